This design comes from an exercise in tuning for small area on the open sky130 flow, not from production work. Only simulation tests tie the RTL to the original design; equivalence was not proved. Runs are listed by start time; runs that overlapped did not see each other's results, and the first one shown may already differ from the original design. The series may have gaps, and a smaller design here may also do less where the tests do not look. Power figures rest on the tool's default switching activity, not on a simulated workload.

**run.sh**
```bash
#!/bin/bash
# synth_recipe.tcl (not shown) runs the flow's synth.tcl, then flattens the netlist and writes it again
# the make line also repeats each setting of config.mk as NAME=value (left out here)
make -C /OpenROAD-flow-scripts/flow DESIGN_CONFIG=/design/flow/config.mk WORK_HOME=/design/flow/orfs CLKGATE_MAP_FILE= SYNTH_SCRIPT=/design/flow/synth_recipe.tcl finish
```
**config.mk**
```make
export PLATFORM = sky130hd
export DESIGN_NAME = risc_op_issue
export DESIGN_NICKNAME = risc_op_issue
export VERILOG_FILES = /design/flow/design.v
export SDC_FILE = /design/flow/constraint.sdc
export NUM_CORES = 4
export LEC_CHECK = 0
export CAP_MARGIN = 20
export CORE_MARGIN = 2
export CORE_UTILIZATION = 25
export PLACE_DENSITY = 0.3
export SLEW_MARGIN = 20
```
**constraint.sdc**
```tcl
create_clock -name core_clock -period 9.0 [get_ports {clk}]
set_input_delay 1.8000 -clock core_clock [delete_from_list [all_inputs] [get_ports {clk}]]
set_output_delay 1.8000 -clock core_clock [all_outputs]
set_load 0.01 [all_outputs]
```
**design.v**
```verilog
module risc_op_issue (
    input  logic        clk,
    input  logic        rst,
    input  logic        instr_valid,
    input  logic [31:0] instr,
    output logic        instr_ready,
    output logic [31:0] alu_x1,
    output logic [31:0] alu_x2,
    output logic [19:0] alu_instr,
    output logic        alu_cin,
    output logic        alu_opcode_4,
    input  logic [31:0] alu_y,
    input  logic        alu_cout,
    output logic        wb_valid,
    output logic [4:0]  wb_rd,
    output logic [31:0] wb_data,
    output logic        illegal,
    input  logic [4:0]  dbg_addr,
    output logic [31:0] dbg_data,
    output logic [31:0] retired
);
    typedef enum logic [1:0] {IDLE, EXEC, WB} state_t;
    localparam logic [6:0] OPC_OP     = 7'b0110011;
    localparam logic [6:0] OPC_OP_IMM = 7'b0010011;
    state_t      state_q, state_d;
    logic [31:0] instr_q, instr_d;
    logic [31:0] result_q, result_d;
    logic [4:0]  wb_rd_q, wb_rd_d;
    logic        wb_valid_q, wb_valid_d;
    logic [31:0] rf_q [32];
    logic        rf_we;
    logic        supported;
    logic        unused_cout;
    assign unused_cout = alu_cout;
    assign supported = (instr_q[6:0] == OPC_OP) || (instr_q[6:0] == OPC_OP_IMM);
    always_comb begin
        state_d      = state_q;
        instr_d      = instr_q;
        result_d     = result_q;
        wb_rd_d      = wb_rd_q;
        wb_valid_d   = 1'b0;
        rf_we        = 1'b0;
        instr_ready  = 1'b0;
        illegal      = 1'b0;
        alu_x1       = '0;
        alu_x2       = '0;
        alu_instr    = '0;
        alu_cin      = 1'b0;
        alu_opcode_4 = 1'b0;
        case (state_q)
            IDLE: begin
                instr_ready = 1'b1;
                if (instr_valid) begin
                    instr_d = instr;
                    state_d = EXEC;
                end
            end
            EXEC: begin
                alu_x1       = rf_q[instr_q[19:15]];
                alu_x2       = rf_q[instr_q[24:20]];
                alu_instr    = instr_q[31:12];
                alu_opcode_4 = instr_q[5];
                if (supported) begin
                    result_d   = alu_y;
                    wb_rd_d    = instr_q[11:7];
                    wb_valid_d = 1'b1;
                    state_d    = WB;
                end else begin
                    illegal = 1'b1;
                    state_d = IDLE;
                end
            end
            WB: begin
                if (wb_rd_q != 5'd0) begin
                    rf_we = 1'b1;
                end
                state_d = IDLE;
            end
            default: state_d = IDLE;
        endcase
    end
    always_ff @(posedge clk or posedge rst) begin
        if (rst) begin
            state_q    <= IDLE;
            instr_q    <= '0;
            result_q   <= '0;
            wb_rd_q    <= '0;
            wb_valid_q <= 1'b0;
            for (int i = 0; i < 32; i++) begin
                rf_q[i] <= '0;
            end
        end else begin
            state_q    <= state_d;
            instr_q    <= instr_d;
            result_q   <= result_d;
            wb_rd_q    <= wb_rd_d;
            wb_valid_q <= wb_valid_d;
            if (rf_we) begin
                rf_q[wb_rd_q] <= result_q;
            end
        end
    end
    assign wb_valid = wb_valid_q;
    assign wb_rd    = wb_rd_q;
    assign wb_data  = result_q;
    assign dbg_data = rf_q[dbg_addr];
    logic [31:0] retired_q, retired_d;
    always_comb begin
        retired_d = retired_q;
        if (state_q == WB) begin
            retired_d = retired_q + 32'd1;
        end
    end
    always_ff @(posedge clk or posedge rst) begin
        if (rst) begin
            retired_q <= '0;
        end else begin
            retired_q <= retired_d;
        end
    end
    assign retired = retired_q;
endmodule
```
==> flow_metrics.py, run 1 <==
metrics = {
    "outcome": {
        "status": "complete, no violations",
    },
    "floorplan": {
        "die_area_sq_mm": 0.251,
        "die_y_um": 501,
        "initial_utilization_pct": 25.1,
        "dieWidth_um": 501,
        "std_cell_rows": 182,
        "ioPinCount": 263,
        "coreArea_sq_mm": 0.246,
    },
    "detailed_routing": {
        "met3_length_um": 53000,
        "wl_per_cell_um": 53.5,
        "first_pass_iters": 9,
        "drc": 0,
        "drtIter0Drc": 11400,
        "wl_met1_um": 203000,
        "viasPerCell": 6.71,
        "met2_length_um": 210000,
        "num_vias": 63200,
        "top_layer": "met5",
        "ant_nets": 0,
        "wl_um": 503000,
    },
    "synth": {
        "synth_seq_cells": 1128,
        "synth_edf_count": 0,
        "synth_nets": 5920,
        "synth_cells": 5846,
        "yosysWarnings": 2,
        "synth.avg_cell_area_sq_um": 10.6,
        "synth_area_sq_mm": 0.0618,
        "ys_seq_area_share_pct": 45.6,
        "async_flop_share_pct": 100,
        "synth.distinct_cells": 80,
        "synth_top_flop_cell": "dfrtp_1",
    },
    "cells_and_area": {
        "seq_area_sq_mm": 0.0283,
        "final_common_cell": "a22oi_1",
        "post-route-util_pct": 30.9,
        "multi_input_comb_area_sq_mm": 0.0318,
        "fin_nets": 6110,
        "stdcell_count": 9411,
        "drive_gt1_share_pct": 29.9,
        "syn_to_final_growth_pct": 22.7,
        "fillCellCount": 25300,
        "layout_common_cells": "a22oi_1, dfrtp_1, mux2_2",
        "finalInstanceArea_sq_mm": 0.0759,
    },
    "critical_path": {
        "cp_max_fo": 13,
        "start_kind": "input port",
        "rr_worst_depth": 6,
        "crit_type": "in -> out",
        "critPathCaptureType": "output port",
        "reg2reg_from": "wb_rd_q[3]$_DFFE_PP0P_",
        "regToRegSetupSlack_ps": 4790,
        "reg2reg_to": "rf_q[27][9]$_DFFE_PP0P_",
        "arrival_ps": 6320,
        "cp_data_required_time_ps": 7200,
    },
    "pwr": {
        "p_int_mw": 9.62,
        "vdd_ir_drop_max_mv": 0.189,
        "power_leakage_nw": 33.8,
        "power_mw": 14.5,
        "seq_power_share_pct": 38.9,
        "swShare_pct": 33.7,
        "power_density_mw_per_mm2": 191,
        "switchingPower_mw": 4.88,
        "pwr-share-comb_pct": 16.1,
        "power_frac_clock_pct": 45.0,
    },
    "clock_tree": {
        "cts_buffers": 152,
        "root_buffer": "clkbuf_16",
        "cts_setup_buffers": 0,
        "htreeDepth": 4,
        "clock_sinks": 1128,
        "cts.clk_slew.worst_paths_ps": 60,
        "clk-insertion-delay-late_ps": 850,
        "cts.path.max_buffers": 3,
        "cts_tree": "done",
        "cts.repair.resized": 0,
        "cts_hold_buf": 0,
    },
    "sta": {
        "maxSlewHeadroom_pct": 11.7,
        "max_freq_mhz": 123,
        "period_minus_slack_ps": 8120,
        "hold_violations": 0,
        "worst_slew_pin_slew_ps": 1320,
        "fin_crit_sh_pct": 90.2,
        "setup_tns_ps": 0,
        "finalSetupViolations": 0,
        "rsz0062_at_grt": "false",
        "worst_slack_ps": 883,
        "hold_slack_ps": 420,
        "finClkSkew_ps": 30.6,
        "finalMaxSlewViolations": 0,
    },
    "global_routing": {
        "grt_pass1_vias": 59900,
        "grt_usage_pct": 39.0,
        "grt_pass1_wl_um": 646000,
        "grt_start_max_net_pins": 139,
        "grt_antenna_before_repair": 61,
        "grt-ovfl-total": 0,
    },
    "place": {
        "gp_congestion": 0.980,
        "portBuffers": 260,
        "place_inst": 9095,
        "dp_slack_ps": 894,
        "dpl.hpwl_um": 320000,
        "place_area_sq_mm": 0.0704,
    },
    "worst_hold_path": {
        "hold_path.startpoint": "rf_q[0][26]$_DFFE_PP0P_",
        "min_to": "rf_q[0][26]$_DFFE_PP0P_",
        "holdPathStages": 0,
        "hold_class": "reg -> reg",
    },
    "run": {
        "cap_viol_max_count": 0,
    },
}
==> logic make-up (layout without fill, tap and decap cells) <==
| group | Yosys count | in the layout | share of synthesized area (%) |
|---|---|---|---|
| AO/OA/AOI/OAI | 1662 | 1662 | 19.7 |
| AND/OR/NAND/NOR | 1334 | 1334 | 10.3 |
| flip-flops | 1128 | 1128 | 45.6 |
| multiplexers | 1077 | 1077 | 19.5 |
| buffers and inverters | 612 | 928 | 4.40 |
| XOR/XNOR | 31 | 31 | 0.439 |
| adder cells (fa/ha/maj) | 1 | 1 | 0.0202 |
| other | 1 | 30 | 0.00606 |
==> worst max path at each step <==
stage | from | slack [ps] | cells after the start | end
global placement | dbg_addr[2] | 910 | 10 | dbg_data[2]
CTS | dbg_addr[2] | 890 | 10 | dbg_data[2]
global route | dbg_addr[2] | 970 | 9 | dbg_data[30]
floorplan | rst | -8370 | 1 | instr_q[0]$_DFFE_PP0P_
finish | dbg_addr[2] | 880 | 9 | dbg_data[30]
detailed placement | dbg_addr[2] | 890 | 10 | dbg_data[2]
==> final cells by class <==
type	instances	share of cell area, %
clock inverters	52	0.821
well taps	3220	5.31
flip-flops and latches	1128	37.2
diodes	29	0.0956
clock buffers	228	6.08
multi-input cells	4106	41.9
inverters	16	0.0874
repair buffers	632	8.43
==> state kept, by name, summed over array words and instances (netlist names) <==
register / cells
instr_q: 32
result_q: 32
retired_q: 32
rf_q: 1024
state_q: 2
wb_rd_q: 5
wb_valid_q: 1
==> Yosys cell counts, drive strengths merged, types with 12 or more instances <==
| library cell | count | share of area (%) |
|---|---|---|
| mux2 | 1033 | 19 |
| and2 | 34 | 0.35 |
| nor2 | 207 | 1.4 |
| inv | 16 | 0.097 |
| xnor2 | 26 | 0.37 |
| a32oi | 17 | 0.24 |
| o21ai | 96 | 0.78 |
| a22o | 40 | 0.57 |
| a221oi | 18 | 0.25 |
| nand4 | 134 | 1.4 |
| a31oi | 19 | 0.19 |
| a21oi | 131 | 1.1 |
| nand2b | 15 | 0.15 |
| nor2b | 20 | 0.20 |
| clkbuf | 288 | 1.7 |
| buf | 308 | 2.6 |
| mux2i | 43 | 0.70 |
| nor3 | 104 | 0.85 |
| nand3b | 12 | 0.15 |
| dfrtp | 1128 | 46 |
| a22oi | 1223 | 15 |
| a222oi | 35 | 0.57 |
| nand2 | 550 | 3.3 |
| nand3 | 118 | 0.96 |
| nor4 | 73 | 0.74 |
==> layer usage <==
layer / track usage (%) / vias up
met5: 0 / -
met4: 23.9 / 24
met3: 11.5 / 1630
met2: 56.6 / 5391
met1: 50.6 / 33300
li1: - / 22900
==> worst max-delay path, stage by stage <==
cell and delay (ps):
clkdlybuf4s50_1 950, nand3b_1 630, nor2_4 950, buf_4 360
a22oi_1 90, nand2_1 150, nor3_1 90, a31oi_1 570
clkdlybuf4s50_1 680
==> power by group through the flow <==
stage | clock network [mW] | registers, mW | logic, mW
after floorplan | 0 | 5.42 | 0.961
after global placement | 0 | 5.75 | 2.16
after detailed placement | 0 | 5.75 | 2.17
after CTS | 6.63 | 5.66 | 2.17
after global routing | 6.81 | 5.67 | 2.31
final | 6.52 | 5.64 | 2.34
==> run 2: changes to the inputs <==
==> design.v (replaced) <==
module risc_op_issue (
    input  logic        clk,
    input  logic        rst,
    input  logic        instr_valid,
    input  logic [31:0] instr,
    output logic        instr_ready,
    output logic [31:0] alu_x1,
    output logic [31:0] alu_x2,
    output logic [19:0] alu_instr,
    output logic        alu_cin,
    output logic        alu_opcode_4,
    input  logic [31:0] alu_y,
    input  logic        alu_cout,
    output logic        wb_valid,
    output logic [4:0]  wb_rd,
    output logic [31:0] wb_data,
    output logic        illegal,
    input  logic [4:0]  dbg_addr,
    output logic [31:0] dbg_data,
    output logic [31:0] retired
);
    localparam logic [6:0] OPC_OP     = 7'b0110011;
    localparam logic [6:0] OPC_OP_IMM = 7'b0010011;
    logic        exec_q, wb_q, illegal_q;
    logic        idle, take, wb_go;
    logic [19:0] hi_q;         
    logic        op5_q;        
    logic [4:0]  rd_q;         
    logic [31:0] op1_q;        
    logic [31:0] result_q;
    logic [4:0]  wb_rd_q;
    logic [31:1] rf_v_q;
    logic [31:0] rf_q [1:31];
    logic [31:1] rf_we;
    logic [4:0]  addr_a;
    logic [31:1] sel_a, sel_d;
    logic [31:0] port_a, port_d;
    logic        unused_cout;
    assign unused_cout = alu_cout;
    assign idle  = ~(exec_q | wb_q);
    assign take  = idle & instr_valid;
    assign wb_go = exec_q & ~illegal_q;
    always_ff @(posedge clk or posedge rst) begin
        if (rst) begin
            exec_q    <= 1'b0;
            wb_q      <= 1'b0;
            illegal_q <= 1'b0;
        end else begin
            exec_q    <= take;
            wb_q      <= wb_go;
            illegal_q <= take & (instr[6:0] != OPC_OP) & (instr[6:0] != OPC_OP_IMM);
        end
    end
    always_ff @(posedge clk) begin
        hi_q  <= instr[31:12];
        op5_q <= instr[5];
        rd_q  <= instr[11:7];
        op1_q <= port_a;
    end
    always_ff @(posedge clk or posedge rst) begin
        if (rst) begin
            result_q <= '0;
            wb_rd_q  <= '0;
        end else if (wb_go) begin
            result_q <= alu_y;
            wb_rd_q  <= rd_q;
        end
    end
    always_comb begin
        for (int i = 1; i < 32; i++) begin
            rf_we[i] = wb_q & (wb_rd_q == 5'(i));
        end
    end
    always_ff @(posedge clk or posedge rst) begin
        if (rst) begin
            rf_v_q <= '0;
        end else begin
            rf_v_q <= rf_v_q | rf_we;
        end
    end
    always_ff @(posedge clk) begin
        for (int i = 1; i < 32; i++) begin
            if (rf_we[i]) rf_q[i] <= result_q;
        end
    end
    assign addr_a = exec_q ? hi_q[12:8] : instr[19:15];
    always_comb begin
        port_a = '0;
        port_d = '0;
        for (int i = 1; i < 32; i++) begin
            sel_a[i] = rf_v_q[i] & (addr_a == 5'(i));
            sel_d[i] = rf_v_q[i] & (dbg_addr == 5'(i));
            port_a   = port_a | ({32{sel_a[i]}} & rf_q[i]);
            port_d   = port_d | ({32{sel_d[i]}} & rf_q[i]);
        end
    end
    assign instr_ready  = idle;
    assign alu_x1       = {32{exec_q}} & op1_q;
    assign alu_x2       = {32{exec_q}} & port_a;
    assign alu_instr    = {20{exec_q}} & hi_q;
    assign alu_cin      = 1'b0;
    assign alu_opcode_4 = exec_q & op5_q;
    assign illegal      = illegal_q;
    assign wb_valid     = wb_q;
    assign wb_rd        = wb_rd_q;
    assign wb_data      = result_q;
    assign dbg_data     = port_d;
    logic [31:0] retired_q;
    always_ff @(posedge clk or posedge rst) begin
        if (rst) begin
            retired_q <= '0;
        end else begin
            retired_q <= retired_q + {31'd0, wb_q};
        end
    end
    assign retired = retired_q;
endmodule
--- a/config.mk
+++ b/config.mk
@@ -7,6 +7,6 @@
 export LEC_CHECK = 0
 export CAP_MARGIN = 20
 export CORE_MARGIN = 2
-export CORE_UTILIZATION = 25
-export PLACE_DENSITY = 0.3
+export CORE_UTILIZATION = 50
+export PLACE_DENSITY = 0.6
 export SLEW_MARGIN = 20
==> run 2 against run 1 <==
Sequential power is 28% higher. Total power shrank 3.1%. Sequential cell count is 25 higher. Clock power fell by 18%. Combinational power shrank 36%. Sequential share of layout area rose by 21 points. Critical path depth unchanged. Largest cell class is now sequential cells. Largest power group is now sequential cells. Highest routed layer unchanged.
==> flow_metrics.py, run 2 <==
metrics = {
    "clock_tree": {
        "clk-insertion-delay-late_ps": 750,
        "cts.repair.resized": 0,
        "cts_buffers": 119,
        "cts_hold_buf": 0,
        "root_buffer": "clkbuf_16",
        "cts_setup_buffers": 0,
        "cts_tree": "done",
        "cts.path.max_buffers": 3,
        "clock_sinks": 1153,
        "htreeDepth": 3,
        "cts.clk_slew.worst_paths_ps": 60,
    },
    "place": {
        "portBuffers": 260,
        "place_area_sq_mm": 0.0536,
        "dpl.hpwl_um": 126000,
        "dp_slack_ps": 886,
        "gp_congestion": 1.01,
    },
    "sta": {
        "rsz0062_at_grt": "false",
        "setup_tns_ps": 0,
        "finalMaxSlewViolations": 0,
        "finalSetupViolations": 0,
        "hold_violations": 0,
        "maxSlewHeadroom_pct": 10.1,
        "worst_slew_pin_slew_ps": 1350,
        "worst_slack_ps": 742,
        "fin_crit_sh_pct": 91.8,
        "hold_slack_ps": 461,
        "period_minus_slack_ps": 8260,
        "max_freq_mhz": 121,
        "finClkSkew_ps": 35.2,
    },
    "cells_and_area": {
        "syn_to_final_growth_pct": 18.1,
        "fin_nets": 3693,
        "final_common_cell": "edfxtp_1",
        "largest_register_ffs": 992,
        "layout_common_cells": "edfxtp_1, a22oi_1, clkdlybuf4s50_1",
        "drive_gt1_share_pct": 13.1,
        "finalInstanceArea_sq_mm": 0.0579,
        "largest_register": "rf_q",
    },
    "synth": {
        "synth_area_sq_mm": 0.0490,
        "synthTopCellsByArea": "edfxtp_1, a22oi_1, dfrtp_1",
        "synth-xor-area-share_pct": 0.536,
        "synth.distinct_cells": 66,
        "synth_adder_area_share_pct": 0.0510,
        "ys_top_cells_by_count": "edfxtp_1, a22oi_1, a221oi_1, nand2_1, nand3_1",
        "synth_top_flop_cell": "edfxtp_1",
        "async_flop_share_pct": 8.93,
        "synth_comb_area_leader": "compound AO/OA/AOI/OAI gates",
        "synthSimpleGateAreaFrac_pct": 8.04,
        "synth_cells": 3386,
        "synth-compound-area-share_pct": 18.8,
        "synthMuxAreaShare_pct": 0.850,
        "yosysMostFrequentCell": "edfxtp_1",
        "synth.avg_cell_area_sq_um": 14.5,
        "synth_seq_cells": 1153,
        "synth_nets": 3461,
        "synth_edf_count": 992,
        "ys_seq_area_share_pct": 68.4,
        "yosysWarnings": 2,
        "synthDominantCellAreaShare_pct": 60.8,
        "synth.largest_area_cell": "edfxtp_1",
    },
    "worst_hold_path": {
        "hold_path.startpoint": "rd_q[2]$_DFF_P_",
        "holdPathStages": 1,
        "min_to": "wb_rd_q[2]$_DFFE_PP0P_",
        "hold_class": "reg -> reg",
    },
    "floorplan": {
        "initial_utilization_pct": 50.5,
        "die_y_um": 317,
        "dieWidth_um": 317,
        "ioPinCount": 263,
        "coreArea_sq_mm": 0.0970,
        "die_area_sq_mm": 0.101,
        "std_cell_rows": 114,
    },
    "detailed_routing": {
        "wl_per_cell_um": 48.3,
        "wl_um": 242000,
        "first_pass_iters": 14,
        "drtIter0Drc": 10900,
        "drc": 0,
        "ant_nets": 0,
        "num_vias": 41500,
        "viasPerCell": 8.28,
    },
    "global_routing": {
        "grt-ovfl-total": 0,
        "grt_usage_pct": 47.3,
        "grt_antenna_before_repair": 11,
        "grt_start_max_net_pins": 66,
        "grt_pass1_vias": 38800,
        "grt_pass1_wl_um": 322000,
    },
    "pwr": {
        "power_density_mw_per_mm2": 243,
        "power_mw": 14.1,
        "vdd_ir_drop_max_mv": 0.162,
        "power_leakage_nw": 19.3,
    },
    "critical_path": {
        "arrival_ps": 6460,
        "regToRegSetupSlack_ps": 4630,
        "crit_type": "in -> out",
        "reg2reg_from": "exec_q$_DFF_PP0_",
        "critPathCaptureType": "output port",
        "rr_worst_depth": 7,
        "cp_max_fo": 23,
        "cp_data_required_time_ps": 7200,
        "crit_start": "instr[18]",
        "start_kind": "input port",
        "reg2reg_to": "op1_q[2]$_DFF_P_",
    },
    "run": {
        "cap_viol_max_count": 0,
    },
    "outcome": {
        "status": "complete, no violations",
    },
}
run 2: worst max-delay path by stage:
stage | to | slack, ps
finish | alu_x2[9] | 740
global route | alu_x2[11] | 790
CTS | alu_x2[9] | 920
detailed placement | alu_x2[9] | 890
global placement | alu_x2[9] | 990
floorplan | alu_x2[17] | 3300
run 2: stage by stage:
stage,cells,util [%]
floorplan,3386,-
global placement,4769,55.2
detailed placement,4771,55.3
CTS,4999,59.6
global route,5001,59.7
finish,5009,59.7
run 2: metal layers:
metal  GRT usage [%]  up-vias  wire (um)
met5           0.994        -        471
met4            32.7       25      23000
met3            22.6     1631      45700
met2            65.1     5140      95700
met1            58.6    20000      77200
li1                -    14700          -
run 2: cell type report:
type | count | area, sq um
flip-flops and latches | 1153 | 33500
well taps | 1276 | 1600
multi-input cells | 1897 | 14400
inverters | 48 | 185
diodes | 8 | 20.0
fillers | 7487 | 39100
repair buffers | 399 | 3900
clock inverters | 68 | 891
clock buffers | 160 | 3370
run 2: power by group:
group / switching [mW] / internal (mW) / total, mW
Clock: 2.19 / 3.17 / 5.37
Combinational: 0.936 / 0.552 / 1.49
Sequential: 0.721 / 6.48 / 7.20
run 2: critical path, stage by stage:
cell and delay, ps:
clkdlybuf4s50_1 780, or3b_2 910, a221oi_4 420, buf_12 340, a2111oi_0 770, nand3_1 130, or4_1 550, and2_1 220
clkdlybuf4s50_1 470
run 2: kinds of logic after synthesis:
group,count (synthesis)
flip-flops,1153
AO/OA/AOI/OAI,1119
AND/OR/NAND/NOR,708
buffers and inverters,336
multiplexers,37
XOR/XNOR,30
adder cells (fa/ha/maj),2
other,1
==> run 3: changes to the inputs <==
--- a/design.v
+++ b/design.v
@@ -69,6 +69,8 @@
     always_comb begin
         for (int i = 1; i < 32; i++) begin
             rf_we[i] = wb_q & (wb_rd_q == 5'(i));
+            sel_a[i] = rf_v_q[i] & (addr_a == 5'(i));
+            sel_d[i] = rf_v_q[i] & (dbg_addr == 5'(i));
         end
     end
     always_ff @(posedge clk or posedge rst) begin
@@ -84,15 +86,34 @@
         end
     end
     assign addr_a = exec_q ? hi_q[12:8] : instr[19:15];
+    logic [32:0]       sel_a_x, sel_d_x;
+    logic [32:0][31:0] word;
+    logic [10:0][31:0] grp_a_n, grp_d_n;
     always_comb begin
-        port_a = '0;
-        port_d = '0;
+        sel_a_x = '0;
+        sel_d_x = '0;
+        word    = '0;
         for (int i = 1; i < 32; i++) begin
-            sel_a[i] = rf_v_q[i] & (addr_a == 5'(i));
-            sel_d[i] = rf_v_q[i] & (dbg_addr == 5'(i));
-            port_a   = port_a | ({32{sel_a[i]}} & rf_q[i]);
-            port_d   = port_d | ({32{sel_d[i]}} & rf_q[i]);
+            sel_a_x[i] = sel_a[i];
+            sel_d_x[i] = sel_d[i];
+            word[i]    = rf_q[i];
         end
+        for (int k = 0; k < 11; k++) begin
+            grp_a_n[k] = ~(({32{sel_a_x[3*k]}}   & word[3*k])   |
+                           ({32{sel_a_x[3*k+1]}} & word[3*k+1]) |
+                           ({32{sel_a_x[3*k+2]}} & word[3*k+2]));
+            grp_d_n[k] = ~(({32{sel_d_x[3*k]}}   & word[3*k])   |
+                           ({32{sel_d_x[3*k+1]}} & word[3*k+1]) |
+                           ({32{sel_d_x[3*k+2]}} & word[3*k+2]));
+        end
+        port_a = '1;
+        port_d = '1;
+        for (int k = 0; k < 11; k++) begin
+            port_a = port_a & grp_a_n[k];
+            port_d = port_d & grp_d_n[k];
+        end
+        port_a = ~port_a;
+        port_d = ~port_d;
     end
     assign instr_ready  = idle;
     assign alu_x1       = {32{exec_q}} & op1_q;
==> flow/run.sh (new file) <==
#!/bin/bash
# Own layout flow: the standard ORFS flow (standard.sh) with these changes:
#  - synthesis maps the logic with an area-oriented ABC script (flow/area.script) instead of
#    ORFS's speed script; the rest of synth_recipe.tcl runs unchanged;
#  - port buffers are buf_1 cells;
#  - CTS uses small clock buffers and inserts no dummy loads.
# Each tool's output stays in ORFS's own logs under orfs/logs; make's output goes to make.log.
set -euo pipefail
W=$(pwd)
{
  echo "set ::own_abc_script $W/flow/area.script"
  cat "$W/flow/abc_override.tcl"
  cat "$W/synth_recipe.tcl"
} > "$W/own_synth.tcl"

bash "$W/standard.sh" \
  "SYNTH_SCRIPT=$W/own_synth.tcl" \
  "BUFFER_PORTS_ARGS=-buffer_cell sky130_fd_sc_hd__buf_1" \
  "CTS_ARGS=-sink_clustering_enable -repair_clock_nets -dont_use_dummy_load -buf_list {sky130_fd_sc_hd__clkbuf_4 sky130_fd_sc_hd__clkbuf_8}" \
  finish > "$W/make.log" 2>&1
==> flow/abc_override.tcl (new file) <==
# Replace the ABC script that ORFS's synthesis passes to abc (its speed script) with
# ./area.script, an area-oriented mapping. Everything else in synthesis is unchanged, so the
# registers (mapped by dfflibmap before abc) are the standard synthesis's.
proc abc {args} {
  set i [lsearch -exact $args -script]
  if {$i >= 0} {
    set args [lreplace $args [expr {$i + 1}] [expr {$i + 1}] $::own_abc_script]
  }
  yosys abc {*}$args
}
==> flow/area.script (new file) <==
&get -n
&st
&nf -a -R 1000
&put
==> standard.sh (new file) <==
#!/bin/bash
# synth_recipe.tcl (not shown) runs the flow's synth.tcl, then flattens the netlist and writes it again
# the make line also repeats each setting of config.mk as NAME=value (left out here)
make -C /OpenROAD-flow-scripts/flow DESIGN_CONFIG=/design/flow/config.mk WORK_HOME=/design/flow/orfs CLKGATE_MAP_FILE= SYNTH_SCRIPT=/design/flow/synth_recipe.tcl "${@:-finish}"
--- a/config.mk
+++ b/config.mk
@@ -7,6 +7,6 @@
 export LEC_CHECK = 0
 export CAP_MARGIN = 20
 export CORE_MARGIN = 2
-export CORE_UTILIZATION = 50
-export PLACE_DENSITY = 0.6
+export CORE_UTILIZATION = 55
+export PLACE_DENSITY = 0.65
 export SLEW_MARGIN = 20
removed: run.sh
==> run 3 against run 2 <==
Worst setup slack better by 830 ps. First-iteration DRC count shrank 32%. Synthesized cell count fell by 27%. Highest routed layer unchanged. Global-route usage down 13 points. Fmax grew 11%. Sequential power down 4.9%.
==> flow_metrics.py, run 3 <==
metrics = {
    "detailed_routing": {
        "num_vias": 31800,
        "wl_um": 146000,
        "drc": 0,
        "first_pass_iters": 14,
        "viasPerCell": 7.82,
        "wl_per_cell_um": 35.8,
        "drtIter0Drc": 7418,
        "ant_nets": 0,
    },
    "pwr": {
        "vdd_ir_drop_max_mv": 0.139,
        "power_density_mw_per_mm2": 233,
        "power_mw": 11.8,
        "power_leakage_nw": 15.6,
    },
    "critical_path": {
        "start_kind": "input port",
        "crit_type": "in -> out",
        "cp_data_required_time_ps": 7200,
        "critPathCaptureType": "output port",
        "cp_max_fo": 32,
        "arrival_ps": 5630,
    },
    "synth": {
        "async_flop_share_pct": 8.93,
        "synth_top_flop_cell": "edfxtp_1",
        "synth.largest_area_cell": "edfxtp_1",
        "synth_seq_cells": 1153,
        "ys_seq_area_share_pct": 74.8,
        "synth_edf_count": 992,
        "yosysMostFrequentCell": "edfxtp_1",
        "synth.avg_cell_area_sq_um": 18.1,
        "synthDominantCellAreaShare_pct": 66.4,
        "synth_area_sq_mm": 0.0448,
        "synth_nets": 2551,
        "synth_cells": 2476,
        "yosysWarnings": 2,
        "ys_top_cells_by_count": "edfxtp_1, a222oi_1, nand4_1, and4_1, dfrtp_1",
        "synth.distinct_cells": 31,
        "synthTopCellsByArea": "edfxtp_1, a222oi_1, dfrtp_1",
    },
    "cells_and_area": {
        "finalInstanceArea_sq_mm": 0.0506,
        "final_common_cell": "edfxtp_1",
        "layout_common_cells": "edfxtp_1, a222oi_1, buf_1",
        "largest_register_ffs": 992,
        "fillCellCount": 5829,
        "syn_to_final_growth_pct": 12.8,
        "largest_register": "rf_q",
        "stdcell_count": 4072,
        "fin_nets": 3088,
        "drive_gt1_share_pct": 11.7,
    },
    "sta": {
        "period_minus_slack_ps": 7430,
        "maxSlewHeadroom_pct": 21.4,
        "setup_tns_ps": 0,
        "hold_slack_ps": 440,
        "hold_violations": 0,
        "rsz0062_at_grt": "false",
        "finalSetupViolations": 0,
        "worst_slew_pin_slew_ps": 1180,
        "finalMaxSlewViolations": 0,
        "max_freq_mhz": 135,
        "finClkSkew_ps": 74.5,
        "fin_crit_sh_pct": 82.6,
    },
    "floorplan": {
        "ioPinCount": 263,
        "die_area_sq_mm": 0.0838,
        "initial_utilization_pct": 55.6,
        "dieWidth_um": 290,
        "die_y_um": 290,
        "std_cell_rows": 104,
        "coreArea_sq_mm": 0.0807,
    },
    "outcome": {
        "status": "complete, no violations",
    },
    "clock_tree": {
        "clk-insertion-delay-late_ps": 840,
        "root_buffer": "clkbuf_8",
        "cts.clk_slew.worst_paths_ps": 60,
        "htreeDepth": 4,
        "cts.repair.resized": 0,
        "cts_hold_buf": 0,
        "cts_tree": "done",
        "cts.path.max_buffers": 3,
        "cts_buffers": 183,
        "clock_sinks": 1153,
        "cts_setup_buffers": 0,
    },
    "global_routing": {
        "grt_pass1_vias": 31700,
        "grt-ovfl-total": 0,
        "grt_start_max_net_pins": 87,
        "grt_pass1_wl_um": 206000,
        "grt_antenna_before_repair": 8,
        "grt_usage_pct": 34.3,
    },
    "place": {
        "place_inst": 3886,
        "portBuffers": 260,
        "gp_congestion": 0.911,
        "dpl.hpwl_um": 79200,
        "place_area_sq_mm": 0.0480,
    },
    "run": {
        "cap_viol_max_count": 0,
    },
    "worst_hold_path": {
        "hold_class": "reg -> reg",
    },
}
[run 3: cell count changes after synthesis, sizes merged, moves of 48 or more]
cell,delta
a221o,+64
a221oi,-246
a222oi,+541
a22o,-121
a22oi,-556
and4,+91
buf,-140
clkbuf,-147
inv,-48
nand2,-160
nand3,-139
[run 3: final cells by class]
| type | instances | area, sq um | area share [%] |
|---|---|---|---|
| inverters | 5 | 21.3 | 0.0420 |
| diodes | 1 | 2.50 | 0.00495 |
| flip-flops and latches | 1153 | 33500 | 66.3 |
| repair buffers | 353 | 1690 | 3.34 |
| multi-input cells | 1317 | 11500 | 22.7 |
| clock buffers | 183 | 2520 | 4.98 |
| well taps | 1060 | 1330 | 2.62 |
[run 3: worst max-delay path, cell delays in order]
cell and delay, ps:
buf_1 100, a21oi_1 910, and4_2 1210, a222oi_1 320, nand4_1 310, and4b_1 300, nand4_1 120, a221o_1 220
and2_0 160, buf_1 150
[run 3: cells by family (layout without fill, tap and decap cells)]
kind of cell | Yosys count | in the layout | share of synthesized area, %
DFF | 1153 | 1153 | 74.8
AOI/OAI and AO/OA | 715 | 715 | 15.5
and+or+nand+nor | 532 | 532 | 8.06
muxes | 37 | 37 | 0.929
xor gates and xnor gates | 30 | 30 | 0.586
buffers and inverters | 6 | 541 | 0.0586
adders and majority gates | 2 | 2 | 0.0558
other | 1 | 2 | 0.00836
[run 3: stage by stage]
step / util (%) / worst slack (ps)
after detailed placement: 59.5 / 1830
after floorplan: - / 1480
after global placement: 59.5 / 1970
final: 62.7 / 1570
after global routing: 62.7 / 1570
after CTS: 62.6 / 1820
[run 3: worst paths after layout]
check / cells past startpoint / slack, ps / to / startpoint
min: 1 / 440 / wb_rd_q[4]$_DFFE_PP0P_ / rd_q[4]$_DFF_P_
min reg2reg: 1 / 440 / wb_rd_q[4]$_DFFE_PP0P_ / rd_q[4]$_DFF_P_
max reg2reg: 10 / 4560 / op1_q[16]$_DFF_P_ / exec_q$_DFF_PP0_
min in group asynchronous: 2 / 1060 / rf_v_q[27]$_DFF_PP0_ / rst
max in group asynchronous: 3 / 6570 / result_q[6]$_DFFE_PP0P_ / rst
max: 10 / 1570 / alu_x2[16] / instr[19]
[run 3: per-layer routing]
| layer | up-vias | wire length, um | GRT usage, % |
|---|---|---|---|
| li1 | 12800 | - | - |
| met1 | 15700 | 51200 | 44.3 |
| met2 | 2732 | 68200 | 54.9 |
| met3 | 518 | 20600 | 9.44 |
| met4 | 8 | 5880 | 15.3 |
| met5 | - | 44 | 0 |
[run 3: where the power goes]
group | total, mW | switching, mW | leakage (nW) | internal (mW)
sequential | 6.85 | 0.356 | 10.7 | 6.49
clock | 3.58 | 1.80 | 1.32 | 1.78
combinational | 1.37 | 0.955 | 3.56 | 0.418
==> run 4: changes to the inputs <==
--- a/flow/run.sh
+++ b/flow/run.sh
@@ -16,5 +16,5 @@
 bash "$W/standard.sh" \
   "SYNTH_SCRIPT=$W/own_synth.tcl" \
   "BUFFER_PORTS_ARGS=-buffer_cell sky130_fd_sc_hd__buf_1" \
-  "CTS_ARGS=-sink_clustering_enable -repair_clock_nets -dont_use_dummy_load -buf_list {sky130_fd_sc_hd__clkbuf_4 sky130_fd_sc_hd__clkbuf_8}" \
+  "CTS_ARGS=-sink_clustering_enable -repair_clock_nets -dont_use_dummy_load -buf_list {sky130_fd_sc_hd__clkbuf_4} -sink_clustering_size 10 -sink_clustering_max_diameter 50" \
   finish > "$W/make.log" 2>&1
--- a/config.mk
+++ b/config.mk
@@ -7,6 +7,6 @@
 export LEC_CHECK = 0
 export CAP_MARGIN = 20
 export CORE_MARGIN = 2
-export CORE_UTILIZATION = 55
-export PLACE_DENSITY = 0.65
+export CORE_UTILIZATION = 38
+export PLACE_DENSITY = 0.5
 export SLEW_MARGIN = 20
==> run 4 against run 3 <==
Combinational power up 4%. Worst setup slack worse by 610 ps. Core utilization down 20 points. Sequential cell count unchanged. Synthesized area unchanged. Sequential power about the same. Via count down 1.0%. Largest power group unchanged. Clock power down 32%. Synthesized cell count unchanged. Still clean on timing, DRC and antenna. Critical path type is now reg -> out. Global-route usage down 8.3 points. Final cell count up 11%. Sequential share of layout area up 0.91 points. Critical endpoint is now alu_x2[28]. Largest cell class unchanged.
==> flow_metrics.py, run 4 <==
metrics = {
    "synth": {
        "synth.distinct_cells": 31,
        "synth_top_flop_cell": "edfxtp_1",
        "synth_edf_count": 992,
        "yosysWarnings": 2,
        "async_flop_share_pct": 8.93,
        "synth.largest_area_cell": "edfxtp_1",
        "synth.avg_cell_area_sq_um": 18.1,
        "synthTopCellsByArea": "edfxtp_1, a222oi_1, dfrtp_1",
        "synthDominantCellAreaShare_pct": 66.4,
        "synth_cells": 2476,
        "synth_nets": 2551,
        "ys_top_cells_by_count": "edfxtp_1, a222oi_1, nand4_1, and4_1, dfrtp_1",
        "synth_seq_cells": 1153,
        "synth_area_sq_mm": 0.0448,
        "yosysMostFrequentCell": "edfxtp_1",
        "ys_seq_area_share_pct": 74.8,
    },
    "cells_and_area": {
        "fin_nets": 3073,
        "drive_gt1_share_pct": 11.0,
        "largest_register": "rf_q",
        "layout_common_cells": "edfxtp_1, a222oi_1, buf_1",
        "seq_area_sq_mm": 0.0335,
        "finalInstanceArea_sq_mm": 0.0499,
        "multi_input_comb_area_sq_mm": 0.0115,
        "fillCellCount": 10600,
        "syn_to_final_growth_pct": 11.3,
        "largest_register_ffs": 992,
        "final_common_cell": "edfxtp_1",
    },
    "floorplan": {
        "ioPinCount": 263,
        "die_y_um": 347,
        "initial_utilization_pct": 38.1,
        "coreArea_sq_mm": 0.118,
        "dieWidth_um": 347,
        "die_area_sq_mm": 0.121,
        "std_cell_rows": 126,
    },
    "critical_path": {
        "regToRegSetupSlack_ps": 4080,
        "cp_num_buf_inv": 3,
        "path_depth": 12,
        "crit_path_cell_trace": "buf_4, clkinv_1, a21o_1, nor2_1, and4_2, a222oi_1, nand4_1, and4b_1, nand4_1, a221o_1, and2_0, buf_1",
        "critPathCaptureType": "output port",
        "slowest_stage": "and4_2",
        "reg2reg_from": "exec_q$_DFF_PP0_",
        "arrival_ps": 6240,
        "reg2reg_to": "op1_q[7]$_DFF_P_",
        "max_stage_delay_ps": 1090,
        "timing.critical_path.to": "alu_x2[28]",
        "critPathTopFamily": "simple AND/OR/NAND/NOR gates",
        "rr_worst_depth": 10,
        "crit_start": "exec_q$_DFF_PP0_",
        "start_kind": "flop",
        "cp_data_required_time_ps": 7200,
        "crit_type": "reg -> out",
        "path_common_cell": "nand4_1",
        "cp_max_fo": 87,
    },
    "detailed_routing": {
        "num_vias": 31500,
        "met2_length_um": 76600,
        "wl_met1_um": 62100,
        "ant_nets": 0,
        "met3_length_um": 16800,
        "wl_um": 162000,
        "viasPerCell": 6.94,
        "wl_per_cell_um": 35.6,
        "top_layer": "met5",
        "first_pass_iters": 14,
        "drc": 0,
        "drtIter0Drc": 6547,
    },
    "sta": {
        "fin_crit_sh_pct": 89.3,
        "rsz0062_at_grt": "false",
        "finalSetupViolations": 0,
        "max_freq_mhz": 124,
        "finClkSkew_ps": 130,
        "maxSlewHeadroom_pct": 21.1,
        "worst_slew_pin_slew_ps": 1180,
        "worst_slack_ps": 962,
        "period_minus_slack_ps": 8040,
        "hold_violations": 0,
        "setup_tns_ps": 0,
        "finalMaxSlewViolations": 0,
    },
    "clock_tree": {
        "cts_setup_buffers": 0,
        "clock_sinks": 1153,
        "cts.clk_slew.worst_paths_ps": 100,
        "cts_hold_buf": 0,
        "cts_buffers": 150,
        "htreeDepth": 4,
        "cts.path.max_buffers": 3,
        "root_buffer": "clkbuf_4",
        "cts.repair.resized": 0,
        "clk-insertion-delay-late_ps": 1140,
        "cts_tree": "done",
    },
    "pwr": {
        "pwr-share-comb_pct": 13.2,
        "vdd_ir_drop_max_mv": 0.138,
        "power_density_mw_per_mm2": 214,
        "p_int_mw": 7.65,
        "seq_power_share_pct": 63.9,
        "switchingPower_mw": 3.05,
        "power_frac_clock_pct": 22.8,
        "swShare_pct": 28.5,
        "power_leakage_nw": 15.1,
        "power_mw": 10.7,
    },
    "place": {
        "portBuffers": 260,
        "gp_congestion": 0.855,
        "place_area_sq_mm": 0.0488,
        "dp_slack_ps": 1740,
        "dpl.hpwl_um": 90300,
    },
    "run": {
        "cap_viol_max_count": 0,
    },
    "worst_hold_path": {
        "hold_class": "reg -> reg",
    },
    "global_routing": {
        "grt_antenna_before_repair": 11,
        "grt_start_max_net_pins": 88,
        "grt_pass1_vias": 31100,
        "grt-ovfl-total": 0,
        "grt_pass1_wl_um": 224000,
        "grt_usage_pct": 26.0,
    },
    "outcome": {
        "status": "complete, no violations",
    },
}
## run 4: kinds of logic after synthesis
group	synth area share [%]
muxes	0.929
other	0.00836
AOI/OAI and AO/OA	15.5
adders and majority gates	0.0558
DFF	74.8
buffers and inverters	0.0586
and+or+nand+nor	8.06
xor gates and xnor gates	0.586
## run 4: metal layers
metal | vias up | GRT usage (%)
met4 | 6 | 10.5
li1 | 12900 | -
met2 | 2116 | 42.7
met1 | 16100 | 33.9
met3 | 428 | 5.26
met5 | - | 0
## run 4: how the worst min path moves through the flow
stage,depth (start not counted),to,slack (ps),startpoint
finish,1,wb_rd_q[4]$_DFFE_PP0P_,440,rd_q[4]$_DFF_P_
detailed placement,1,wb_rd_q[4]$_DFFE_PP0P_,430,rd_q[4]$_DFF_P_
CTS,1,wb_rd_q[4]$_DFFE_PP0P_,440,rd_q[4]$_DFF_P_
floorplan,1,wb_rd_q[0]$_DFFE_PP0P_,420,rd_q[0]$_DFF_P_
global placement,1,wb_rd_q[2]$_DFFE_PP0P_,430,rd_q[2]$_DFF_P_
global route,1,wb_rd_q[4]$_DFFE_PP0P_,470,rd_q[4]$_DFF_P_
## run 4: layout make-up
class	instances	share of cell area (%)
Sequential cell	1153	67.2
Inverter	5	0.0426
Multi-Input combinational cell	1317	23.0
Antenna cell	6	0.0301
Timing Repair Buffer	371	3.62
Tap cell	1536	3.85
Clock buffer	150	2.26
## run 4: power by group through the flow
stage,clock network [mW],registers (mW),logic [mW]
floorplan,0,6.95,0.546
global placement,0,6.92,1.36
detailed placement,0,6.96,1.40
CTS,2.54,6.84,1.40
global route,2.73,6.90,1.50
finish,2.44,6.84,1.42
## run 4: stage by stage
| stage | instances | utilization [%] | hold slack [ps] |
|---|---|---|---|
| finish | 4538 | 42.4 | 438 |
| global route | 4534 | 42.4 | 466 |
| CTS | 4532 | 42.4 | 444 |
| detailed placement | 4382 | 41.5 | 433 |
| global placement | 4382 | 41.5 | 428 |
| floorplan | 2476 | - | 424 |
==> run 5: changes to the inputs <==
==> config.mk (replaced) <==
export PLATFORM = sky130hd
export DESIGN_NAME = risc_op_issue
export DESIGN_NICKNAME = risc_op_issue
export VERILOG_FILES = /design/flow/design.v
export SDC_FILE = /design/flow/constraint.sdc
export NUM_CORES = 4
export LEC_CHECK = 0
export CAP_MARGIN = 10
export CORE_MARGIN = 2
export CORE_UTILIZATION = 55
export PLACE_DENSITY = 0.65
export SLEW_MARGIN = 10
==> run 5 against run 4 <==
Still clean. Core utilization rose by 18 points. Non-clock buffer count fell by 20. Synthesized area did not move. Clock power fell by 4%. Sequential power barely moved. Worst setup slack improved by 570 ps. Combinational power fell by 6%. Via count rose by 0.33%. Die area fell by 31%. Critical path type unchanged.
==> flow_metrics.py, run 5 <==
metrics = {
    "outcome": {
        "status": "complete, no violations",
    },
    "pwr": {
        "vdd_ir_drop_max_mv": 0.173,
        "seq_power_share_pct": 65.0,
        "p_int_mw": 7.61,
        "swShare_pct": 27.9,
        "power_mw": 10.5,
        "switchingPower_mw": 2.94,
        "pwr-share-comb_pct": 12.7,
        "power_frac_clock_pct": 22.2,
        "power_leakage_nw": 14.9,
        "power_density_mw_per_mm2": 215,
    },
    "critical_path": {
        "crit_type": "reg -> out",
        "start_kind": "flop",
        "cp_num_buf_inv": 2,
        "reg2reg_from": "exec_q$_DFF_PP0_",
        "rr_worst_depth": 10,
        "arrival_ps": 5660,
        "critPathCaptureType": "output port",
        "reg2reg_to": "op1_q[16]$_DFF_P_",
        "cp_data_required_time_ps": 7200,
        "slowest_stage": "and4_2",
        "crit_path_cell_trace": "buf_4, and2_0, a21oi_1, nor2_1, and4_2, a222oi_1, nand4_1, and4b_1, nand4_1, a221o_1, and2_0, buf_1",
        "critPathTopFamily": "simple AND/OR/NAND/NOR gates",
        "max_stage_delay_ps": 1160,
        "cp_max_fo": 86,
        "regToRegSetupSlack_ps": 4590,
    },
    "clock_tree": {
        "cts.clk_slew.worst_paths_ps": 100,
        "clk-insertion-delay-late_ps": 1050,
        "cts.repair.resized": 0,
        "cts_buffers": 140,
        "cts_hold_buf": 0,
        "root_buffer": "clkbuf_4",
        "htreeDepth": 4,
        "cts_tree": "done",
        "clock_sinks": 1153,
        "cts.path.max_buffers": 3,
        "cts_setup_buffers": 0,
    },
    "floorplan": {
        "coreArea_sq_mm": 0.0807,
        "die_y_um": 290,
        "std_cell_rows": 104,
        "ioPinCount": 263,
        "initial_utilization_pct": 55.6,
        "die_area_sq_mm": 0.0838,
        "dieWidth_um": 290,
    },
    "detailed_routing": {
        "ant_nets": 0,
        "num_vias": 31600,
        "wl_um": 146000,
        "drtIter0Drc": 7645,
        "viasPerCell": 7.84,
        "first_pass_iters": 14,
        "drc": 0,
        "wl_per_cell_um": 36.2,
    },
    "global_routing": {
        "grt_start_max_net_pins": 87,
        "grt-ovfl-total": 0,
        "grt_usage_pct": 34.3,
        "grt_pass1_wl_um": 206000,
        "grt_pass1_vias": 31300,
        "grt_antenna_before_repair": 12,
    },
    "sta": {
        "period_minus_slack_ps": 7460,
        "finalMaxSlewViolations": 0,
        "hold_violations": 0,
        "fin_crit_sh_pct": 82.9,
        "worst_slew_pin_slew_ps": 1260,
        "finClkSkew_ps": 97.5,
        "setup_tns_ps": 0,
        "maxSlewHeadroom_pct": 16.1,
        "finalSetupViolations": 0,
        "rsz0062_at_grt": "false",
        "max_freq_mhz": 134,
    },
    "synth": {
        "synth_nets": 2551,
        "synthDominantCellAreaShare_pct": 66.4,
        "synth.avg_cell_area_sq_um": 18.1,
        "ys_seq_area_share_pct": 74.8,
        "async_flop_share_pct": 8.93,
        "synth_area_sq_mm": 0.0448,
        "synth_seq_cells": 1153,
        "synthTopCellsByArea": "edfxtp_1, a222oi_1, dfrtp_1",
        "synth.distinct_cells": 31,
        "synth_cells": 2476,
        "synth_edf_count": 992,
        "yosysMostFrequentCell": "edfxtp_1",
        "ys_top_cells_by_count": "edfxtp_1, a222oi_1, nand4_1, and4_1, dfrtp_1",
        "yosysWarnings": 2,
        "synth_top_flop_cell": "edfxtp_1",
        "synth.largest_area_cell": "edfxtp_1",
    },
    "cells_and_area": {
        "largest_register": "rf_q",
        "layout_common_cells": "edfxtp_1, a222oi_1, buf_1",
        "drive_gt1_share_pct": 10.0,
        "post-route-util_pct": 60.8,
        "syn_to_final_growth_pct": 9.49,
        "final_common_cell": "edfxtp_1",
        "largest_register_ffs": 992,
        "fin_nets": 3043,
    },
    "place": {
        "dpl.hpwl_um": 79200,
        "gp_congestion": 0.911,
        "portBuffers": 260,
    },
    "run": {
        "cap_viol_max_count": 0,
    },
    "worst_hold_path": {
        "min_to": "wb_rd_q[4]$_DFFE_PP0P_",
        "hold_path.startpoint": "rd_q[4]$_DFF_P_",
        "holdPathStages": 1,
        "hold_class": "reg -> reg",
    },
}
-- run 5: cell counts after synthesis --
No cell type changed its count.
-- run 5: kinds of logic after synthesis --
logic type               after synthesis  share of synthesized area (%)
adder cells (fa/ha/maj)                2                         0.0558
XOR/XNOR                              30                          0.586
AND/OR/NAND/NOR                      532                           8.06
multiplexers                          37                          0.929
other                                  1                        0.00836
AO/OA/AOI/OAI                        715                           15.5
flip-flops                          1153                           74.8
buffers and inverters                  6                         0.0586
-- run 5: metrics by stage --
stage / hold WS, ps / cells / cell area (sq um) / setup WS [ps]
global route: 487 / 4031 / 49100 / 1300
global placement: 426 / 3886 / 48000 / 1970
detailed placement: 439 / 3886 / 48000 / 1830
CTS: 467 / 4026 / 49100 / 1650
floorplan: 424 / 2476 / 44800 / 1480
finish: 460 / 4032 / 49100 / 1540
-- run 5: cell type report --
| type | count | area (sq um) |
|---|---|---|
| antenna | 6 | 15.0 |
| inverter | 5 | 21.3 |
| fill | 6011 | 31600 |
| sequential | 1153 | 33500 |
| multi-input combinational | 1317 | 11500 |
| tap | 1060 | 1330 |
| timing repair buffer | 351 | 1660 |
| clock buffer | 140 | 1050 |
-- run 5: per-layer routing --
| metal | up-vias | global-route usage [%] | wire length [um] |
|---|---|---|---|
| met3 | 484 | 8.48 | 21200 |
| met2 | 2798 | 54.6 | 67900 |
| met5 | - | 0 | 23 |
| li1 | 12800 | - | - |
| met1 | 15500 | 45.1 | 50800 |
| met4 | 4 | 15.2 | 5860 |
-- run 5: worst max path at each step --
stage	from	to	slack, ps	cells after the start
CTS	exec_q$_DFF_PP0_	alu_x2[16]	1650	11
floorplan	dbg_addr[1]	dbg_data[0]	1480	7
global route	exec_q$_DFF_PP0_	alu_x2[11]	1300	12
finish	exec_q$_DFF_PP0_	alu_x2[16]	1540	12
global placement	instr[19]	alu_x2[14]	1970	10
detailed placement	instr[19]	alu_x2[16]	1830	10
-- run 5: worst reg2reg max path, cell delays in order (launching register included) --
cell and delay (ps):
dfrtp_2 370, buf_4 490, and2_0 340, a21oi_1 80, nor2_1 630, and4_2 1160
a222oi_1 360, nand4_1 300, and4b_1 290, nand4_1 120, a221o_1 200
-- run 5: power groups by stage --
stage               registers [mW]  clock network (mW)  logic [mW]
CTS                           6.84                2.38        1.32
floorplan                     6.95                   0       0.546
global route                  6.90                2.59        1.43
detailed placement            6.96                   0        1.32
finish                        6.86                2.35        1.34
global placement              6.92                   0        1.28
==> run 6: changes to the inputs <==
--- a/design.v
+++ b/design.v
@@ -29,11 +29,11 @@
     logic [31:0] op1_q;        
     logic [31:0] result_q;
     logic [4:0]  wb_rd_q;
+    logic        pend_q;       
+    logic [4:0]  off_q, off_d;
     logic [31:1] rf_v_q;
-    logic [31:0] rf_q [1:31];
-    logic [31:1] rf_we;
+    logic [31:0] ring_q [31];
     logic [4:0]  addr_a;
-    logic [31:1] sel_a, sel_d;
     logic [31:0] port_a, port_d;
     logic        unused_cout;
     assign unused_cout = alu_cout;
@@ -66,55 +66,80 @@
             wb_rd_q  <= rd_q;
         end
     end
+    function automatic logic [4:0] mod31_add(input logic [4:0] a, input logic [4:0] b);
+        logic [5:0] sum;
+        sum = {1'b0, a} + {1'b0, b};
+        if (sum >= 6'd31) sum = sum - 6'd31;
+        mod31_add = sum[4:0];
+    endfunction
+    assign off_d = (off_q == 5'd30) ? 5'd0 : off_q + 5'd1;
+    always_ff @(posedge clk or posedge rst) begin
+        if (rst) begin
+            off_q <= '0;
+        end else begin
+            off_q <= off_d;
+        end
+    end
+    logic        wr_cand, wr_hit;
+    logic [4:0]  wr_slot;        
+    logic [30:0] wr_en;
+    assign wr_cand = (wb_q & (wb_rd_q != 5'd0)) | pend_q;
+    assign wr_slot = mod31_add(wb_rd_q, off_d);
     always_comb begin
-        for (int i = 1; i < 32; i++) begin
-            rf_we[i] = wb_q & (wb_rd_q == 5'(i));
-            sel_a[i] = rf_v_q[i] & (addr_a == 5'(i));
-            sel_d[i] = rf_v_q[i] & (dbg_addr == 5'(i));
+        wr_hit = 1'b0;
+        for (int s = 0; s < 31; s += 3) begin
+            if (wr_slot == 5'(s)) wr_hit = 1'b1;
+        end
+        for (int s = 0; s < 31; s++) begin
+            wr_en[s] = (s % 3 == 0) && wr_cand && (wr_slot == 5'(s));
         end
     end
     always_ff @(posedge clk or posedge rst) begin
         if (rst) begin
+            pend_q <= 1'b0;
             rf_v_q <= '0;
         end else begin
-            rf_v_q <= rf_v_q | rf_we;
+            pend_q <= wr_cand & ~wr_hit;
+            for (int i = 1; i < 32; i++) begin
+                if (wb_q && wb_rd_q == 5'(i)) rf_v_q[i] <= 1'b1;
+            end
         end
     end
     always_ff @(posedge clk) begin
-        for (int i = 1; i < 32; i++) begin
-            if (rf_we[i]) rf_q[i] <= result_q;
+        for (int s = 0; s < 31; s++) begin
+            if (wr_en[s]) ring_q[s] <= result_q;
+            else          ring_q[s] <= ring_q[(s + 30) % 31];
         end
     end
-    assign addr_a = exec_q ? hi_q[12:8] : instr[19:15];
-    logic [32:0]       sel_a_x, sel_d_x;
-    logic [32:0][31:0] word;
-    logic [10:0][31:0] grp_a_n, grp_d_n;
+    logic [1:0][4:0]        rd_addr, rd_slot;
+    logic [1:0]             rd_byp, rd_hit;
+    logic [1:0][32:0]       rd_sel;
+    logic [32:0][31:0]      rd_word;
+    logic [1:0][31:0]       rd_acc;
+    assign addr_a     = exec_q ? hi_q[12:8] : instr[19:15];
+    assign rd_addr[0] = addr_a;
+    assign rd_addr[1] = dbg_addr;
     always_comb begin
-        sel_a_x = '0;
-        sel_d_x = '0;
-        word    = '0;
-        for (int i = 1; i < 32; i++) begin
-            sel_a_x[i] = sel_a[i];
-            sel_d_x[i] = sel_d[i];
-            word[i]    = rf_q[i];
+        rd_word = '0;
+        for (int s = 0; s < 31; s++) rd_word[s] = ring_q[s];
+        rd_word[31] = result_q;
+        for (int p = 0; p < 2; p++) begin
+            rd_byp[p]  = pend_q & (rd_addr[p] == wb_rd_q);
+            rd_hit[p]  = (rd_addr[p] != 5'd0) & rf_v_q[rd_addr[p]] & ~rd_byp[p];
+            rd_slot[p] = mod31_add(rd_addr[p], off_q);
+            rd_sel[p]  = '0;
+            for (int s = 0; s < 31; s++) rd_sel[p][s] = rd_hit[p] & (rd_slot[p] == 5'(s));
+            rd_sel[p][31] = rd_byp[p];
+            rd_acc[p] = '1;
+            for (int k = 0; k < 11; k++) begin
+                rd_acc[p] = rd_acc[p] & ~(({32{rd_sel[p][3*k]}}   & rd_word[3*k])   |
+                                          ({32{rd_sel[p][3*k+1]}} & rd_word[3*k+1]) |
+                                          ({32{rd_sel[p][3*k+2]}} & rd_word[3*k+2]));
+            end
         end
-        for (int k = 0; k < 11; k++) begin
-            grp_a_n[k] = ~(({32{sel_a_x[3*k]}}   & word[3*k])   |
-                           ({32{sel_a_x[3*k+1]}} & word[3*k+1]) |
-                           ({32{sel_a_x[3*k+2]}} & word[3*k+2]));
-            grp_d_n[k] = ~(({32{sel_d_x[3*k]}}   & word[3*k])   |
-                           ({32{sel_d_x[3*k+1]}} & word[3*k+1]) |
-                           ({32{sel_d_x[3*k+2]}} & word[3*k+2]));
-        end
-        port_a = '1;
-        port_d = '1;
-        for (int k = 0; k < 11; k++) begin
-            port_a = port_a & grp_a_n[k];
-            port_d = port_d & grp_d_n[k];
-        end
-        port_a = ~port_a;
-        port_d = ~port_d;
     end
+    assign port_a = ~rd_acc[0];
+    assign port_d = ~rd_acc[1];
     assign instr_ready  = idle;
     assign alu_x1       = {32{exec_q}} & op1_q;
     assign alu_x2       = {32{exec_q}} & port_a;
==> run 6 against run 5 <==
Die area fell by 8.1%. Clock skew increased by 21 ps. Global-route usage up 5.3 points. Still clean on timing, DRC and antenna. Total power increased by 31%. Fmax is 14% lower.
==> flow_metrics.py, run 6 <==
metrics = {
    "floorplan": {
        "std_cell_rows": 100,
        "ioPinCount": 263,
        "dieWidth_um": 278,
        "die_y_um": 278,
        "initial_utilization_pct": 55.5,
        "die_area_sq_mm": 0.0770,
        "coreArea_sq_mm": 0.0742,
    },
    "pwr": {
        "p_int_mw": 8.83,
        "seq_power_share_pct": 62.0,
        "switchingPower_mw": 4.96,
        "power_density_mw_per_mm2": 297,
        "power_mw": 13.8,
        "vdd_ir_drop_max_mv": 0.165,
        "power_frac_clock_pct": 17.0,
        "swShare_pct": 36.0,
        "power_leakage_nw": 17.1,
        "pwr-share-comb_pct": 21.0,
    },
    "sta": {
        "fin_crit_sh_pct": 96.9,
        "max_freq_mhz": 115,
        "period_minus_slack_ps": 8730,
        "setup_tns_ps": 0,
        "finalMaxSlewViolations": 0,
        "hold_slack_ps": 309,
        "hold_violations": 0,
        "finClkSkew_ps": 119,
        "rsz0062_at_grt": "false",
        "maxSlewHeadroom_pct": 22.2,
        "worst_slew_pin_slew_ps": 1160,
        "finalSetupViolations": 0,
    },
    "detailed_routing": {
        "ant_nets": 0,
        "drc": 0,
        "num_vias": 35600,
        "drtIter0Drc": 8367,
        "viasPerCell": 7.71,
        "wl_per_cell_um": 34.1,
        "wl_um": 158000,
        "first_pass_iters": 14,
    },
    "global_routing": {
        "grt_start_max_net_pins": 74,
        "grt-ovfl-total": 0,
        "grt_pass1_wl_um": 227000,
        "grt_usage_pct": 39.5,
        "grt_antenna_before_repair": 2,
        "grt_pass1_vias": 35300,
    },
    "synth": {
        "synthDominantCellAreaShare_pct": 51.1,
        "synth_adder_area_share_pct": 0.906,
        "synth_area_sq_mm": 0.0412,
        "synth_edf_count": 0,
        "async_flop_share_pct": 9.40,
        "synth_cells": 3139,
        "synth.avg_cell_area_sq_um": 13.1,
        "synthTopCellsByArea": "dfxtp_1, a222oi_1, mux2_1",
        "synthSimpleGateAreaFrac_pct": 8.64,
        "synth_top_flop_cell": "dfxtp_1",
        "yosysMostFrequentCell": "dfxtp_1",
        "synth_comb_area_leader": "compound AO/OA/AOI/OAI gates",
        "synth.largest_area_cell": "dfxtp_1",
        "ys_seq_area_share_pct": 57.7,
        "synth_nets": 3240,
        "synth_seq_cells": 1159,
        "synth-xor-area-share_pct": 1.55,
        "synthMuxAreaShare_pct": 11.2,
        "synth.distinct_cells": 38,
        "synth-compound-area-share_pct": 19.1,
        "yosysWarnings": 2,
        "ys_top_cells_by_count": "dfxtp_1, a222oi_1, mux2_1, nand4_1, dfrtp_1",
    },
    "critical_path": {
        "start_kind": "flop",
        "max_stage_delay_ps": 700,
        "crit_path_cell_trace": "and2_0, a21oi_4, clkinv_1, ha_1, clkinv_1, fa_1, o21ai_0, xor2_2, a41oi_4, mux2_1, nand2_1, nor4_4, buf_4, a222oi_1, and4b_1, nand4_1, a221o_1, and2_0, buf_1",
        "slowest_stage": "dfrtp_4",
        "critPathCaptureType": "output port",
        "cp_max_fo": 32,
        "crit_type": "reg -> out",
        "reg2reg_from": "exec_q$_DFF_PP0_",
        "arrival_ps": 6930,
        "cp_data_required_time_ps": 7200,
        "crit_start": "exec_q$_DFF_PP0_",
    },
    "clock_tree": {
        "cts.path.max_buffers": 3,
        "cts_tree": "done",
        "cts.clk_slew.worst_paths_ps": 100,
        "cts_buffers": 137,
        "clock_sinks": 1159,
        "root_buffer": "clkbuf_4",
        "clk-insertion-delay-late_ps": 1070,
        "htreeDepth": 4,
    },
    "place": {
        "dpl.hpwl_um": 90400,
        "gp_congestion": 0.903,
        "place_inst": 4475,
        "portBuffers": 260,
    },
    "cells_and_area": {
        "post-route-util_pct": 62.6,
        "fillCellCount": 5878,
        "final_common_cell": "dfxtp_1",
        "syn_to_final_growth_pct": 12.8,
        "fin_nets": 3746,
        "largest_register": "ring_q",
        "drive_gt1_share_pct": 10.1,
        "stdcell_count": 4619,
        "largest_register_ffs": 992,
        "layout_common_cells": "dfxtp_1, a222oi_1, mux2_1",
    },
    "outcome": {
        "status": "complete, no violations",
    },
    "run": {
        "cap_viol_max_count": 0,
    },
    "worst_hold_path": {
        "hold_class": "reg -> reg",
        "hold_path.startpoint": "ring_q[12][8]$_DFF_P_",
    },
}
## run 6: per-stage QoR
| step | setup WS [ps] | instance area (sq um) |
|---|---|---|
| finish | 275 | 46400 |
| global route | 16.1 | 46400 |
| CTS | 94.3 | 46400 |
| detailed placement | 322 | 45400 |
| global placement | 439 | 45400 |
| floorplan | 30.9 | 41500 |
## run 6: worst max-delay path: cells and delay by family (launching register included)
kind	cells	cell delay [ps]
AOI/OAI and AO/OA	5	1670
xor gates and xnor gates	1	200
adders and majority gates	2	620
buffers and inverters	4	680
DFF	1	700
muxes	1	430
and+or+nand+nor	6	1530
## run 6: cells by family after synthesis
family	count (synthesis)
AO/OA/AOI/OAI	826
XOR/XNOR	73
adder cells (fa/ha/maj)	28
buffers and inverters	65
flip-flops	1159
multiplexers	404
other	1
AND/OR/NAND/NOR	583
## run 6: final timing paths
check                                          end  slack [ps]  cells after the start
hold reg to reg              ring_q[13][8]$_DFF_P_         310                      0
hold / removal               ring_q[13][8]$_DFF_P_         310                      0
setup reg to reg                 op1_q[11]$_DFF_P_        3290                     17
min in group asynchronous  result_q[8]$_DFFE_PP0P_         960                      2
setup / recovery                        alu_x2[11]         270                     19
max in group asynchronous         exec_q$_DFF_PP0_        6730                      3
## run 6: timing repair
action	CTS	global route
setup buffers	0	0
setup endpoints to repair	0	32
endpoints found under the hold margin	0	0
resized for setup	0	4
hold buffers	0	0
## run 6: metal layers
| metal | part of all wire, % | GRT usage, % | wire length [um] | up-vias |
|---|---|---|---|---|
| li1 | - | - | - | 14600 |
| met1 | 36 | 49.7 | 57200 | 17500 |
| met2 | 44 | 60.4 | 69200 | 2913 |
| met3 | 14 | 11.4 | 21800 | 632 |
| met4 | 5.8 | 23.7 | 9180 | 4 |
| met5 | 0.039 | 0.500 | 62 | - |
## run 6: power by group through the flow
stage	registers (mW)	clock network, mW	logic (mW)
3_3_place_gp	8.39	0	2.78
6_report	8.55	2.34	2.90
5_1_grt	8.73	2.55	3.06
4_1_cts	8.46	2.35	2.85
2_1_floorplan	8.08	0	1.79
3_5_place_dp	8.57	0	2.83
## run 6: final cells by class
cell class	instances	area [sq um]	area share, %
Timing Repair Buffer	400	2290	4.93
Antenna cell	7	17.5	0.0377
Inverter	32	126	0.272
Tap cell	969	1210	2.61
Multi-Input combinational cell	1915	18000	38.8
Clock buffer	137	1030	2.22
Sequential cell	1159	23800	51.2
==> run 7: changes to the inputs <==
--- a/design.v
+++ b/design.v
@@ -114,6 +114,8 @@
     logic [1:0][4:0]        rd_addr, rd_slot;
     logic [1:0]             rd_byp, rd_hit;
     logic [1:0][32:0]       rd_sel;
+    logic [1:0][3:0]        rd_pre_hi;
+    logic [1:0][7:0]        rd_pre_lo;
     logic [32:0][31:0]      rd_word;
     logic [1:0][31:0]       rd_acc;
     assign addr_a     = exec_q ? hi_q[12:8] : instr[19:15];
@@ -127,8 +129,10 @@
             rd_byp[p]  = pend_q & (rd_addr[p] == wb_rd_q);
             rd_hit[p]  = (rd_addr[p] != 5'd0) & rf_v_q[rd_addr[p]] & ~rd_byp[p];
             rd_slot[p] = mod31_add(rd_addr[p], off_q);
+            for (int j = 0; j < 4; j++) rd_pre_hi[p][j] = rd_hit[p] & (rd_slot[p][4:3] == 2'(j));
+            for (int j = 0; j < 8; j++) rd_pre_lo[p][j] = (rd_slot[p][2:0] == 3'(j));
             rd_sel[p]  = '0;
-            for (int s = 0; s < 31; s++) rd_sel[p][s] = rd_hit[p] & (rd_slot[p] == 5'(s));
+            for (int s = 0; s < 31; s++) rd_sel[p][s] = rd_pre_hi[p][s / 8] & rd_pre_lo[p][s % 8];
             rd_sel[p][31] = rd_byp[p];
             rd_acc[p] = '1;
             for (int k = 0; k < 11; k++) begin
==> run 7 against run 6 <==
Still clean. Global-route usage fell by 0.20 points. Via count hardly changed. Core utilization decreased by 0.51 points. Largest cell class unchanged. Largest power group unchanged.
==> flow_metrics.py, run 7 <==
metrics = {
    "outcome": {
        "status": "complete, no violations",
    },
    "run": {
        "cap_viol_max_count": 0,
    },
    "synth": {
        "synth_cells": 3162,
        "synth.avg_cell_area_sq_um": 13.0,
        "synth_nets": 3263,
        "synth_seq_cells": 1159,
        "ys_seq_area_share_pct": 57.8,
        "synth_edf_count": 0,
        "yosysWarnings": 2,
        "synth_top_flop_cell": "dfxtp_1",
        "synthTopCellsByArea": "dfxtp_1, a222oi_1, mux2_1",
        "async_flop_share_pct": 9.40,
        "synthDominantCellAreaShare_pct": 51.2,
        "ys_top_cells_by_count": "dfxtp_1, a222oi_1, mux2_1, nor2_1, nand4_1",
        "synth_area_sq_mm": 0.0411,
        "yosysMostFrequentCell": "dfxtp_1",
        "synth.distinct_cells": 40,
        "synth.largest_area_cell": "dfxtp_1",
    },
    "detailed_routing": {
        "drtIter0Drc": 8861,
        "wl_um": 157000,
        "top_layer": "met5",
        "first_pass_iters": 15,
        "ant_nets": 0,
        "wl_per_cell_um": 33.7,
        "drc": 0,
        "met2_length_um": 69500,
        "wl_met1_um": 57700,
        "viasPerCell": 7.64,
        "met3_length_um": 20400,
        "num_vias": 35700,
    },
    "floorplan": {
        "ioPinCount": 263,
        "die_y_um": 277,
        "initial_utilization_pct": 55.3,
        "coreArea_sq_mm": 0.0742,
        "die_area_sq_mm": 0.0768,
        "std_cell_rows": 100,
        "dieWidth_um": 277,
    },
    "cells_and_area": {
        "layout_common_cells": "dfxtp_1, a222oi_1, mux2_1",
        "fillCellCount": 6004,
        "largest_register": "ring_q",
        "multi_input_comb_area_sq_mm": 0.0175,
        "stdcell_count": 4667,
        "fin_nets": 3796,
        "largest_register_ffs": 992,
        "drive_gt1_share_pct": 10.5,
        "seq_area_sq_mm": 0.0238,
        "syn_to_final_growth_pct": 12.1,
        "final_common_cell": "dfxtp_1",
    },
    "worst_hold_path": {
        "hold_class": "reg -> reg",
    },
    "pwr": {
        "power_leakage_nw": 17.1,
        "power_density_mw_per_mm2": 296,
        "vdd_ir_drop_max_mv": 0.148,
    },
    "sta": {
        "period_minus_slack_ps": 8700,
        "worst_slew_pin_slew_ps": 1380,
        "hold_violations": 0,
        "finClkSkew_ps": 104,
        "finalMaxSlewViolations": 0,
        "rsz0062_at_grt": "false",
        "max_freq_mhz": 115,
        "maxSlewHeadroom_pct": 7.78,
        "fin_crit_sh_pct": 96.7,
        "finalSetupViolations": 0,
        "setup_tns_ps": 0,
    },
    "clock_tree": {
        "clk-insertion-delay-late_ps": 1060,
        "cts.path.max_buffers": 3,
        "cts_tree": "done",
        "root_buffer": "clkbuf_4",
        "htreeDepth": 4,
        "cts.clk_slew.worst_paths_ps": 120,
        "clock_sinks": 1159,
        "cts_hold_buf": 0,
        "cts_buffers": 137,
    },
    "global_routing": {
        "grt_pass1_wl_um": 226000,
        "grt_start_max_net_pins": 58,
        "grt_antenna_before_repair": 6,
        "grt-ovfl-total": 0,
        "grt_pass1_vias": 35000,
        "grt_usage_pct": 39.3,
    },
    "critical_path": {
        "crit_type": "reg -> out",
        "start_kind": "flop",
        "critPathCaptureType": "output port",
        "cp_max_fo": 27,
        "arrival_ps": 6900,
        "cp_data_required_time_ps": 7200,
    },
    "place": {
        "dpl.hpwl_um": 94500,
        "gp_congestion": 0.948,
        "place_inst": 4494,
        "portBuffers": 260,
    },
}
-- run 7: worst paths after layout --
| path | from | end | slack (ps) | cells after the start |
|---|---|---|---|---|
| hold / removal | ring_q[18][7]$_DFF_P_ | ring_q[19][7]$_DFF_P_ | 320 | 0 |
| hold reg to reg | ring_q[18][7]$_DFF_P_ | ring_q[19][7]$_DFF_P_ | 320 | 0 |
| max in group asynchronous | rst | exec_q$_DFF_PP0_ | 6700 | 3 |
| setup reg to reg | off_q[0]$_DFF_PP0_ | ring_q[30][4]$_DFF_P_ | 3200 | 14 |
| min in group asynchronous | rst | retired_q[9]$_DFF_PP0_ | 850 | 2 |
| setup / recovery | exec_q$_DFF_PP0_ | alu_x2[12] | 300 | 25 |
-- run 7: metal layers --
| layer | global-route usage, % | vias up |
|---|---|---|
| met1 | 49.8 | 17500 |
| met3 | 10.8 | 669 |
| met2 | 60.7 | 2860 |
| met5 | 0 | - |
| met4 | 22.5 | 4 |
| li1 | - | 14600 |
-- run 7: area by class of cell --
class | count | share of cell area, %
clock buffer | 137 | 2.23
antenna | 5 | 0.0272
inverter | 33 | 0.275
timing repair buffer | 427 | 5.29
multi-input combinational | 1937 | 37.9
tap | 969 | 2.63
sequential | 1159 | 51.6
-- run 7: through the flow --
stage | area [sq um] | util [%] | hold slack (ps) | power (mW) | setup slack [ps]
floorplan | 41100 | - | 350 | 9.77 | 426
global placement | 44700 | 60.2 | 352 | 10.9 | 236
detailed placement | 44700 | 60.2 | 356 | 11.2 | 247
CTS | 45800 | 61.7 | 313 | 13.4 | 69.6
global route | 46000 | 62.0 | 308 | 14.2 | 26.7
finish | 46000 | 62.0 | 315 | 13.6 | 298
-- run 7: cells by family after synthesis --
group	Yosys count	share of synthesized area [%]
flip-flops	1159	57.8
AO/OA/AOI/OAI	827	19.1
AND/OR/NAND/NOR	610	8.55
multiplexers	398	11.1
XOR/XNOR	73	1.56
buffers and inverters	66	0.905
adder cells (fa/ha/maj)	28	0.908
other	1	0.00913
-- run 7: timing repair --
| action | in CTS | in global routing |
|---|---|---|
| endpoints found under the hold margin | 0 | 0 |
| setup endpoints to repair | 6 | 32 |
| gates resized for setup | 0 | 2 |
| pin swaps | 1 | 11 |
| setup buffers | 3 | 27 |
-- run 7: worst max-delay path, stage by stage, from the launching register on --
cell	delay, ps
dfrtp_4	640
clkinv_1	340
a21oi_1	340
clkinv_1	180
nor2_1	180
nand4_1	110
buf_4	190
buf_4	170
nand2_1	70
a21oi_1	70
mux4_2	530
nor2_1	130
a21oi_1	50
o21ai_0	230
a311oi_2	120
nand3_1	140
buf_4	260
nor2_4	120
buf_4	330
a222oi_1	430
nand4_1	210
and4b_1	330
nand4_1	90
a221o_1	350
and2_0	170
buf_1	120
-- run 7: power by group --
group | total [mW] | leakage (nW) | switching [mW] | internal, mW
logic | 2.69 | 6.53 | 1.58 | 1.11
registers | 8.57 | 9.98 | 1.59 | 6.97
clock network | 2.36 | 0.630 | 1.65 | 0.703
total | 13.6 | 17.1 | 4.83 | 8.79
==> run 8: changes to the inputs <==
--- a/design.v
+++ b/design.v
@@ -69,8 +69,7 @@
     function automatic logic [4:0] mod31_add(input logic [4:0] a, input logic [4:0] b);
         logic [5:0] sum;
         sum = {1'b0, a} + {1'b0, b};
-        if (sum >= 6'd31) sum = sum - 6'd31;
-        mod31_add = sum[4:0];
+        mod31_add = sum[4:0] + {4'd0, sum[5]};
     endfunction
     assign off_d = (off_q == 5'd30) ? 5'd0 : off_q + 5'd1;
     always_ff @(posedge clk or posedge rst) begin
@@ -80,70 +79,91 @@
             off_q <= off_d;
         end
     end
-    logic        wr_cand, wr_hit;
-    logic [4:0]  wr_slot;        
-    logic [30:0] wr_en;
-    assign wr_cand = (wb_q & (wb_rd_q != 5'd0)) | pend_q;
-    assign wr_slot = mod31_add(wb_rd_q, off_d);
-    always_comb begin
-        wr_hit = 1'b0;
-        for (int s = 0; s < 31; s += 3) begin
-            if (wr_slot == 5'(s)) wr_hit = 1'b1;
-        end
-        for (int s = 0; s < 31; s++) begin
-            wr_en[s] = (s % 3 == 0) && wr_cand && (wr_slot == 5'(s));
-        end
+    logic        wr_hit, pend_nx, wr_cand_nx;
+    logic [4:0]  off_dd, wb_rd_nx, wr_slot_nx;
+    logic [10:0] wr_en_nx, wr_en_q, wr_hold_q;
+    logic [3:0]  vset_hi;
+    logic [7:0]  vset_lo;
+    assign off_dd     = (off_d == 5'd30) ? 5'd0 : off_d + 5'd1;
+    assign wr_hit     = |wr_en_q;
+    assign pend_nx    = ((wb_q & (wb_rd_q != 5'd0)) | pend_q) & ~wr_hit;
+    assign wb_rd_nx   = wb_go ? rd_q : wb_rd_q;
+    assign wr_cand_nx = (wb_go & (wb_rd_nx != 5'd0)) | pend_nx;
+    assign wr_slot_nx = mod31_add(wb_rd_nx, off_dd);
+    assign wr_en_nx[0] = wr_cand_nx & ((wr_slot_nx == 5'd0) | (wr_slot_nx == 5'd31));
+    for (genvar k = 1; k < 11; k++) begin : g_wr_en
+        assign wr_en_nx[k] = wr_cand_nx & (wr_slot_nx == 5'(3 * k));
+    end
+    for (genvar j = 0; j < 4; j++) begin : g_vset_hi
+        assign vset_hi[j] = wb_q & (wb_rd_q[4:3] == 2'(j));
+    end
+    for (genvar j = 0; j < 8; j++) begin : g_vset_lo
+        assign vset_lo[j] = (wb_rd_q[2:0] == 3'(j));
+    end
+    always_ff @(posedge clk) begin
+        wr_en_q   <= wr_en_nx;
+        wr_hold_q <= ~wr_en_nx;
     end
     always_ff @(posedge clk or posedge rst) begin
         if (rst) begin
             pend_q <= 1'b0;
             rf_v_q <= '0;
         end else begin
-            pend_q <= wr_cand & ~wr_hit;
+            pend_q <= pend_nx;
             for (int i = 1; i < 32; i++) begin
-                if (wb_q && wb_rd_q == 5'(i)) rf_v_q[i] <= 1'b1;
+                rf_v_q[i] <= rf_v_q[i] | (vset_hi[i / 8] & vset_lo[i % 8]);
             end
         end
     end
     always_ff @(posedge clk) begin
         for (int s = 0; s < 31; s++) begin
-            if (wr_en[s]) ring_q[s] <= result_q;
-            else          ring_q[s] <= ring_q[(s + 30) % 31];
-        end
-    end
-    logic [1:0][4:0]        rd_addr, rd_slot;
-    logic [1:0]             rd_byp, rd_hit;
-    logic [1:0][32:0]       rd_sel;
-    logic [1:0][3:0]        rd_pre_hi;
-    logic [1:0][7:0]        rd_pre_lo;
-    logic [32:0][31:0]      rd_word;
-    logic [1:0][31:0]       rd_acc;
-    assign addr_a     = exec_q ? hi_q[12:8] : instr[19:15];
-    assign rd_addr[0] = addr_a;
-    assign rd_addr[1] = dbg_addr;
-    always_comb begin
-        rd_word = '0;
-        for (int s = 0; s < 31; s++) rd_word[s] = ring_q[s];
-        rd_word[31] = result_q;
-        for (int p = 0; p < 2; p++) begin
-            rd_byp[p]  = pend_q & (rd_addr[p] == wb_rd_q);
-            rd_hit[p]  = (rd_addr[p] != 5'd0) & rf_v_q[rd_addr[p]] & ~rd_byp[p];
-            rd_slot[p] = mod31_add(rd_addr[p], off_q);
-            for (int j = 0; j < 4; j++) rd_pre_hi[p][j] = rd_hit[p] & (rd_slot[p][4:3] == 2'(j));
-            for (int j = 0; j < 8; j++) rd_pre_lo[p][j] = (rd_slot[p][2:0] == 3'(j));
-            rd_sel[p]  = '0;
-            for (int s = 0; s < 31; s++) rd_sel[p][s] = rd_pre_hi[p][s / 8] & rd_pre_lo[p][s % 8];
-            rd_sel[p][31] = rd_byp[p];
-            rd_acc[p] = '1;
-            for (int k = 0; k < 11; k++) begin
-                rd_acc[p] = rd_acc[p] & ~(({32{rd_sel[p][3*k]}}   & rd_word[3*k])   |
-                                          ({32{rd_sel[p][3*k+1]}} & rd_word[3*k+1]) |
-                                          ({32{rd_sel[p][3*k+2]}} & rd_word[3*k+2]));
+            if (s % 3 == 0) begin
+                ring_q[s] <= ({32{wr_en_q[s / 3]}} & result_q) |
+                             ({32{wr_hold_q[s / 3]}} & ring_q[(s + 30) % 31]);
+            end else begin
+                ring_q[s] <= ring_q[s - 1];
             end
         end
     end
-    assign port_a = ~rd_acc[0];
-    assign port_d = ~rd_acc[1];
+    function automatic logic [31:0] read_port(input logic [4:0] slot, input logic hit,
+                                              input logic byp, input logic [33*32-1:0] words);
+        logic [3:0]  pre_hi;
+        logic [7:0]  pre_lo;
+        logic [32:0] sel;
+        logic [31:0] acc;
+        for (int j = 0; j < 4; j++) pre_hi[j] = hit & (slot[4:3] == 2'(j));
+        for (int j = 0; j < 8; j++) pre_lo[j] = (slot[2:0] == 3'(j));
+        sel = '0;
+        for (int s = 0; s < 31; s++) sel[s] = pre_hi[s / 8] & pre_lo[s % 8];
+        sel[0]  = sel[0] | (pre_hi[3] & pre_lo[7]);    
+        sel[31] = byp;
+        acc = '1;
+        for (int k = 0; k < 11; k++) begin
+            acc = acc & ~(({32{sel[3*k]}}   & words[(3*k)*32 +: 32])   |
+                          ({32{sel[3*k+1]}} & words[(3*k+1)*32 +: 32]) |
+                          ({32{sel[3*k+2]}} & words[(3*k+2)*32 +: 32]));
+        end
+        read_port = ~acc;
+    endfunction
+    logic [33*32-1:0] rd_words;      
+    logic [31:0]      rf_v_all;      
+    logic [4:0]       slot_a, slot_d;
+    logic             byp_a, byp_d, hit_a, hit_d;
+    for (genvar s = 0; s < 31; s++) begin : g_words
+        assign rd_words[s*32 +: 32] = ring_q[s];
+    end
+    assign rd_words[31*32 +: 32] = result_q;
+    assign rd_words[32*32 +: 32] = 32'd0;
+    assign rf_v_all = {rf_v_q, 1'b0};
+    assign addr_a = exec_q ? hi_q[12:8] : instr[19:15];
+    assign byp_a  = pend_q & (addr_a == wb_rd_q);
+    assign hit_a  = rf_v_all[addr_a] & ~byp_a;
+    assign slot_a = mod31_add(addr_a, off_q);
+    assign byp_d  = pend_q & (dbg_addr == wb_rd_q);
+    assign hit_d  = rf_v_all[dbg_addr] & ~byp_d;
+    assign slot_d = mod31_add(dbg_addr, off_q);
+    assign port_a = read_port(slot_a, hit_a, byp_a, rd_words);
+    assign port_d = read_port(slot_d, hit_d, byp_d, rd_words);
     assign instr_ready  = idle;
     assign alu_x1       = {32{exec_q}} & op1_q;
     assign alu_x2       = {32{exec_q}} & port_a;
==> flow/run.sh (replaced) <==
#!/bin/bash
# Own layout flow: the standard ORFS flow (standard.sh) with these changes:
#  - synthesis maps the logic with an area-oriented ABC script (flow/area.script) instead of
#    ORFS's speed script; the rest of synth_recipe.tcl runs unchanged;
#  - port buffers are buf_1 cells;
#  - CTS builds the tree from clkbuf_4 cells under a clkbuf_16 root, with small sink
#    clusters (at most 8 sinks, 40 um), and inserts no dummy loads.
# Each tool's output stays in ORFS's own logs under orfs/logs; make's output goes to make.log.
set -euo pipefail
W=$(pwd)
{
  echo "set ::own_abc_script $W/flow/area.script"
  cat "$W/flow/abc_override.tcl"
  cat "$W/synth_recipe.tcl"
} > "$W/own_synth.tcl"

bash "$W/standard.sh" \
  "SYNTH_SCRIPT=$W/own_synth.tcl" \
  "BUFFER_PORTS_ARGS=-buffer_cell sky130_fd_sc_hd__buf_1" \
  "CTS_ARGS=-sink_clustering_enable -repair_clock_nets -dont_use_dummy_load -buf_list {sky130_fd_sc_hd__clkbuf_4} -root_buf sky130_fd_sc_hd__clkbuf_16 -sink_clustering_size 8 -sink_clustering_max_diameter 40" \
  finish > "$W/make.log" 2>&1
==> run 8 against run 7 <==
Total power is 6.7% higher. First-iteration DRC count is 1.3% lower. Critical path type is now in -> out. Wire length is 2.5% higher. Largest cell class unchanged. Highest routed layer unchanged.
==> flow_metrics.py, run 8 <==
metrics = {
    "sta": {
        "maxSlewHeadroom_pct": 4.24,
        "max_freq_mhz": 115,
        "finClkSkew_ps": 113,
        "hold_violations": 0,
        "setup_tns_ps": 0,
        "period_minus_slack_ps": 8730,
        "finalMaxSlewViolations": 0,
        "rsz0062_at_grt": "false",
        "worst_slew_pin_slew_ps": 1430,
        "fin_crit_sh_pct": 97.0,
        "finalSetupViolations": 0,
    },
    "pwr": {
        "p_int_mw": 9.37,
        "swShare_pct": 35.5,
        "power_leakage_nw": 16.4,
        "pwr-share-comb_pct": 19.5,
        "power_frac_clock_pct": 18.2,
        "seq_power_share_pct": 62.4,
        "vdd_ir_drop_max_mv": 0.167,
        "switchingPower_mw": 5.16,
        "power_density_mw_per_mm2": 324,
    },
    "critical_path": {
        "path_common_cell": "ha_1",
        "path_depth": 20,
        "reg2reg_to": "op1_q[28]$_DFF_P_",
        "crit_type": "in -> out",
        "max_stage_delay_ps": 530,
        "critPathTopFamily": "simple AND/OR/NAND/NOR gates",
        "cp_data_required_time_ps": 7200,
        "critPathCaptureType": "output port",
        "rr_worst_depth": 18,
        "reg2reg_from": "exec_q$_DFF_PP0_",
        "regToRegSetupSlack_ps": 3370,
        "crit_path_cell_trace": "buf_1, a21oi_1, clkinv_1, ha_1, a21oi_1, o221ai_1, ha_1, ha_1, nand3_1, xor2_1, and3_1, and2_1, buf_12, a222oi_1, nand4_1, and4b_1, nand4_1, a221o_1, and2_0, buf_1",
        "crit_start": "instr[17]",
        "arrival_ps": 6930,
        "cp_num_buf_inv": 4,
        "slowest_stage": "and2_1",
        "start_kind": "input port",
        "cp_max_fo": 19,
    },
    "clock_tree": {
        "cts_hold_buf": 0,
        "cts_setup_buffers": 0,
        "clock_sinks": 1181,
        "clk-insertion-delay-late_ps": 770,
        "cts_buffers": 174,
        "cts.clk_slew.worst_paths_ps": 90,
        "root_buffer": "clkbuf_16",
        "htreeDepth": 4,
        "cts.repair.resized": 0,
        "cts_tree": "done",
        "cts.path.max_buffers": 3,
    },
    "outcome": {
        "status": "complete, no violations",
    },
    "detailed_routing": {
        "num_vias": 35900,
        "drtIter0Drc": 8747,
        "drc": 0,
        "first_pass_iters": 13,
        "wl_um": 161000,
        "ant_nets": 0,
        "viasPerCell": 7.87,
        "wl_per_cell_um": 35.4,
    },
    "worst_hold_path": {
        "holdPathStages": 0,
        "min_to": "ring_q[1][11]$_DFF_P_",
        "hold_class": "reg -> reg",
        "hold_path.startpoint": "ring_q[0][11]$_DFF_P_",
    },
    "synth": {
        "synth_cells": 3061,
        "yosysMostFrequentCell": "dfxtp_1",
        "synth_edf_count": 0,
        "ys_top_cells_by_count": "dfxtp_1, a222oi_1, a22o_1, nand4_1, and2_0",
        "synthDominantCellAreaShare_pct": 53.2,
        "synth.distinct_cells": 44,
        "synth.avg_cell_area_sq_um": 13.2,
        "async_flop_share_pct": 9.23,
        "yosysWarnings": 2,
        "synth_area_sq_mm": 0.0403,
        "ys_seq_area_share_pct": 60.0,
        "synth_nets": 3164,
        "synth.largest_area_cell": "dfxtp_1",
        "synthTopCellsByArea": "dfxtp_1, a222oi_1, a22o_1",
        "synth_seq_cells": 1181,
        "synth_top_flop_cell": "dfxtp_1",
    },
    "global_routing": {
        "grt_antenna_before_repair": 15,
        "grt_start_max_net_pins": 76,
        "grt_pass1_wl_um": 228000,
        "grt_usage_pct": 41.2,
        "grt_pass1_vias": 35000,
        "grt-ovfl-total": 0,
    },
    "place": {
        "place_inst": 4380,
        "portBuffers": 260,
        "gp_congestion": 0.930,
        "dpl.hpwl_um": 96500,
    },
    "run": {
        "cap_viol_max_count": 0,
    },
    "cells_and_area": {
        "seq_area_sq_mm": 0.0242,
        "layout_common_cells": "dfxtp_1, a222oi_1, a22o_1",
        "multi_input_comb_area_sq_mm": 0.0159,
        "fillCellCount": 5909,
        "fin_nets": 3700,
        "final_common_cell": "dfxtp_1",
        "syn_to_final_growth_pct": 11.1,
        "largest_register": "ring_q",
        "stdcell_count": 4558,
        "drive_gt1_share_pct": 10.0,
        "largest_register_ffs": 992,
    },
    "floorplan": {
        "initial_utilization_pct": 55.4,
        "std_cell_rows": 99,
        "die_y_um": 275,
        "dieWidth_um": 275,
        "coreArea_sq_mm": 0.0728,
        "die_area_sq_mm": 0.0755,
        "ioPinCount": 263,
    },
}
run 8: cell count changes in the layout (fill, tap and decap cells not counted), moves of 30 or more:
| cell | before | now |
|---|---|---|
| clkbuf_4 | 137 | 173 |
| nand2_1 | 76 | 31 |
| nor2_4 | 63 | 3 |
| mux2_1 | 389 | 38 |
| a21oi_1 | 50 | 17 |
| a22o_1 | 0 | 353 |
| and2_1 | 0 | 30 |
| nor2_1 | 77 | 47 |
| a41o_1 | 31 | 0 |
run 8: cells by family after synthesis:
kind of cell / after synthesis / share of synthesized area [%]
buf+inv: 61 / 0.875
simple gates: 545 / 8.43
xor+xnor: 69 / 1.50
compound gates: 1116 / 26.1
fa+ha+maj: 30 / 0.986
mux: 58 / 2.12
flops: 1181 / 60.0
other cells: 1 / 0.00930
run 8: final cells by class:
cell class | instances | share of cell area (%)
diodes | 4 | 0.0223
clock buffers | 174 | 2.96
inverters | 28 | 0.240
multi-input cells | 1819 | 35.5
flip-flops and latches | 1181 | 54.0
well taps | 959 | 2.68
repair buffers | 393 | 4.60
run 8: through the flow:
stage / cell area (sq um) / total power, mW / hold WS, ps / setup slack, ps / utilization (%)
3_5_place_dp: 43500 / 11.7 / 356 / 451 / 59.7
5_1_grt: 44800 / 15.0 / 296 / 85.2 / 61.5
2_1_floorplan: 40300 / 10.2 / 350 / 249 / -
4_1_cts: 44800 / 14.3 / 307 / 459 / 61.5
6_report: 44800 / 14.5 / 298 / 273 / 61.5
3_3_place_gp: 43500 / 11.5 / 351 / 532 / 59.7
run 8: worst max path at each step:
stage,slack [ps],end
4_1_cts,460,alu_x2[4]
5_1_grt,90,alu_x2[27]
3_5_place_dp,450,alu_x2[4]
3_3_place_gp,530,alu_x2[28]
6_report,270,alu_x2[28]
2_1_floorplan,250,alu_x2[0]
run 8: power by group through the flow:
stage                     clock [mW]  sequential, mW  combinational, mW
after global placement             0            8.83               2.65
after floorplan                    0            8.66               1.53
final                           2.64            9.06               2.83
after detailed placement           0            9.02               2.70
after CTS                       2.65            8.92               2.72
after global routing            2.87            9.23               2.93
run 8: worst reg2reg max path: cells and delay by family (launching register included):
kind	cells	cell delay, ps
simple gates	6	1850
compound gates	5	1250
fa+ha+maj	3	890
buf+inv	3	850
flops	1	480
xor+xnor	1	200
run 8: routing by layer:
| metal | GRT usage, % | share of wire (%) | vias to the layer above |
|---|---|---|---|
| li1 | - | - | 14600 |
| met1 | 52.7 | 37 | 17500 |
| met2 | 60.1 | 42 | 3219 |
| met3 | 16.4 | 16 | 611 |
| met4 | 21.3 | 4.9 | 2 |
| met5 | 0.251 | 0.0081 | - |
==> run 9: changes to the inputs <==
--- a/config.mk
+++ b/config.mk
@@ -7,6 +7,6 @@
 export LEC_CHECK = 0
 export CAP_MARGIN = 10
 export CORE_MARGIN = 2
-export CORE_UTILIZATION = 55
-export PLACE_DENSITY = 0.65
+export CORE_UTILIZATION = 62
+export PLACE_DENSITY = 0.72
 export SLEW_MARGIN = 10
==> run 9 against run 8 <==
Still clean. Sequential power increased by 0.8%. Fmax is 0.10% higher. Clock power fell by 2%. Final cell count shrank 2.8%. Sequential cell count stayed put. Synthesized area did not move. Combinational power fell by 3%. First-iteration DRC count grew 2.5%. Non-clock buffer count decreased by 19. Sequential share of layout area up 0.34 points. Core utilization grew 7.7 points. Worst setup slack better by 8.8 ps.
==> flow_metrics.py, run 9 <==
metrics = {
    "cells_and_area": {
        "multi_input_comb_area_sq_mm": 0.0159,
        "post-route-util_pct": 69.2,
        "layout_common_cells": "dfxtp_1, a222oi_1, a22o_1",
        "stdcell_count": 4430,
        "syn_to_final_growth_pct": 10.4,
        "final_common_cell": "dfxtp_1",
        "seq_area_sq_mm": 0.0242,
        "fin_nets": 3678,
        "drive_gt1_share_pct": 9.49,
        "fillCellCount": 4753,
        "largest_register_ffs": 992,
        "largest_register": "ring_q",
    },
    "clock_tree": {
        "cts_setup_buffers": 0,
        "cts_buffers": 171,
        "clock_sinks": 1181,
        "cts.repair.resized": 0,
        "cts.path.max_buffers": 3,
        "cts_hold_buf": 0,
        "cts.clk_slew.worst_paths_ps": 100,
        "htreeDepth": 4,
        "root_buffer": "clkbuf_16",
        "clk-insertion-delay-late_ps": 740,
        "cts_tree": "done",
    },
    "critical_path": {
        "path_depth": 19,
        "crit_path_cell_trace": "buf_1, a21oi_1, clkinv_1, ha_1, a21oi_1, o221ai_1, ha_1, ha_1, xnor2_1, nor2_1, and2_1, buf_4, a222oi_1, nand4_1, and4b_1, nand4_1, a221o_1, and2_0, buf_1",
        "cp_num_buf_inv": 4,
        "cp_max_fo": 25,
        "reg2reg_from": "exec_q$_DFF_PP0_",
        "start_kind": "input port",
        "critPathCaptureType": "output port",
        "crit_type": "in -> out",
        "path_common_cell": "ha_1",
        "max_stage_delay_ps": 540,
        "critPathTopFamily": "simple AND/OR/NAND/NOR gates",
        "cp_data_required_time_ps": 7200,
        "slowest_stage": "a222oi_1",
        "rr_worst_depth": 17,
        "crit_start": "instr[17]",
        "arrival_ps": 6920,
    },
    "place": {
        "dpl.hpwl_um": 92100,
        "portBuffers": 260,
        "dp_slack_ps": 486,
        "place_inst": 4257,
        "gp_congestion": 0.953,
    },
    "sta": {
        "hold_violations": 0,
        "period_minus_slack_ps": 8720,
        "fin_crit_sh_pct": 96.9,
        "rsz0062_at_grt": "false",
        "worst_slew_pin_slew_ps": 1180,
        "finalMaxSlewViolations": 0,
        "finalSetupViolations": 0,
        "finClkSkew_ps": 89.9,
        "maxSlewHeadroom_pct": 21.2,
        "setup_tns_ps": 0,
        "max_freq_mhz": 115,
        "worst_slack_ps": 281,
    },
    "floorplan": {
        "coreArea_sq_mm": 0.0643,
        "initial_utilization_pct": 62.7,
        "std_cell_rows": 93,
        "ioPinCount": 263,
        "die_area_sq_mm": 0.0671,
        "die_y_um": 259,
        "dieWidth_um": 259,
    },
    "synth": {
        "synth.distinct_cells": 44,
        "yosysWarnings": 2,
        "synth_seq_cells": 1181,
        "yosysMostFrequentCell": "dfxtp_1",
        "ys_seq_area_share_pct": 60.0,
        "synth_edf_count": 0,
        "synth.avg_cell_area_sq_um": 13.2,
        "synthTopCellsByArea": "dfxtp_1, a222oi_1, a22o_1",
        "synth_top_flop_cell": "dfxtp_1",
        "async_flop_share_pct": 9.23,
        "ys_top_cells_by_count": "dfxtp_1, a222oi_1, a22o_1, nand4_1, and2_0",
        "synth.largest_area_cell": "dfxtp_1",
        "synthDominantCellAreaShare_pct": 53.2,
        "synth_area_sq_mm": 0.0403,
        "synth_nets": 3164,
        "synth_cells": 3061,
    },
    "global_routing": {
        "grt_use_met2_pct": 63.8,
        "grt_pass1_vias": 35300,
        "gr-max-usage-layer": "met2",
        "met1_usage_pct": 55.4,
        "grt-ovfl-total": 0,
        "grt_start_max_net_pins": 79,
        "met3_usage_pct": 20.0,
        "grt_pass1_wl_um": 221000,
        "grt_usage_pct": 44.3,
        "grt_antenna_before_repair": 14,
    },
    "run": {
        "cap_viol_max_count": 0,
    },
    "worst_hold_path": {
        "hold_class": "reg -> reg",
        "holdPathStages": 0,
        "hold_path.startpoint": "ring_q[1][13]$_DFF_P_",
    },
    "detailed_routing": {
        "first_pass_iters": 17,
        "wl_per_cell_um": 34.7,
        "wl_um": 154000,
        "drc": 0,
        "num_vias": 36100,
        "ant_nets": 0,
        "viasPerCell": 8.15,
        "drtIter0Drc": 8969,
    },
    "pwr": {
        "power_leakage_nw": 16.3,
        "power_density_mw_per_mm2": 325,
        "vdd_ir_drop_max_mv": 0.194,
    },
    "outcome": {
        "status": "complete, no violations",
    },
}
## run 9: final cells by class
class / instances / area share (%)
repair buffers: 374 / 4.37
inverters: 28 / 0.242
clock buffers: 171 / 2.92
multi-input cells: 1819 / 35.7
diodes: 2 / 0.0112
well taps: 855 / 2.40
flip-flops and latches: 1181 / 54.3
## run 9: routing by layer
metal / vias up / part of all wire, %
met5: - / 0.18
met3: 708 / 17
li1: 14500 / -
met2: 3477 / 42
met1: 17400 / 35
met4: 10 / 5.3
## run 9: cell families after synthesis
family | share of synthesized area [%]
AOI/OAI and AO/OA | 26.1
xor gates and xnor gates | 1.50
adders and majority gates | 0.986
buffers and inverters | 0.875
DFF | 60.0
muxes | 2.12
other | 0.00930
and+or+nand+nor | 8.43
## run 9: power breakdown
group	internal [mW]	switching (mW)
logic	1.15	1.59
registers	7.30	1.83
clock network	0.889	1.70
## run 9: path summary, 6_finish.rpt
kind                            slack [ps]                     end
worst max-delay path                   280              alu_x2[16]
worst min-delay path                   290   ring_q[2][13]$_DFF_P_
worst max register to register        3460        op1_q[9]$_DFF_P_
worst min register to register         290   ring_q[2][13]$_DFF_P_
max in group asynchronous             6470        exec_q$_DFF_PP0_
min in group asynchronous             1160  retired_q[8]$_DFF_PP0_
## run 9: worst reg2reg max path: stages, from the launching register on
cell and delay [ps]:
dfrtp_2 450, clkinv_1 210, a21oi_1 290, clkinv_1 230, ha_1 400, a21oi_1 210
o221ai_1 160, ha_1 220, ha_1 250, xnor2_1 360, nor2_1 230, and2_1 380
buf_4 350, a222oi_1 470, nand4_1 360, and4b_1 390, nand4_1 90, a221o_1 350
## run 9: through the flow
stage	hold WS (ps)	instance area [sq um]	total power, mW
6_report	287	44500	14.5
5_1_grt	319	44500	14.9
2_1_floorplan	350	40300	10.2
3_5_place_dp	356	43200	11.7
4_1_cts	328	44500	14.2
3_3_place_gp	351	43200	11.4
==> run 10: changes to the inputs <==
==> flow/run.sh (replaced) <==
#!/bin/bash
# Own layout flow: the standard ORFS flow (standard.sh) with these changes:
#  - synthesis maps the logic with an area-oriented ABC script (flow/area.script) instead of
#    ORFS's speed script; the rest of synth_recipe.tcl runs unchanged;
#  - port buffers are buf_1 cells;
#  - CTS builds the tree from clkbuf_4 cells under a clkbuf_16 root, with small sink
#    clusters (at most 9 sinks, 45 um), and inserts no dummy loads.
# Each tool's output stays in ORFS's own logs under orfs/logs; make's output goes to make.log.
set -euo pipefail
W=$(pwd)
{
  echo "set ::own_abc_script $W/flow/area.script"
  cat "$W/flow/abc_override.tcl"
  cat "$W/synth_recipe.tcl"
} > "$W/own_synth.tcl"

bash "$W/standard.sh" \
  "SYNTH_SCRIPT=$W/own_synth.tcl" \
  "BUFFER_PORTS_ARGS=-buffer_cell sky130_fd_sc_hd__buf_1" \
  "CTS_ARGS=-sink_clustering_enable -repair_clock_nets -dont_use_dummy_load -buf_list {sky130_fd_sc_hd__clkbuf_4} -root_buf sky130_fd_sc_hd__clkbuf_16 -sink_clustering_size 9 -sink_clustering_max_diameter 45" \
  finish > "$W/make.log" 2>&1
==> run 10 against run 9 <==
Final cell count shrank 0.41%. Critical path depth is the same. Combinational power is essentially flat. Still clean on timing, DRC and antenna. Register-to-register slack got worse by 60 ps. Worst setup slack worse by 74 ps. Largest cell class unchanged. Count of clock-buffer cells in the layout fell by 18. Highest routed layer unchanged. Synthesized cell count unchanged. Sequential share of layout area rose by 0.17 points. Global-route usage is 0.072 points lower. Sequential power about the same. Hold slack gained 32 ps.
==> flow_metrics.py, run 10 <==
metrics = {
    "clock_tree": {
        "cts_tree": "done",
        "root_buffer": "clkbuf_16",
        "cts.path.max_buffers": 3,
        "cts.repair.resized": 0,
        "cts_buffers": 153,
        "clock_sinks": 1181,
        "htreeDepth": 4,
        "cts.clk_slew.worst_paths_ps": 90,
        "cts_hold_buf": 0,
        "clk-insertion-delay-late_ps": 730,
        "cts_setup_buffers": 0,
    },
    "detailed_routing": {
        "first_pass_iters": 15,
        "wl_um": 154000,
        "drc": 0,
        "viasPerCell": 8.17,
        "num_vias": 36000,
        "ant_nets": 0,
        "drtIter0Drc": 9453,
        "wl_per_cell_um": 34.8,
    },
    "place": {
        "gp_congestion": 0.953,
        "portBuffers": 260,
        "place_area_sq_mm": 0.0432,
        "place_inst": 4257,
        "dpl.hpwl_um": 92100,
    },
    "synth": {
        "synth_area_sq_mm": 0.0403,
        "ys_top_cells_by_count": "dfxtp_1, a222oi_1, a22o_1, nand4_1, and2_0",
        "synthTopCellsByArea": "dfxtp_1, a222oi_1, a22o_1",
        "synth_cells": 3061,
        "yosysWarnings": 2,
        "ys_seq_area_share_pct": 60.0,
        "synth_seq_cells": 1181,
        "synth_nets": 3164,
        "synth.distinct_cells": 44,
        "synth.avg_cell_area_sq_um": 13.2,
        "synthDominantCellAreaShare_pct": 53.2,
        "yosysMostFrequentCell": "dfxtp_1",
        "synth_edf_count": 0,
        "async_flop_share_pct": 9.23,
        "synth_top_flop_cell": "dfxtp_1",
        "synth.largest_area_cell": "dfxtp_1",
    },
    "cells_and_area": {
        "largest_register_ffs": 992,
        "layout_common_cells": "dfxtp_1, a222oi_1, a22o_1",
        "syn_to_final_growth_pct": 10.0,
        "drive_gt1_share_pct": 9.03,
        "fin_nets": 3660,
        "final_common_cell": "dfxtp_1",
        "stdcell_count": 4412,
        "largest_register": "ring_q",
        "finalInstanceArea_sq_mm": 0.0444,
    },
    "sta": {
        "finalSetupViolations": 0,
        "rsz0062_at_grt": "false",
        "finalMaxSlewViolations": 0,
        "setup_tns_ps": 0,
        "finClkSkew_ps": 81.9,
        "worst_slew_pin_slew_ps": 1190,
        "max_freq_mhz": 114,
        "period_minus_slack_ps": 8790,
        "maxSlewHeadroom_pct": 20.3,
        "hold_violations": 0,
        "fin_crit_sh_pct": 97.7,
    },
    "global_routing": {
        "grt_pass1_wl_um": 221000,
        "grt_usage_pct": 44.2,
        "grt-ovfl-total": 0,
        "grt_pass1_vias": 35100,
        "grt_start_max_net_pins": 79,
        "grt_antenna_before_repair": 15,
    },
    "outcome": {
        "status": "complete, no violations",
    },
    "floorplan": {
        "ioPinCount": 263,
        "std_cell_rows": 93,
        "die_area_sq_mm": 0.0671,
        "coreArea_sq_mm": 0.0643,
        "initial_utilization_pct": 62.7,
        "die_y_um": 259,
        "dieWidth_um": 259,
    },
    "worst_hold_path": {
        "hold_class": "reg -> reg",
    },
    "critical_path": {
        "arrival_ps": 6990,
        "cp_data_required_time_ps": 7200,
        "crit_type": "in -> out",
        "cp_max_fo": 25,
        "critPathCaptureType": "output port",
        "start_kind": "input port",
    },
    "pwr": {
        "vdd_ir_drop_max_mv": 0.201,
        "power_leakage_nw": 16.2,
        "power_density_mw_per_mm2": 323,
    },
    "run": {
        "cap_viol_max_count": 0,
    },
}
## run 10: cell types whose count changed in the layout (fill, tap and decap cells not counted)
cell / previous run / this run
clkbuf_4: 170 / 152
## run 10: cell families (layout without fill, tap and decap cells)
family | count (synthesis) | in the layout | synth area share [%]
AO/OA/AOI/OAI | 1116 | 1116 | 26.1
XOR/XNOR | 69 | 69 | 1.50
adder cells (fa/ha/maj) | 30 | 30 | 0.986
buffers and inverters | 61 | 555 | 0.875
flip-flops | 1181 | 1181 | 60.0
multiplexers | 58 | 58 | 2.12
other | 1 | 3 | 0.00930
AND/OR/NAND/NOR | 545 | 545 | 8.43
## run 10: per-stage QoR
step / util, % / power [mW] / setup slack, ps / hold slack, ps
finish: 69.0 / 14.3 / 207 / 319
CTS: 69.0 / 14.1 / 456 / 319
floorplan: - / 10.2 / 249 / 350
global route: 69.0 / 14.8 / 98.3 / 319
global placement: 67.2 / 11.4 / 609 / 351
detailed placement: 67.2 / 11.7 / 486 / 356
## run 10: area by class of cell
cell class	count	area (sq um)
diodes	2	5.00
clock buffers	153	1170
fillers	4752	20000
inverters	28	108
multi-input cells	1819	15900
flip-flops and latches	1181	24200
well taps	855	1070
repair buffers	374	1940
## run 10: path summary, 6_finish.rpt
kind	from	endpoint	slack [ps]	cells after the start
max	instr[17]	alu_x2[16]	210	19
min	ring_q[3][28]$_DFF_P_	ring_q[4][28]$_DFF_P_	320	0
max reg2reg	exec_q$_DFF_PP0_	op1_q[16]$_DFF_P_	3400	17
min reg2reg	ring_q[3][28]$_DFF_P_	ring_q[4][28]$_DFF_P_	320	0
max in group asynchronous	rst	exec_q$_DFF_PP0_	6450	3
min in group asynchronous	rst	result_q[2]$_DFFE_PP0P_	1190	2
## run 10: layer usage
layer | part of all wire [%] | track usage (%) | vias up
li1 | - | - | 14500
met1 | 36 | 56.1 | 17400
met2 | 42 | 63.6 | 3467
met3 | 17 | 19.3 | 716
met4 | 5.2 | 23.4 | 8
met5 | 0.026 | 0 | -
## run 10: worst max-delay path, cell delays in order
cell      delay, ps
buf_1           100
a21oi_1         250
clkinv_1        230
ha_1            400
a21oi_1         220
o221ai_1        160
ha_1            220
ha_1            250
xnor2_1         350
nor2_1          240
and2_1          380
buf_4           350
a222oi_1        560
nand4_1         350
and4b_1         430
nand4_1         100
a221o_1         310
and2_0          160
buf_1           120
## run 10: report_power, final
part           switching (mW)  internal (mW)  leakage, nW
Sequential               1.83           7.30         10.2
Clock                    1.67          0.800        0.712
Combinational            1.59           1.15         5.30
==> run 11: changes to the inputs <==
==> flow/run.sh (replaced) <==
#!/bin/bash
# Own layout flow: the standard ORFS flow (standard.sh) with these changes:
#  - synthesis maps the logic with an area-oriented ABC script (flow/area.script) instead of
#    ORFS's speed script; the rest of synth_recipe.tcl runs unchanged;
#  - port buffers are buf_1 cells;
#  - CTS builds the tree from clkbuf_4 cells under a clkbuf_16 root, with small sink
#    clusters (at most 10 sinks, 50 um), and inserts no dummy loads.
# Each tool's output stays in ORFS's own logs under orfs/logs; make's output goes to make.log.
set -euo pipefail
W=$(pwd)
{
  echo "set ::own_abc_script $W/flow/area.script"
  cat "$W/flow/abc_override.tcl"
  cat "$W/synth_recipe.tcl"
} > "$W/own_synth.tcl"

bash "$W/standard.sh" \
  "SYNTH_SCRIPT=$W/own_synth.tcl" \
  "BUFFER_PORTS_ARGS=-buffer_cell sky130_fd_sc_hd__buf_1" \
  "CTS_ARGS=-sink_clustering_enable -repair_clock_nets -dont_use_dummy_load -buf_list {sky130_fd_sc_hd__clkbuf_4} -root_buf sky130_fd_sc_hd__clkbuf_16 -sink_clustering_size 10 -sink_clustering_max_diameter 50" \
  finish > "$W/make.log" 2>&1
--- a/config.mk
+++ b/config.mk
@@ -7,6 +7,6 @@
 export LEC_CHECK = 0
 export CAP_MARGIN = 10
 export CORE_MARGIN = 2
-export CORE_UTILIZATION = 62
-export PLACE_DENSITY = 0.72
+export CORE_UTILIZATION = 66
+export PLACE_DENSITY = 0.76
 export SLEW_MARGIN = 10
==> run 11 against run 10 <==
Still clean on timing, DRC and antenna. Fmax about the same. Sequential power decreased by 1%. First-iteration DRC count increased by 4.1%. Final cell count decreased by 1.4%. Synthesized area unchanged. Count of clock-buffer cells in the layout decreased by 15. Critical path type unchanged. Critical endpoint is now alu_x2[23]. Largest cell class unchanged. Highest routed layer unchanged.
==> flow_metrics.py, run 11 <==
metrics = {
    "outcome": {
        "status": "complete, no violations",
    },
    "cells_and_area": {
        "final_common_cell": "dfxtp_1",
        "finalInstanceArea_sq_mm": 0.0442,
        "fin_nets": 3666,
        "largest_register_ffs": 992,
        "largest_register": "ring_q",
        "syn_to_final_growth_pct": 9.67,
        "layout_common_cells": "dfxtp_1, a222oi_1, a22o_1",
        "drive_gt1_share_pct": 9.21,
    },
    "sta": {
        "period_minus_slack_ps": 8790,
        "fin_crit_sh_pct": 97.7,
        "setup_tns_ps": 0,
        "max_freq_mhz": 114,
        "maxSlewHeadroom_pct": 5.90,
        "hold_violations": 0,
        "worst_slew_pin_slew_ps": 1410,
        "finalSetupViolations": 0,
        "rsz0062_at_grt": "false",
        "finClkSkew_ps": 96.5,
        "finalMaxSlewViolations": 0,
    },
    "place": {
        "place_area_sq_mm": 0.0432,
        "gp_congestion": 0.930,
        "portBuffers": 260,
        "dpl.hpwl_um": 91400,
    },
    "floorplan": {
        "die_area_sq_mm": 0.0631,
        "ioPinCount": 263,
        "initial_utilization_pct": 66.8,
        "coreArea_sq_mm": 0.0604,
        "dieWidth_um": 251,
        "die_y_um": 251,
        "std_cell_rows": 90,
    },
    "critical_path": {
        "critPathCaptureType": "output port",
        "cp_data_required_time_ps": 7200,
        "crit_type": "in -> out",
        "rr_worst_depth": 18,
        "cp_max_fo": 17,
        "start_kind": "input port",
        "arrival_ps": 6990,
    },
    "synth": {
        "synthDominantCellAreaShare_pct": 53.2,
        "ys_seq_area_share_pct": 60.0,
        "ys_top_cells_by_count": "dfxtp_1, a222oi_1, a22o_1, nand4_1, and2_0",
        "synthTopCellsByArea": "dfxtp_1, a222oi_1, a22o_1",
        "synth_area_sq_mm": 0.0403,
        "synth.avg_cell_area_sq_um": 13.2,
        "synth_edf_count": 0,
        "yosysMostFrequentCell": "dfxtp_1",
        "synth.distinct_cells": 44,
        "yosysWarnings": 2,
        "synth_nets": 3164,
        "async_flop_share_pct": 9.23,
        "synth_seq_cells": 1181,
        "synth_top_flop_cell": "dfxtp_1",
        "synth.largest_area_cell": "dfxtp_1",
        "synth_cells": 3061,
    },
    "detailed_routing": {
        "wl_per_cell_um": 35.3,
        "ant_nets": 0,
        "first_pass_iters": 12,
        "viasPerCell": 8.40,
        "wl_um": 153000,
        "drc": 0,
        "num_vias": 36600,
        "drtIter0Drc": 9841,
    },
    "clock_tree": {
        "htreeDepth": 4,
        "cts_buffers": 138,
        "cts_tree": "done",
        "clock_sinks": 1181,
        "root_buffer": "clkbuf_16",
        "cts.clk_slew.worst_paths_ps": 90,
        "clk-insertion-delay-late_ps": 780,
        "cts.path.max_buffers": 3,
        "cts_hold_buf": 0,
    },
    "pwr": {
        "power_leakage_nw": 16.2,
        "vdd_ir_drop_max_mv": 0.191,
        "power_density_mw_per_mm2": 323,
    },
    "global_routing": {
        "grt-ovfl-total": 0,
        "grt_start_max_net_pins": 77,
        "grt_pass1_wl_um": 222000,
        "grt_antenna_before_repair": 16,
        "grt_pass1_vias": 35200,
        "grt_usage_pct": 47.0,
    },
    "worst_hold_path": {
        "hold_class": "reg -> reg",
        "holdPathStages": 0,
    },
    "run": {
        "cap_viol_max_count": 0,
    },
}
[run 11: through the flow]
step	hold WS, ps	worst slack (ps)	instances	total power [mW]	utilization (%)
6_report	305	208	4350	14.3	73.3
3_5_place_dp	356	354	4205	11.7	71.5
4_1_cts	330	358	4343	14.0	73.3
5_1_grt	341	13.8	4343	14.7	73.3
3_3_place_gp	351	468	4205	11.4	71.5
2_1_floorplan	350	249	3061	10.2	-
[run 11: metal layers]
layer / wire length (um) / GRT usage [%]
met5: 195 / 1.54
met4: 8650 / 27.3
met3: 27700 / 19.2
met2: 63700 / 67.4
met1: 53100 / 59.6
[run 11: path summary, 6_finish.rpt]
path                                             from                        to  slack, ps
worst max-delay path                        instr[18]                alu_x2[23]        210
worst min-delay path            ring_q[6][23]$_DFF_P_     ring_q[7][23]$_DFF_P_        310
worst min register to register  ring_q[6][23]$_DFF_P_     ring_q[7][23]$_DFF_P_        310
min in group asynchronous                         rst  result_q[21]$_DFFE_PP0P_       1250
max in group asynchronous                         rst  result_q[29]$_DFFE_PP0P_       6490
worst max register to register       exec_q$_DFF_PP0_         op1_q[23]$_DFF_P_       3350
[run 11: cell families (layout without fill, tap and decap cells)]
group,Yosys count,in the layout,synth area share [%]
xor+xnor,69,69,1.50
flops,1181,1181,60.0
compound gates,1116,1116,26.1
simple gates,545,545,8.43
mux,58,58,2.12
other cells,1,8,0.00930
buf+inv,61,561,0.875
fa+ha+maj,30,30,0.986
[run 11: worst max-delay path, stage by stage]
cell and delay, ps:
buf_1 90, a21oi_1 240, clkinv_1 210, ha_1 420
nand4_1 120, o221ai_1 210, ha_1 230, ha_1 230
nand3_1 140, xor2_1 200, and3_1 310, and2_1 520
buf_4 390, a222oi_1 370, nand4_1 310, and4b_1 450
nand4_1 130, a221o_1 320, and2_0 170, buf_1 120
[run 11: report_power, final]
group / switching [mW] / internal [mW] / total, mW
clock network: 1.67 / 0.726 / 2.40
logic: 1.72 / 1.17 / 2.89
registers: 1.71 / 7.30 / 9.00
[run 11: final cells by class]
type,count,area [sq um]
antenna,7,17.5
clock buffer,138,1050
fill,4239,16100
inverter,28,108
multi-input combinational,1819,15900
sequential,1181,24200
tap,782,978
timing repair buffer,395,1990
[run 11: timing repair]
action	in CTS	in global routing
setup endpoints to repair	0	3
resized for setup	0	1
endpoints found under the hold margin	0	0
setup buffers	0	0

-- re-timing with driven ports --
The results above use ideal ports. As a check the final layouts listed here were re-extracted and re-timed, cells and wires unchanged. Step 1 sets driving cells, clkbuf_16 on the clock port and buf_2 on the other inputs (assumed; they add their load-dependent delay and slew). Step 2 also shifts input and output timing later by t, the mid clock arrival at the registers, as if the neighbouring blocks saw the same clock. Slacks: ideal / step 1 / step 2; pairs: ideal / step 1.
run | t (ns) | setup slack, ns | worst setup path after step 2 | clock arrival spread, ns
run 1 | 0.930 | 0.883 / 0.860 / 0.860 | input to output | 0.041 / 0.041
run 2 | 0.808 | 0.742 / 0.708 / 0.708 | input to output | 0.040 / 0.040
run 3 | 0.873 | 1.569 / 1.547 / 1.547 | input to output | 0.081 / 0.081
run 4 | 1.149 | 0.962 / 0.883 / 1.577 | input to output | 0.130 / 0.130
run 5 | 1.072 | 1.535 / 1.467 / 1.621 | input to output | 0.111 / 0.110
run 6 | 1.075 | 0.275 / 0.211 / 0.232 | input to output | 0.120 / 0.120
run 7 | 1.067 | 0.298 / 0.237 / 0.287 | input to output | 0.104 / 0.104
run 8 | 0.788 | 0.273 / 0.251 / 0.251 | input to output | 0.125 / 0.125
run 9 | 0.768 | 0.281 / 0.260 / 0.260 | input to output | 0.095 / 0.095
run 10 | 0.757 | 0.207 / 0.185 / 0.185 | input to output | 0.098 / 0.098
run 11 | 0.787 | 0.208 / 0.185 / 0.185 | input to output | 0.117 / 0.117
After both steps every run listed still meets setup and hold. The setup slack of run 6, which loses most, moves by -0.064 ns with the drivers and by -0.043 ns with both steps.
